What follows belongs to an exercise in optimizing a design on an open flow for small area; a production flow would make more cautious choices. The RTL was checked by simulation tests, not by an equivalence proof against the original design. The runs stand in the order in which they began. Some may have run side by side, so a run need not build on the results above it, and the first need not be the original design. The series may have gaps, and a smaller design here may also do less where the tests do not look. Power is estimated from default activity; no workload was simulated.

## flow/run.sh

```bash
#!/bin/bash
# synth_recipe.tcl (not shown) runs the flow's synth.tcl, then flattens the netlist and writes it again
# the make line also repeats each setting of config.mk as NAME=value (left out here)
make -C /OpenROAD-flow-scripts/flow DESIGN_CONFIG=/design/flow/config.mk WORK_HOME=/design/flow/orfs CLKGATE_MAP_FILE= SYNTH_SCRIPT=/design/flow/synth_recipe.tcl finish
```

## flow/config.mk

```make
export PLATFORM = sky130hd
export DESIGN_NAME = clk_freq_meter_top
export DESIGN_NICKNAME = clk_freq_meter_top
export VERILOG_FILES = /design/flow/design.v
export SDC_FILE = /design/flow/constraint.sdc
export NUM_CORES = 4
export LEC_CHECK = 0
export CAP_MARGIN = 20
export CORE_MARGIN = 2
export CORE_UTILIZATION = 40
export SLEW_MARGIN = 20
```

## flow/constraint.sdc

```tcl
create_clock -name core_clock -period 7.5 [get_ports {clk}]
set_input_delay 1.5000 -clock core_clock [delete_from_list [all_inputs] [get_ports {clk}]]
set_output_delay 1.5000 -clock core_clock [all_outputs]
set_load 0.01 [all_outputs]
```

## flow/design.v

```verilog
package clk_freq_meter_pkg;
  localparam logic [4:0] ADDR_ID     = 5'd0;
  localparam logic [4:0] ADDR_GATE   = 5'd1;
  localparam logic [4:0] ADDR_STATUS = 5'd2;
  localparam logic [4:0] ADDR_CTRL   = 5'd3;
  localparam logic [31:0] ID_VALUE = 32'h434C_4B46;
endpackage
module clk_freq_meter_chan
#(
  parameter int CW = 13
) (
  input  logic          clk,
  input  logic          reset_n,
  input  logic          clk_meas,
  input  logic          rebase,
  output logic [CW-1:0] cnt_o
);
  logic          s0_q;
  logic [5:1]    sh_q;
  logic          edge_s;
  logic [CW-1:0] cnt_q;
  always_ff @(posedge clk or negedge reset_n) begin
    if (!reset_n) s0_q <= 1'b0;
    else          s0_q <= clk_meas;
  end
  always_ff @(posedge clk) begin
    sh_q  <= {sh_q[4:1], s0_q};
    cnt_q <= (rebase ? {CW{1'b0}} : cnt_q) + CW'(edge_s);
  end
  assign edge_s = sh_q[4] & ~sh_q[5];
  assign cnt_o  = cnt_q;
endmodule
module clk_freq_meter
(
  input  logic        clk,
  input  logic        reset_n,
  input  logic [7:0]  clk_meas,
  input  logic [4:0]  avs_address,
  input  logic        avs_read,
  input  logic        avs_write,
  input  logic [31:0] avs_writedata,
  output logic [31:0] avs_readdata,
  output logic        led_dbg
);
  localparam int CW = 13;
  localparam logic [13:0] TMR_LAST = 14'h0C25;
  localparam logic [2:0] S_ARM0 = 3'd0;
  localparam logic [2:0] S_ARM4 = 3'd4;
  localparam logic [2:0] S_IDLE = 3'd5;
  localparam logic [2:0] S_RUN  = 3'd6;
  logic [2:0]  state_q, state_d;
  logic [13:0] timer_q, timer_d;
  logic        enable_q, enable_d;
  logic        valid_q;
  logic [7:0]  seq_q;
  logic        led_q;
  logic [CW-1:0] cnt_s  [8];
  logic [CW-1:0] freq_q [8];
  logic [CW-1:0] min_q  [8];
  logic [CW-1:0] max_q  [8];
  logic ctrl_wr_s, clear_s, run_s, last_s, gate_done_s, update_s, rebase_s;
  always_comb begin
    ctrl_wr_s   = avs_write && (avs_address == clk_freq_meter_pkg::ADDR_CTRL);
    clear_s     = ctrl_wr_s && avs_writedata[1];
    enable_d    = ctrl_wr_s ? avs_writedata[0] : enable_q;
    run_s       = (state_q == S_RUN);
    last_s      = (timer_q == TMR_LAST);
    gate_done_s = run_s && last_s && enable_d;
    update_s    = gate_done_s && !clear_s;
    rebase_s    = !run_s || gate_done_s;
  end
  for (genvar i = 0; i < 8; i++) begin : g_chan
    clk_freq_meter_chan #(.CW(CW)) u_chan (
      .clk      (clk),
      .reset_n  (reset_n),
      .clk_meas (clk_meas[i]),
      .rebase   (rebase_s),
      .cnt_o    (cnt_s[i])
    );
  end
  always_comb begin
    case (state_q)
      S_ARM4:  state_d = enable_d ? S_RUN : S_IDLE;
      S_IDLE:  state_d = enable_d ? S_RUN : S_IDLE;
      S_RUN:   state_d = enable_d ? S_RUN : S_IDLE;
      default: state_d = state_q + 3'd1;
    endcase
    if (run_s && enable_d && !last_s)
      timer_d = {timer_q[12:0], ~(timer_q[13] ^ timer_q[12])};
    else
      timer_d = 14'd0;
  end
  always_ff @(posedge clk or negedge reset_n) begin
    if (!reset_n) begin
      state_q  <= S_ARM0;
      enable_q <= 1'b1;
      valid_q  <= 1'b0;
      seq_q    <= 8'd0;
      led_q    <= 1'b0;
    end else begin
      state_q  <= state_d;
      enable_q <= enable_d;
      if (clear_s) begin
        valid_q <= 1'b0;
      end else if (update_s) begin
        valid_q <= 1'b1;
        seq_q   <= seq_q + 8'd1;
        led_q   <= ~led_q;
      end
    end
  end
  always_ff @(posedge clk) begin
    timer_q <= timer_d;
  end
  always_ff @(posedge clk) begin
    if (update_s) begin
      for (int i = 0; i < 8; i++) begin
        freq_q[i] <= cnt_s[i];
        if (!valid_q || cnt_s[i] < min_q[i]) min_q[i] <= cnt_s[i];
        if (!valid_q || cnt_s[i] > max_q[i]) max_q[i] <= cnt_s[i];
      end
    end
  end
  logic [15:0] rlo_s, rlo_q;
  logic        rones_s, rones_q;
  logic        rid_s, rid_q;
  logic [2:0]  csel_s;
  always_comb begin
    rlo_s   = 16'h0;
    rones_s = 1'b0;
    rid_s   = 1'b0;
    csel_s  = avs_address[2:0];
    case (avs_address[4:3])
      2'd0: begin
        case (avs_address[2:0])
          3'd0: begin rlo_s = clk_freq_meter_pkg::ID_VALUE[15:0]; rid_s = 1'b1; end
          3'd1: rlo_s = 16'd10000;
          3'd2: rlo_s = {seq_q, 7'd0, valid_q};
          3'd3: rlo_s = {15'd0, enable_q};
          default: rlo_s = 16'h0;
        endcase
      end
      2'd1: rlo_s = valid_q ? 16'(freq_q[csel_s]) : 16'h0;
      2'd2: begin
        rlo_s   = valid_q ? 16'(min_q[csel_s]) : 16'hFFFF;
        rones_s = !valid_q;
      end
      default: rlo_s = valid_q ? 16'(max_q[csel_s]) : 16'h0;
    endcase
  end
  always_ff @(posedge clk or negedge reset_n) begin
    if (!reset_n) begin
      rlo_q   <= 16'h0;
      rones_q <= 1'b0;
      rid_q   <= 1'b0;
    end else if (avs_read) begin
      rlo_q   <= rlo_s;
      rones_q <= rones_s;
      rid_q   <= rid_s;
    end
  end
  assign avs_readdata = {rones_q ? 16'hFFFF : (rid_q ? clk_freq_meter_pkg::ID_VALUE[31:16] : 16'h0), rlo_q};
  assign led_dbg      = led_q;
endmodule
module clk_freq_meter_top (
  input  logic        clk,
  input  logic        reset_n,
  input  logic [7:0]  clk_meas,
  input  logic [4:0]  avs_address,
  input  logic        avs_read,
  input  logic        avs_write,
  input  logic [31:0] avs_writedata,
  output logic [31:0] avs_readdata,
  output logic        led_dbg
);
  clk_freq_meter u_meter (
    .clk           (clk),
    .reset_n       (reset_n),
    .clk_meas      (clk_meas),
    .avs_address   (avs_address),
    .avs_read      (avs_read),
    .avs_write     (avs_write),
    .avs_writedata (avs_writedata),
    .avs_readdata  (avs_readdata),
    .led_dbg       (led_dbg)
  );
endmodule
```

==> flow_metrics.env, run 1 <==
export IMPL_run_status="no timing/DRC/antenna violations"
export IMPL_setup_viol=0
export IMPL_cts_inserted_buffers=55
export IMPL_setup_tns_final_ns=0
export IMPL_fp_dieH_um=253
export IMPL_fin_cells=3012
export IMPL_async_flop_share=0.0784
export IMPL_cts_setup_buffers=0
export IMPL_ys_flop_type="edfxtp_1"
export IMPL_placed_cell_area_um2=25900
export IMPL_portBuffers=51
export IMPL_final_util=0.453
export IMPL_tightest_slew_ns=1.03
export IMPL_cts_root_buffer="clkbuf_16"
export IMPL_p_leak_nw=11.5
export IMPL_syn_to_final_growth_pct=12.5
export IMPL_clock_latency_ns=0.61
export IMPL_ctsHoldBuffers=0
export IMPL_h_tree_depth=2
export IMPL_syn_area_um2=24700
export IMPL_skew_ns=0.0148
export IMPL_synth_cell_types=70
export IMPL_drt_first_iter_violations=1641
export IMPL_worstPathArrival_ns=5.53
export IMPL_via_per_inst=5.64
export IMPL_synth_top_area_cell="edfxtp_1"
export IMPL_p_per_area_nw_per_um2=233
export IMPL_syn_mean_instance_area_um2=11.7
export IMPL_ios=82
export IMPL_ys_warn_count=9
export IMPL_synth_top_area_frac=0.379
export IMPL_fmax_ghz=0.199
export IMPL_hold_viol=0
export IMPL_track_usage=0.224
export IMPL_cap_violations=0
export IMPL_finalMaxSlewViolations=0
export IMPL_grt_start_max_net_pins=75
export IMPL_die_x_um=253
export IMPL_routabilityCongestion=0.960
export IMPL_ys_seq_elements=510
export IMPL_yosysMostFrequentCell="edfxtp_1"
export IMPL_fin_crit_sh=0.672
export IMPL_maxSlewHeadroom=0.311
export IMPL_grt_pass1_vias=16300
export IMPL_crit_path_max_fanout=52
export IMPL_synth_edf_count=312
export IMPL_antenna_found_initial=2
export IMPL_ant_nets=0
export IMPL_drive_above_1_share=0.0783
export IMPL_dr_pass1_iters=6
export IMPL_fill_cells=5599
export IMPL_clkSinkCount=510
export IMPL_overflow=0
export IMPL_critPathRequiredTime_ns=8.00
export IMPL_start_kind="primary input"
export IMPL_crit_path_end_kind="register"
export IMPL_drc=0
export IMPL_wl_per_cell_um=23.6
export IMPL_fp_coreArea_um2=61500
export IMPL_synth_area_leaders="edfxtp_1 38%, dfxtp_1 13%, ha_1 11%"
export IMPL_clock_path_buffers=3
export IMPL_rsz0062_at_grt="false"
export IMPL_rows=91
export IMPL_dp_cells=2904
export IMPL_diodes=0
export IMPL_clkTransAtPathRegs_ns=0.06
export IMPL_initial_core_util=0.403
export IMPL_holdWs_ns=0.319
export IMPL_crit_type="in -> reg"
export IMPL_hold_class="reg -> reg"
export IMPL_ir_drop_v=0.000165
export IMPL_die_area_um2=63900
export IMPL_cts_resized=0
export IMPL_grt_pass1_wl_um=104000
export IMPL_netlist_instances=2122
export IMPL_finalInstanceArea_um2=27800
export IMPL_fin_nets=2446
export IMPL_wirelength_um=71200
export IMPL_place_hpwl_um=51900
export IMPL_via_count=17000
export IMPL_netlist_top_cells_count="312 x edfxtp_1, 224 x inv_1, 221 x ha_1"
export IMPL_period_minus_slack_ns=5.04
export IMPL_cts_tree="built"
export IMPL_synthesis_nets=2392
export IMPL_seq_area_frac_synth=0.547
## where the power goes
part	switching, W	leakage [nW]	total (W)	internal (W)
Sequential	0.0000745	4.55	0.00311	0.00303
Clock	0.00114	0.911	0.00277	0.00164
Combinational	0.000416	6.05	0.000595	0.000179
## state kept, by name, summed over array words and instances (netlist names)
signal	count
u_meter.rid_q	1
u_meter.rones_q	1
u_meter.max_q	104
u_meter.min_q	104
u_meter.state_q	3
u_meter.g_chan.u_chan.s0_q	8
u_meter.led_q	1
u_meter.valid_q	1
u_meter.g_chan.u_chan.cnt_q	104
u_meter.rlo_q	16
u_meter.enable_q	1
u_meter.freq_q	104
u_meter.timer_q	14
u_meter.seq_q	8
u_meter.g_chan.u_chan.sh_q	40
## final cells by class
type,count,area (µm²),area share
flip-flops and latches,510,13500,0.486
multi-input cells,1307,9910,0.356
clock buffers,82,1660,0.0598
well taps,790,988,0.0355
inverters,225,847,0.0304
repair buffers,77,707,0.0254
clock inverters,21,191,0.00687
## cell families (layout without fill, tap and decap cells)
| family | Yosys count | in the layout | synth area share |
|---|---|---|---|
| AO/OA/AOI/OAI | 376 | 376 | 0.103 |
| buffers and inverters | 305 | 405 | 0.0552 |
| AND/OR/NAND/NOR | 540 | 540 | 0.109 |
| adder cells (fa/ha/maj) | 221 | 221 | 0.112 |
| multiplexers | 72 | 72 | 0.0387 |
| flip-flops | 510 | 510 | 0.547 |
| XOR/XNOR | 98 | 98 | 0.0347 |
## per-layer routing
layer	vias up	GRT usage	share of wire
met5	-	0.00618	0.00090
met4	4	0.110	0.051
met3	165	0.0551	0.083
met2	658	0.344	0.44
met1	8386	0.294	0.43
li1	7785	-	-
## per-stage QoR
stage | setup WS, ns | total power (W)
global placement | 1.85 | 0.00374
detailed placement | 1.79 | 0.00376
finish | 2.46 | 0.00647
floorplan | 2.33 | 0.00354
CTS | 2.44 | 0.00653
global route | 2.20 | 0.00670
## cells in the final DEF (no fill, tap or decap), types with 13 or more instances in the layout
cell             instances
nand2_1                111
o21ai_0                 74
clkbuf_1                14
clkbuf_16               60
xor2_1                  60
a221oi_1                45
nand2b_1                13
clkdlybuf4s50_1         47
and3_1                  46
xnor2_1                 38
mux2i_1                 38
nor3_1                  14
inv_1                  223
and2_1                  27
a21o_1                  26
mux2_2                  16
nand3_1                 40
nor2b_1                 36
mux4_2                  17
edfxtp_1               312
a21oi_1                 90
buf_4                   26
o22ai_1                 16
ha_1                   221
nand4_1                 29
dfxtp_1                158
and4_1                  14
dfrtp_1                 39
nor2_1                 174
## worst max-delay path, cell delays in order
cell and delay (ns):
clkdlybuf4s50_1 0.73, nor2_4 0.33, nand4_2 0.21, a21oi_2 0.80
or2_4 0.76, nor2_1 0.16, ha_1 0.23, ha_1 0.23
and4_1 0.21, nand4_1 0.12, xor2_1 0.16, nor2_1 0.05
## worst paths after layout
kind	startpoint	slack (ns)	to	depth (start not counted)
max	avs_address[4]	2.46	u_meter.g_chan[5].u_chan.cnt_q[10]	12
min	u_meter.g_chan[4].u_chan.sh_q[2]	0.32	u_meter.g_chan[4].u_chan.sh_q[3]	0
max reg2reg	u_meter.timer_q[12]	3.66	u_meter.g_chan[5].u_chan.cnt_q[10]	13
min reg2reg	u_meter.g_chan[4].u_chan.sh_q[2]	0.32	u_meter.g_chan[4].u_chan.sh_q[3]	0
max in group asynchronous	reset_n	5.93	u_meter.state_q[0]	2
min in group asynchronous	reset_n	1.02	u_meter.g_chan[7].u_chan.s0_q	2
==> inputs of run 2 (changes only) <==
--- a/flow/design.v
+++ b/flow/design.v
@@ -7,16 +7,10 @@
 endpackage
-module clk_freq_meter_chan
-#(
-  parameter int CW = 13
-) (
-  input  logic          clk,
-  input  logic          reset_n,
-  input  logic          clk_meas,
-  input  logic          rebase,
-  output logic [CW-1:0] cnt_o
+module clk_freq_meter_chan (
+  input  logic clk,
+  input  logic reset_n,
+  input  logic clk_meas,
+  output logic edge_o
 );
-  logic          s0_q;
-  logic [5:1]    sh_q;
-  logic          edge_s;
-  logic [CW-1:0] cnt_q;
+  logic       s0_q;
+  logic [5:1] sh_q;
   always_ff @(posedge clk or negedge reset_n) begin
@@ -26,7 +20,5 @@
   always_ff @(posedge clk) begin
-    sh_q  <= {sh_q[4:1], s0_q};
-    cnt_q <= (rebase ? {CW{1'b0}} : cnt_q) + CW'(edge_s);
-  end
-  assign edge_s = sh_q[4] & ~sh_q[5];
-  assign cnt_o  = cnt_q;
+    sh_q <= {sh_q[4:1], s0_q};
+  end
+  assign edge_o = sh_q[4] & ~sh_q[5];
 endmodule
@@ -54,5 +46,8 @@
   logic        valid_q;
+  logic        first_q;
   logic [7:0]  seq_q;
-  logic        led_q;
-  logic [CW-1:0] cnt_s  [8];
+  logic [2:0]  rot_q;
+  logic [7:0]    edge_s;
+  logic [7:0]    edge_rot_s;
+  logic [CW-1:0] cnt_q  [8];
   logic [CW-1:0] freq_q [8];
@@ -60,2 +55,3 @@
   logic [CW-1:0] max_q  [8];
+  logic [7:0]    pend_q;
   logic ctrl_wr_s, clear_s, run_s, last_s, gate_done_s, update_s, rebase_s;
@@ -72,3 +68,3 @@
   for (genvar i = 0; i < 8; i++) begin : g_chan
-    clk_freq_meter_chan #(.CW(CW)) u_chan (
+    clk_freq_meter_chan u_chan (
       .clk      (clk),
@@ -76,4 +72,3 @@
       .clk_meas (clk_meas[i]),
-      .rebase   (rebase_s),
-      .cnt_o    (cnt_s[i])
+      .edge_o   (edge_s[i])
     );
@@ -98,3 +93,3 @@
       seq_q    <= 8'd0;
-      led_q    <= 1'b0;
+      rot_q    <= 3'd0;
     end else begin
@@ -102,2 +97,3 @@
       enable_q <= enable_d;
+      rot_q    <= rot_q + 3'd1;
       if (clear_s) begin
@@ -107,3 +103,2 @@
         seq_q   <= seq_q + 8'd1;
-        led_q   <= ~led_q;
       end
@@ -114,16 +109,40 @@
   end
+  always_comb begin
+    logic [7:0] r0, r1;
+    r0 = rot_q[0] ? {edge_s[0], edge_s[7:1]} : edge_s;
+    r1 = rot_q[1] ? {r0[1:0], r0[7:2]} : r0;
+    edge_rot_s = rot_q[2] ? {r1[3:0], r1[7:4]} : r1;
+  end
+  logic          head_lt_s, head_gt_s;
+  assign head_lt_s = freq_q[0] < min_q[0];
+  assign head_gt_s = freq_q[0] > max_q[0];
   always_ff @(posedge clk) begin
-    if (update_s) begin
-      for (int i = 0; i < 8; i++) begin
-        freq_q[i] <= cnt_s[i];
-        if (!valid_q || cnt_s[i] < min_q[i]) min_q[i] <= cnt_s[i];
-        if (!valid_q || cnt_s[i] > max_q[i]) max_q[i] <= cnt_s[i];
-      end
-    end
-  end
-  logic [15:0] rlo_s, rlo_q;
-  logic        rones_s, rones_q;
-  logic        rid_s, rid_q;
-  logic [2:0]  csel_s;
-  always_comb begin
+    if (update_s) first_q <= !valid_q;
+    for (int p = 0; p < 8; p++) begin
+      cnt_q[p]  <= (rebase_s ? {CW{1'b0}} : cnt_q[(p+1)%8]) + CW'(edge_rot_s[(p+1)%8]);
+      freq_q[p] <= update_s ? cnt_q[(p+1)%8] : freq_q[(p+1)%8];
+    end
+    for (int p = 0; p < 7; p++) begin
+      min_q[p]  <= min_q[p+1];
+      max_q[p]  <= max_q[p+1];
+      pend_q[p] <= update_s | pend_q[p+1];
+    end
+    min_q[7]  <= (pend_q[0] && (first_q || head_lt_s)) ? freq_q[0] : min_q[0];
+    max_q[7]  <= (pend_q[0] && (first_q || head_gt_s)) ? freq_q[0] : max_q[0];
+    pend_q[7] <= update_s;
+  end
+  logic [15:0]   rlo_s, rlo_q;
+  logic          rones_s, rones_q;
+  logic          rid_s, rid_q;
+  logic [2:0]    pos_s;
+  logic [CW-1:0] f_s, m_s, v_s;
+  logic          pd_s, lt_s, take_f_s;
+  always_comb begin
+    pos_s    = avs_address[2:0] - rot_q;
+    f_s      = freq_q[pos_s];
+    m_s      = avs_address[3] ? max_q[pos_s] : min_q[pos_s];
+    pd_s     = pend_q[pos_s];
+    lt_s     = f_s < m_s;
+    take_f_s = pd_s && (first_q || (avs_address[3] ? !lt_s : lt_s));
+    v_s      = take_f_s ? f_s : m_s;
     rlo_s   = 16'h0;
@@ -131,3 +150,2 @@
     rid_s   = 1'b0;
-    csel_s  = avs_address[2:0];
     case (avs_address[4:3])
@@ -142,8 +160,8 @@
       end
-      2'd1: rlo_s = valid_q ? 16'(freq_q[csel_s]) : 16'h0;
+      2'd1: rlo_s = valid_q ? 16'(f_s) : 16'h0;
       2'd2: begin
-        rlo_s   = valid_q ? 16'(min_q[csel_s]) : 16'hFFFF;
+        rlo_s   = valid_q ? 16'(v_s) : 16'hFFFF;
         rones_s = !valid_q;
       end
-      default: rlo_s = valid_q ? 16'(max_q[csel_s]) : 16'h0;
+      default: rlo_s = valid_q ? 16'(v_s) : 16'h0;
     endcase
@@ -162,3 +180,3 @@
   assign avs_readdata = {rones_q ? 16'hFFFF : (rid_q ? clk_freq_meter_pkg::ID_VALUE[31:16] : 16'h0), rlo_q};
-  assign led_dbg      = led_q;
+  assign led_dbg      = seq_q[0];
 endmodule
==> run 2 against run 1 <==
  * Setup slack worse by 1.4 ns
  * Critical endpoint is now u_meter.rlo_q[10]
  * Highest routed layer is now met4
  * Clock skew is 0.0074 ns higher
  * Sequential power is 8.7% lower
  * Clock power is 4% lower
  * Flip-flop and latch count is 11 higher
  * Final cell count is 15% lower
  * Largest power group unchanged
  * Area after synthesis is 20% lower
  * Critical path depth is 8 higher
  * Die area is 20% lower
==> flow_metrics.env, run 2 <==
export IMPL_ys_flop_type="dfxtp_1"
export IMPL_fmax_ghz=0.156
export IMPL_hold_class="reg -> reg"
export IMPL_gr_usage_met1=0.259
export IMPL_start_kind="primary input"
export IMPL_synth_cell_types=73
export IMPL_h_tree_depth=2
export IMPL_critPathRequiredTime_ns=7.96
export IMPL_grt_start_max_net_pins=99
export IMPL_track_usage=0.189
export IMPL_cts_tree="built"
export IMPL_grt_busiest_layer="met2"
export IMPL_syn_to_final_growth_pct=15.4
export IMPL_cts_root_buffer="clkbuf_16"
export IMPL_netlist_instances=1813
export IMPL_syn_mean_instance_area_um2=10.9
export IMPL_overflow=0
export IMPL_met3_usage=0.0264
export IMPL_wirelength_um=47400
export IMPL_fill_cells=4541
export IMPL_wl_per_cell_um=18.5
export IMPL_synthesis_nets=1924
export IMPL_skew_ns=0.0221
export IMPL_clkTransAtPathRegs_ns=0.07
export IMPL_crit_path_end_kind="register"
export IMPL_hold_start="u_meter.g_chan[5].u_chan.sh_q[1]"
export IMPL_yosysMostFrequentCell="dfxtp_1"
export IMPL_run_status="no timing/DRC/antenna violations"
export IMPL_place_hpwl_um=33300
export IMPL_tightest_slew_ns=0.992
export IMPL_r2r_end="u_meter.rlo_q[10]"
export IMPL_synth_edf_count=1
export IMPL_whs_path_depth=0
export IMPL_crit_type="in -> reg"
export IMPL_setup_viol=0
export IMPL_ir_drop_v=0.000168
export IMPL_finalMaxSlewViolations=0
export IMPL_initial_core_util=0.404
export IMPL_grtUsageMet2=0.310
export IMPL_synth_area_leaders="dfxtp_1 49%, mux2_2 7.8%, dfrtp_1 5.2%"
export IMPL_hold_viol=0
export IMPL_fp_dieH_um=226
export IMPL_netlist_top_cells_count="478 x dfxtp_1, 158 x nor2_1, 137 x mux2_2"
export IMPL_die_x_um=226
export IMPL_final_common_cell="dfxtp_1"
export IMPL_drive_above_1_share=0.174
export IMPL_power_frac_comb=0.080
export IMPL_ctsHoldBuffers=0
export IMPL_seq_area_frac_synth=0.540
export IMPL_clock_latency_ns=0.61
export IMPL_period_minus_slack_ns=6.43
export IMPL_antenna_found_initial=0
export IMPL_timing_final_ws_setup_ns=1.07
export IMPL_fp_coreArea_um2=48800
export IMPL_portBuffers=51
export IMPL_die_area_um2=51100
export IMPL_netSwitchingPower_w=0.00142
export IMPL_ff2ff_setup_slack_ns=1.96
export IMPL_setup_tns_final_ns=0
export IMPL_rows=81
export IMPL_via_count=13100
export IMPL_clkSinkCount=521
export IMPL_drc=0
export IMPL_grt_pass1_wl_um=75000
export IMPL_fin_nets=1966
export IMPL_ys_warn_count=6
export IMPL_cts_resized=0
export IMPL_via_per_inst=5.13
export IMPL_ios=82
export IMPL_async_flop_share=0.0806
export IMPL_mostFrequentLayoutCells="478 x dfxtp_1, 158 x nor2_1, 137 x mux2_2"
export IMPL_dp_slack_ns=0.446
export IMPL_crit_path_max_fanout=19
export IMPL_sw_frac_of_total=0.239
export IMPL_p_per_area_nw_per_um2=262
export IMPL_cts_inserted_buffers=51
export IMPL_routabilityCongestion=0.859
export IMPL_dr_pass1_iters=5
export IMPL_ys_seq_elements=521
export IMPL_grt_pass1_vias=13000
export IMPL_clock_path_buffers=3
export IMPL_worstPathArrival_ns=6.89
export IMPL_synth_top_area_frac=0.485
export IMPL_intPower_w=0.00454
export IMPL_seqPwrFrac=0.476
export IMPL_hold_path_end="u_meter.g_chan[5].u_chan.sh_q[2]"
export IMPL_rsz0062_at_grt="false"
export IMPL_diodes=0
export IMPL_maxSlewHeadroom=0.339
export IMPL_r2r_start="u_meter.rot_q[0]"
export IMPL_p_leak_nw=8.94
export IMPL_cap_violations=0
export IMPL_ant_nets=0
export IMPL_drt_first_iter_violations=712
export IMPL_syn_area_um2=19700
export IMPL_fin_crit_sh=0.857
export IMPL_cts_setup_buffers=0
export IMPL_synth_top_area_cell="dfxtp_1"
export IMPL_pwr_share_clk=0.445
export IMPL_r2r_cells=19
==> run 2: cell types whose count changed in the layout (fill, tap and decap cells not counted), sizes merged, moves of 42 or more <==
cell / before / now
edfxtp: 312 / 1
dfxtp: 158 / 478
mux2: 17 / 137
inv: 226 / 49
ha: 221 / 61
a221oi: 51 / 9
==> run 2: how the worst max path moves through the flow <==
stage | from | to | slack [ns] | depth (start not counted)
4_1_cts | avs_address[1] | u_meter.rlo_q[10] | 1.07 | 20
5_1_grt | avs_address[1] | u_meter.rlo_q[10] | 0.73 | 20
6_report | avs_address[1] | u_meter.rlo_q[10] | 1.07 | 20
3_3_place_gp | avs_address[1] | u_meter.rlo_q[10] | 0.46 | 20
3_5_place_dp | avs_address[1] | u_meter.rlo_q[10] | 0.45 | 20
2_1_floorplan | avs_address[0] | u_meter.rlo_q[10] | 1.33 | 25
==> run 2: power by group through the flow <==
stage,combinational (W),sequential [W],clock (W)
2_1_floorplan,0.000293,0.00290,0
3_3_place_gp,0.000467,0.00290,0
3_5_place_dp,0.000472,0.00290,0
4_1_cts,0.000479,0.00284,0.00271
5_1_grt,0.000519,0.00284,0.00283
6_report,0.000476,0.00284,0.00265
==> run 2: layer usage <==
layer | wire length (µm) | vias up
met5 | 0 | -
met4 | 1030 | 0
met3 | 1500 | 63
met2 | 22000 | 213
met1 | 22900 | 6429
li1 | - | 6423
==> run 2: layout make-up <==
type	count	area [µm²]	area share
clock inverter	23	289	0.0127
timing repair buffer	95	913	0.0401
clock buffer	71	1470	0.0646
sequential	521	10700	0.468
tap	664	831	0.0365
inverter	49	184	0.00808
multi-input combinational	1137	8430	0.370
==> run 2: logic make-up (layout without fill, tap and decap cells) <==
logic type | Yosys count | count (layout) | synth area share
buffers and inverters | 155 | 238 | 0.0353
flip-flops | 521 | 521 | 0.540
multiplexers | 213 | 213 | 0.139
adder cells (fa/ha/maj) | 62 | 62 | 0.0397
AND/OR/NAND/NOR | 516 | 516 | 0.124
AO/OA/AOI/OAI | 268 | 268 | 0.0862
XOR/XNOR | 78 | 78 | 0.0361
==> run 2: through the flow <==
step           utilization  hold WS [ns]  total power [W]  std cells  area [µm²]
4_1_cts              0.466         0.327          0.00602       2560       22800
2_1_floorplan            -         0.310          0.00319       1813       19700
5_1_grt              0.466         0.333          0.00619       2560       22800
6_report             0.466         0.324          0.00597       2560       22800
3_5_place_dp         0.430         0.312          0.00337       2466       21000
3_3_place_gp         0.430         0.310          0.00337       2466       21000
==> run 2: critical path, stage by stage <==
cell and delay, ns:
clkdlybuf4s50_1 0.54, inv_1 0.18, fa_4 0.54, xor3_2 0.68
buf_4 0.26, nand2b_1 0.19, o221ai_1 0.21, a21oi_1 0.14
nor2_1 0.40, ha_1 0.32, a21o_1 0.16, a21o_1 0.18
a21oi_1 0.14, o21ai_0 0.12, nor2_1 0.15, a31oi_2 0.15
nor3b_1 0.28, nor3_2 0.08, a2111oi_0 0.50, o21ai_0 0.13
==> inputs of run 3 (changes only) <==
--- a/flow/config.mk
+++ b/flow/config.mk
@@ -7,5 +7,6 @@
 export LEC_CHECK = 0
+export ABC_AREA = 1
 export CAP_MARGIN = 20
 export CORE_MARGIN = 2
-export CORE_UTILIZATION = 40
+export CORE_UTILIZATION = 70
 export SLEW_MARGIN = 20
==> run 3 against run 2 <==
  * Still clean
  * Via count is 16% higher
  * Sequential share of layout area up 1.4 points
  * Non-clock buffer count decreased by 3
  * Fmax decreased by 1.3%
  * Register-to-register slack got worse by 0.07 ns
  * Setup slack worse by 0.085 ns
  * Utilization is 33 points higher
  * Clock power shrank 3%
  * Die area decreased by 43%
  * Cell area down 2.9%
==> flow_metrics.env, run 3 <==
export IMPL_cts_resized=0
export IMPL_grt_pass1_vias=14800
export IMPL_crit_type="in -> reg"
export IMPL_fmax_ghz=0.153
export IMPL_clkSinkCount=521
export IMPL_start_kind="primary input"
export IMPL_ys_seq_elements=521
export IMPL_syn_to_final_growth_pct=13.2
export IMPL_synth_fa_ha_area_frac=0.0401
export IMPL_portBuffers=51
export IMPL_netlist_instances=2249
export IMPL_cts_root_buffer="clkbuf_16"
export IMPL_synth_top_area_cell="dfxtp_1"
export IMPL_fp_dieH_um=171
export IMPL_synth_cell_types=57
export IMPL_setup_tns_final_ns=0
export IMPL_synth_comb_area_leader="simple AND/OR/NAND/NOR gates"
export IMPL_place_hpwl_um=32200
export IMPL_fin_nets=2406
export IMPL_rows=61
export IMPL_fp_coreArea_um2=27600
export IMPL_synth_xor_area_share=0.0390
export IMPL_synth_simple_area_share=0.201
export IMPL_clock_path_buffers=3
export IMPL_final_common_cell="nand2_1"
export IMPL_ios=82
export IMPL_drc=0
export IMPL_initial_core_util=0.707
export IMPL_syn_area_um2=19500
export IMPL_synthesis_nets=2360
export IMPL_p_per_area_nw_per_um2=266
export IMPL_wirelength_um=47900
export IMPL_async_flop_share=0.0806
export IMPL_ys_flop_type="dfxtp_1"
export IMPL_synth_top_area_frac=0.490
export IMPL_critPathSlowestCell="fa_1"
export IMPL_p_leak_nw=9.32
export IMPL_via_per_inst=5.62
export IMPL_cts_tree="built"
export IMPL_wl_per_cell_um=17.6
export IMPL_yosysMostFrequentCell="nand2_1"
export IMPL_diodes=0
export IMPL_intPower_w=0.00451
export IMPL_pwr_share_clk=0.438
export IMPL_via_count=15200
export IMPL_cts_setup_buffers=0
export IMPL_track_usage=0.328
export IMPL_sw_frac_of_total=0.235
export IMPL_fin_crit_sh=0.869
export IMPL_ctsHoldBuffers=0
export IMPL_tightest_slew_ns=1.03
export IMPL_setup_viol=0
export IMPL_critPathRequiredTime_ns=7.94
export IMPL_drt_first_iter_violations=1468
export IMPL_path_common_cell="nand2_1"
export IMPL_synthMuxAreaShare=0.00154
export IMPL_netSwitchingPower_w=0.00138
export IMPL_placed_cell_area_um2=20400
export IMPL_cts_inserted_buffers=49
export IMPL_cap_violations=0
export IMPL_clkTransAtPathRegs_ns=0.06
export IMPL_seq_area_frac_synth=0.546
export IMPL_grt_start_max_net_pins=93
export IMPL_skew_ns=0.0197
export IMPL_routabilityCongestion=0.935
export IMPL_ys_warn_count=6
export IMPL_run_status="no timing/DRC/antenna violations"
export IMPL_critPathMaxStageDelay_ns=0.57
export IMPL_ant_nets=0
export IMPL_maxSlewHeadroom=0.309
export IMPL_seqPwrFrac=0.482
export IMPL_period_minus_slack_ns=6.52
export IMPL_hold_class="reg -> reg"
export IMPL_synth_edf_count=1
export IMPL_netlist_top_cells_count="514 x nand2_1, 478 x dfxtp_1, 256 x inv_1"
export IMPL_finalInstanceArea_um2=22100
export IMPL_clock_latency_ns=0.57
export IMPL_finalMaxSlewViolations=0
export IMPL_power_frac_comb=0.080
export IMPL_syn_mean_instance_area_um2=8.68
export IMPL_drive_above_1_share=0.0780
export IMPL_crit_path_end_kind="register"
export IMPL_h_tree_depth=2
export IMPL_worstPathArrival_ns=6.96
export IMPL_ir_drop_v=0.000253
export IMPL_antenna_found_initial=2
export IMPL_fill_cells=1852
export IMPL_hold_viol=0
export IMPL_synth_area_leaders="dfxtp_1 49%, nand2_1 9.9%, dfrtp_1 5.3%"
export IMPL_synth_compound_area_frac=0.0980
export IMPL_die_x_um=171
export IMPL_overflow=0
export IMPL_mostFrequentLayoutCells="513 x nand2_1, 478 x dfxtp_1, 256 x inv_1"
export IMPL_die_area_um2=29200
export IMPL_crit_path_max_fanout=18
export IMPL_dr_pass1_iters=5
export IMPL_rsz0062_at_grt="false"
export IMPL_grt_pass1_wl_um=74900
run 3: cell types whose count changed after synthesis, sizes merged, moves of 30 or more:
| cell | change |
|---|---|
| mux4 | -34 |
| a221oi | +30 |
| a21oi | -34 |
| and2 | -38 |
| nand3 | +55 |
| mux2 | -137 |
| mux2i | -39 |
| inv | +215 |
| o21ai | +118 |
| nand2 | +396 |
run 3: final cells by class:
class                           instances  area, µm²  share of cell area
Clock buffer                           77       1490              0.0676
Clock inverter                         13        209             0.00945
Inverter                              264        991              0.0448
Multi-Input combinational cell       1367       7430               0.336
Sequential cell                       521      10700               0.482
Tap cell                              378        473              0.0214
Timing Repair Buffer                   92        863              0.0391
run 3: critical path, delay by kind of cell:
kind / cells / cell delay (ns)
and+or+nand+nor: 14 / 1.64
buffers and inverters: 8 / 1.97
adders and majority gates: 3 / 1.12
AOI/OAI and AO/OA: 3 / 0.72
run 3: worst paths after layout:
path / start / endpoint / slack (ns) / depth (start not counted)
setup / recovery: avs_address[0] / u_meter.rlo_q[4] / 0.98 / 28
hold / removal: u_meter.g_chan[2].u_chan.sh_q[2] / u_meter.g_chan[2].u_chan.sh_q[3] / 0.32 / 0
setup reg to reg: u_meter.rot_q[0] / u_meter.rlo_q[4] / 1.89 / 26
hold reg to reg: u_meter.g_chan[2].u_chan.sh_q[2] / u_meter.g_chan[2].u_chan.sh_q[3] / 0.32 / 0
max in group asynchronous: reset_n / u_meter.enable_q / 6.11 / 2
min in group asynchronous: reset_n / u_meter.rlo_q[5] / 0.84 / 1
run 3: power groups by stage:
stage / Clock, W / Sequential, W / Combinational (W)
6_report: 0.00258 / 0.00284 / 0.000469
4_1_cts: 0.00259 / 0.00284 / 0.000464
3_3_place_gp: 0 / 0.00290 / 0.000448
5_1_grt: 0.00270 / 0.00284 / 0.000513
3_5_place_dp: 0 / 0.00290 / 0.000459
2_1_floorplan: 0 / 0.00290 / 0.000289
run 3: cell families (layout without fill, tap and decap cells):
family,after synthesis,in the layout
buffers and inverters,361,446
flip-flops,521,521
multiplexers,3,3
AO/OA/AOI/OAI,324,324
AND/OR/NAND/NOR,891,891
XOR/XNOR,87,87
adder cells (fa/ha/maj),62,62
run 3: through the flow:
| step | hold slack [ns] | std cells | power, W | util | setup WS (ns) |
|---|---|---|---|---|---|
| after floorplan | 0.310 | 2249 | 0.00319 | - | 2.00 |
| after global placement | 0.310 | 2621 | 0.00335 | 0.738 | 0.630 |
| after detailed placement | 0.312 | 2621 | 0.00336 | 0.738 | 0.603 |
| after CTS | 0.324 | 2711 | 0.00589 | 0.799 | 1.11 |
| after global routing | 0.329 | 2712 | 0.00606 | 0.800 | 0.554 |
| final | 0.323 | 2712 | 0.00589 | 0.800 | 0.984 |
run 3: routing by layer:
layer,vias up,wire length [µm],global-route usage
li1,7359,-,-
met1,7214,20500,0.434
met2,560,22300,0.548
met3,106,3390,0.0451
met4,2,1660,0.130
met5,-,7,0
==> inputs of run 4 (changes only) <==
==> flow/flow/run.sh (new file) <==
#!/bin/bash
set -euo pipefail
export CTS_ARGS="-sink_clustering_enable -repair_clock_nets -dont_use_dummy_load -buf_list {sky130_fd_sc_hd__clkbuf_4 sky130_fd_sc_hd__clkbuf_8}"
export BUFFER_PORTS_ARGS="-buffer_cell sky130_fd_sc_hd__buf_1"
bash standard.sh > standard_flow.log 2>&1
==> flow/standard.sh (new file) <==
#!/bin/bash
# synth_recipe.tcl (not shown) runs the flow's synth.tcl, then flattens the netlist and writes it again
# the make line also repeats each setting of config.mk as NAME=value (left out here)
make -C /OpenROAD-flow-scripts/flow DESIGN_CONFIG=/design/flow/config.mk WORK_HOME=/design/flow/orfs CLKGATE_MAP_FILE= SYNTH_SCRIPT=/design/flow/synth_recipe.tcl "${@:-finish}"
removed: flow/run.sh
==> run 4 against run 3 <==
  * Still clean on timing, DRC and antenna
  * Clock skew is 0.063 ns higher
  * Utilization is 3.7 points lower
  * Via count decreased by 1.7%
  * Critical path type unchanged
  * Largest power group unchanged
==> flow_metrics.env, run 4 <==
export IMPL_critPathRequiredTime_ns=7.98
export IMPL_cts_tree="built"
export IMPL_cts_resized=0
export IMPL_clock_path_buffers=3
export IMPL_setup_tns_final_ns=0
export IMPL_finalMaxSlewViolations=0
export IMPL_cts_inserted_buffers=80
export IMPL_crit_path_end_kind="register"
export IMPL_overflow=0
export IMPL_wl_per_cell_um=17.2
export IMPL_cts_setup_buffers=0
export IMPL_ff_latch_area_um2=10700
export IMPL_grt_pass1_vias=14600
export IMPL_synth_edf_count=1
export IMPL_ys_flop_type="dfxtp_1"
export IMPL_cp_num_buf_inv=7
export IMPL_start_kind="primary input"
export IMPL_holdWs_ns=0.297
export IMPL_h_tree_depth=3
export IMPL_dr_pass1_iters=6
export IMPL_via_count=15000
export IMPL_ant_nets=0
export IMPL_netlist_instances=2249
export IMPL_fp_coreArea_um2=27600
export IMPL_async_flop_share=0.0806
export IMPL_cts_root_buffer="clkbuf_8"
export IMPL_hold_class="reg -> reg"
export IMPL_die_x_um=171
export IMPL_ys_seq_elements=521
export IMPL_routabilityCongestion=0.924
export IMPL_critPathSlowestCell="fa_1"
export IMPL_p_leak_nw=8.89
export IMPL_maxSlewHeadroom=0.330
export IMPL_clkSinkCount=521
export IMPL_final_common_cell="nand2_1"
export IMPL_fill_cells=2038
export IMPL_synthesis_nets=2360
export IMPL_drc=0
export IMPL_fin_nets=2428
export IMPL_grt_start_max_net_pins=107
export IMPL_clkTransAtPathRegs_ns=0.06
export IMPL_run_status="no timing/DRC/antenna violations"
export IMPL_rows=61
export IMPL_portBuffers=51
export IMPL_die_area_um2=29200
export IMPL_clock_latency_ns=0.61
export IMPL_p_per_area_nw_per_um2=245
export IMPL_skew_ns=0.0830
export IMPL_ctsHoldBuffers=0
export IMPL_mostFrequentLayoutCells="513 x nand2_1, 478 x dfxtp_1, 256 x inv_1"
export IMPL_fp_dieH_um=171
export IMPL_setup_viol=0
export IMPL_place_hpwl_um=32500
export IMPL_synth_cell_types=57
export IMPL_synth_top_area_frac=0.490
export IMPL_crit_type="in -> reg"
export IMPL_crit_path_max_fanout=26
export IMPL_rsz0062_at_grt="false"
export IMPL_seq_area_frac_synth=0.546
export IMPL_ys_warn_count=6
export IMPL_cap_violations=0
export IMPL_ios=82
export IMPL_fin_crit_sh=0.826
export IMPL_path_common_cell="nand2_1"
export IMPL_worstPathArrival_ns=6.67
export IMPL_via_per_inst=5.56
export IMPL_diodes=0
export IMPL_syn_mean_instance_area_um2=8.68
export IMPL_synth_top_area_cell="dfxtp_1"
export IMPL_fmax_ghz=0.161
export IMPL_drt_first_iter_violations=1211
export IMPL_tightest_slew_ns=1.00
export IMPL_initial_core_util=0.707
export IMPL_wirelength_um=46400
export IMPL_grt_pass1_wl_um=73200
export IMPL_syn_to_final_growth_pct=8.00
export IMPL_synth_area_leaders="dfxtp_1 49%, nand2_1 9.9%, dfrtp_1 5.3%"
export IMPL_dp_cells=2613
export IMPL_track_usage=0.322
export IMPL_critPathMaxStageDelay_ns=0.45
export IMPL_syn_area_um2=19500
export IMPL_multi_input_area_um2=7430
export IMPL_antenna_found_initial=0
export IMPL_fin_cells=2693
export IMPL_yosysMostFrequentCell="nand2_1"
export IMPL_netlist_top_cells_count="514 x nand2_1, 478 x dfxtp_1, 256 x inv_1"
export IMPL_ir_drop_v=0.000201
export IMPL_cpLargestDelayFamily="simple AND/OR/NAND/NOR gates"
export IMPL_period_minus_slack_ns=6.19
export IMPL_drive_above_1_share=0.0765
export IMPL_hold_viol=0
[run 4: cell counts after synthesis]
Identical to the previous run, type by type.
[run 4: logic make-up after synthesis]
kind of cell,synth area share
compound gates,0.0980
xor+xnor,0.0390
fa+ha+maj,0.0401
buf+inv,0.0753
flops,0.546
mux,0.00154
simple gates,0.201
[run 4: metal layers]
metal | up-vias | part of all wire | global-route usage
met1 | 6972 | 0.44 | 0.423
met5 | - | 0 | 0
met4 | 0 | 0.043 | 0.152
met3 | 126 | 0.066 | 0.0544
met2 | 538 | 0.45 | 0.522
li1 | 7350 | - | -
[run 4: worst paths after layout]
path                                     startpoint                   to  slack [ns]  cells after the start
worst min-delay path            u_meter.max_q[3][9]  u_meter.max_q[2][9]        0.30                      0
worst max-delay path                 avs_address[0]     u_meter.rlo_q[8]        1.31                     29
min in group asynchronous                   reset_n      u_meter.rones_q        1.07                      1
max in group asynchronous                   reset_n   u_meter.state_q[0]        5.78                      1
worst max register to register     u_meter.rot_q[0]     u_meter.rlo_q[8]        1.80                     27
worst min register to register  u_meter.max_q[3][9]  u_meter.max_q[2][9]        0.30                      0
[run 4: stage by stage]
| step | power [W] | utilization | area, µm² | worst slack (ns) |
|---|---|---|---|---|
| after floorplan | 0.00319 | - | 19500 | 2.00 |
| after global routing | 0.00534 | 0.763 | 21100 | 0.902 |
| after global placement | 0.00332 | 0.723 | 20000 | 0.820 |
| after CTS | 0.00518 | 0.763 | 21100 | 1.41 |
| after detailed placement | 0.00333 | 0.723 | 20000 | 0.800 |
| final | 0.00516 | 0.763 | 21100 | 1.31 |
[run 4: where the power goes]
| group | switching (W) | leakage [nW] | total (W) | internal (W) |
|---|---|---|---|---|
| logic | 0.000317 | 3.91 | 0.000434 | 0.000117 |
| registers | 0.0000226 | 4.40 | 0.00284 | 0.00282 |
| clock network | 0.000940 | 0.575 | 0.00188 | 0.000940 |
| total | 0.00128 | 8.89 | 0.00516 | 0.00388 |
[run 4: cell type report]
class | count | share of cell area
clock buffers | 80 | 0.0522
inverters | 264 | 0.0470
multi-input cells | 1367 | 0.352
flip-flops and latches | 521 | 0.505
well taps | 378 | 0.0224
repair buffers | 83 | 0.0211
==> inputs of run 5 (changes only) <==
--- a/flow/design.v
+++ b/flow/design.v
@@ -24,2 +24,16 @@
 endmodule
+module clk_freq_meter_lt #(
+  parameter int W = 13
+) (
+  input  logic [W-1:0] a,
+  input  logic [W-1:0] b,
+  output logic         lt
+);
+  logic [W:0] bw;
+  assign bw[0] = 1'b0;
+  for (genvar i = 0; i < W; i++) begin : g_bit
+    assign bw[i+1] = (~a[i] & b[i]) | (~a[i] & bw[i]) | (b[i] & bw[i]);
+  end
+  assign lt = bw[W];
+endmodule
 module clk_freq_meter
@@ -48,3 +62,3 @@
   logic [7:0]  seq_q;
-  logic [2:0]  rot_q;
+  logic [3:0]  rot_q;
   logic [7:0]    edge_s;
@@ -53,5 +67,3 @@
   logic [CW-1:0] freq_q [8];
-  logic [CW-1:0] min_q  [8];
-  logic [CW-1:0] max_q  [8];
-  logic [7:0]    pend_q;
+  logic [CW-1:0] mm_q   [16];
   logic ctrl_wr_s, clear_s, run_s, last_s, gate_done_s, update_s, rebase_s;
@@ -93,3 +105,3 @@
       seq_q    <= 8'd0;
-      rot_q    <= 3'd0;
+      rot_q    <= 4'd0;
     end else begin
@@ -97,3 +109,3 @@
       enable_q <= enable_d;
-      rot_q    <= rot_q + 3'd1;
+      rot_q    <= rot_q + 4'd1;
       if (clear_s) begin
@@ -115,5 +127,5 @@
   end
-  logic          head_lt_s, head_gt_s;
-  assign head_lt_s = freq_q[0] < min_q[0];
-  assign head_gt_s = freq_q[0] > max_q[0];
+  logic head_lt_s, head_take_s;
+  clk_freq_meter_lt #(.W(CW)) u_head_lt (.a(freq_q[0]), .b(mm_q[0]), .lt(head_lt_s));
+  assign head_take_s = first_q || (rot_q[3] ? !head_lt_s : head_lt_s);
   always_ff @(posedge clk) begin
@@ -121,13 +133,9 @@
     for (int p = 0; p < 8; p++) begin
-      cnt_q[p]  <= (rebase_s ? {CW{1'b0}} : cnt_q[(p+1)%8]) + CW'(edge_rot_s[(p+1)%8]);
+      cnt_q[p]  <= rebase_s ? CW'(edge_rot_s[(p+1)%8]) : cnt_q[(p+1)%8] + CW'(edge_rot_s[(p+1)%8]);
       freq_q[p] <= update_s ? cnt_q[(p+1)%8] : freq_q[(p+1)%8];
     end
-    for (int p = 0; p < 7; p++) begin
-      min_q[p]  <= min_q[p+1];
-      max_q[p]  <= max_q[p+1];
-      pend_q[p] <= update_s | pend_q[p+1];
-    end
-    min_q[7]  <= (pend_q[0] && (first_q || head_lt_s)) ? freq_q[0] : min_q[0];
-    max_q[7]  <= (pend_q[0] && (first_q || head_gt_s)) ? freq_q[0] : max_q[0];
-    pend_q[7] <= update_s;
+    for (int p = 0; p < 15; p++) begin
+      mm_q[p] <= mm_q[p+1];
+    end
+    mm_q[15] <= head_take_s ? freq_q[0] : mm_q[0];
   end
@@ -136,12 +144,11 @@
   logic          rid_s, rid_q;
-  logic [2:0]    pos_s;
+  logic [3:0]    pos_s;
   logic [CW-1:0] f_s, m_s, v_s;
-  logic          pd_s, lt_s, take_f_s;
-  always_comb begin
-    pos_s    = avs_address[2:0] - rot_q;
-    f_s      = freq_q[pos_s];
-    m_s      = avs_address[3] ? max_q[pos_s] : min_q[pos_s];
-    pd_s     = pend_q[pos_s];
-    lt_s     = f_s < m_s;
-    take_f_s = pd_s && (first_q || (avs_address[3] ? !lt_s : lt_s));
+  logic          lt_s, take_f_s;
+  clk_freq_meter_lt #(.W(CW)) u_rd_lt (.a(f_s), .b(m_s), .lt(lt_s));
+  always_comb begin
+    pos_s    = avs_address[3:0] - rot_q;
+    f_s      = freq_q[pos_s[2:0]];
+    m_s      = mm_q[pos_s];
+    take_f_s = first_q || (avs_address[3] ? !lt_s : lt_s);
     v_s      = take_f_s ? f_s : m_s;
==> flow/flow/run.sh (replaced) <==
#!/bin/bash
set -euo pipefail
export CTS_ARGS="-sink_clustering_enable -repair_clock_nets -dont_use_dummy_load -buf_list {sky130_fd_sc_hd__clkbuf_4 sky130_fd_sc_hd__clkbuf_8} -sink_clustering_size 16 -sink_clustering_max_diameter 50"
export BUFFER_PORTS_ARGS="-buffer_cell sky130_fd_sc_hd__buf_1"
bash standard.sh > standard_flow.log 2>&1
--- a/flow/config.mk
+++ b/flow/config.mk
@@ -10,3 +10,3 @@
 export CORE_MARGIN = 2
-export CORE_UTILIZATION = 70
+export CORE_UTILIZATION = 75
 export SLEW_MARGIN = 20
==> run 5 against run 4 <==
  * Synthesized cell count decreased by 1.6%
  * Routed wire length increased by 2.5%
  * Count of clock-buffer cells in the layout decreased by 40
  * Largest power group unchanged
  * Utilization increased by 4.0 points
  * Critical endpoint is now u_meter.rlo_q[4]
  * Area after synthesis decreased by 3.8%
  * Critical path type unchanged
==> flow_metrics.env, run 5 <==
export IMPL_portBuffers=51
export IMPL_track_usage=0.362
export IMPL_setup_viol=0
export IMPL_ys_seq_elements=514
export IMPL_h_tree_depth=2
export IMPL_critPathMaxStageDelay_ns=0.58
export IMPL_fp_coreArea_um2=24500
export IMPL_die_area_um2=26300
export IMPL_ant_nets=0
export IMPL_start_kind="primary input"
export IMPL_initial_core_util=0.768
export IMPL_hold_class="reg -> reg"
export IMPL_grt_pass1_wl_um=74300
export IMPL_clkSinkCount=514
export IMPL_diodes=0
export IMPL_rsz0062_at_grt="false"
export IMPL_antenna_found_initial=0
export IMPL_wirelength_um=47600
export IMPL_critPathRequiredTime_ns=7.98
export IMPL_crit_path_max_fanout=14
export IMPL_syn_mean_instance_area_um2=8.49
export IMPL_ir_drop_v=0.000326
export IMPL_clock_path_buffers=3
export IMPL_synthesis_nets=2290
export IMPL_synth_top_area_frac=0.501
export IMPL_ios=82
export IMPL_netlist_instances=2214
export IMPL_syn_area_um2=18800
export IMPL_die_x_um=162
export IMPL_via_per_inst=5.87
export IMPL_skew_ns=0.0443
export IMPL_cts_setup_buffers=0
export IMPL_synth_top_area_cell="dfxtp_1"
export IMPL_critPathSlowestCell="fa_1"
export IMPL_grt_start_max_net_pins=108
export IMPL_cts_root_buffer="clkbuf_8"
export IMPL_dr_pass1_iters=6
export IMPL_run_status="no timing/DRC/antenna violations"
export IMPL_wl_per_cell_um=18.6
export IMPL_cts_tree="built"
export IMPL_path_common_cell="nand2_1"
export IMPL_dp_slack_ns=1.24
export IMPL_ys_flop_type="dfxtp_1"
export IMPL_routabilityCongestion=0.939
export IMPL_grt_pass1_vias=14200
export IMPL_overflow=0
export IMPL_cp_num_buf_inv=6
export IMPL_timing_final_ws_setup_ns=1.53
export IMPL_mostFrequentLayoutCells="547 x nand2_1, 470 x dfxtp_1, 227 x inv_1"
export IMPL_synth_area_leaders="dfxtp_1 50%, nand2_1 11%, dfrtp_1 5.6%"
export IMPL_finalMaxSlewViolations=0
export IMPL_clkTransAtPathRegs_ns=0.10
export IMPL_fmax_ghz=0.168
export IMPL_cts_inserted_buffers=40
export IMPL_p_per_area_nw_per_um2=231
export IMPL_fill_cells=1634
export IMPL_largest_reg_flops=208
export IMPL_crit_type="in -> reg"
export IMPL_synth_edf_count=1
export IMPL_drive_above_1_share=0.0474
export IMPL_drc=0
export IMPL_rows=57
export IMPL_synth_cell_types=55
export IMPL_async_flop_share=0.0837
export IMPL_netlist_top_cells_count="548 x nand2_1, 470 x dfxtp_1, 227 x inv_1"
export IMPL_top_register="u_meter.mm_q"
export IMPL_top_regs="u_meter.mm_q: 208 flops, u_meter.cnt_q: 104 flops, u_meter.freq_q: 104 flops"
export IMPL_p_leak_nw=7.95
export IMPL_period_minus_slack_ns=5.97
export IMPL_ys_warn_count=8
export IMPL_fin_crit_sh=0.796
export IMPL_crit_path_end_kind="register"
export IMPL_fp_dieH_um=162
export IMPL_final_common_cell="nand2_1"
export IMPL_cpLargestDelayFamily="simple AND/OR/NAND/NOR gates"
export IMPL_place_hpwl_um=33200
export IMPL_fin_cells=2560
export IMPL_fin_nets=2314
export IMPL_dp_cells=2519
export IMPL_syn_to_final_growth_pct=4.52
export IMPL_tightest_slew_ns=1.00
export IMPL_hold_viol=0
export IMPL_yosysMostFrequentCell="nand2_1"
export IMPL_worstPathArrival_ns=6.45
export IMPL_maxSlewHeadroom=0.332
export IMPL_via_count=15000
export IMPL_seq_area_frac_synth=0.560
export IMPL_cap_violations=0
export IMPL_cts_resized=0
export IMPL_clock_latency_ns=0.58
export IMPL_ctsHoldBuffers=0
export IMPL_drt_first_iter_violations=1709
export IMPL_setup_tns_final_ns=0
==> run 5: stage by stage <==
step           total power (W)  area, µm²   util  hold WS (ns)
6_report               0.00453      19600  0.803         0.325
5_1_grt                0.00468      19600  0.803         0.325
4_1_cts                0.00453      19600  0.802         0.323
3_5_place_dp           0.00328      19100  0.779         0.312
3_3_place_gp           0.00326      19100  0.779         0.310
2_1_floorplan          0.00316      18800      -         0.310
==> run 5: path summary, 6_finish.rpt <==
path                                          from                       endpoint  slack, ns  depth (start not counted)
worst max-delay path                avs_address[0]               u_meter.rlo_q[4]       1.53                         33
worst min-delay path            u_meter.mm_q[8][0]             u_meter.mm_q[7][0]       0.33                          0
worst max register to register    u_meter.rot_q[2]               u_meter.rlo_q[4]       2.03                         20
worst min register to register  u_meter.mm_q[8][0]             u_meter.mm_q[7][0]       0.33                          0
max in group asynchronous                  reset_n              u_meter.rlo_q[12]       5.88                          2
min in group asynchronous                  reset_n  u_meter.g_chan[3].u_chan.s0_q       0.77                          1
==> run 5: routing by layer <==
metal	vias to the layer above	share of wire	global-route usage
met5	-	0	0
met4	0	0.043	0.157
met3	141	0.089	0.0546
met2	729	0.46	0.589
met1	6991	0.41	0.485
li1	7173	-	-
==> run 5: area by class of cell <==
class,instances,area [µm²],share of cell area
sequential,514,10500,0.535
multi-input combinational,1373,6930,0.353
inverter,243,912,0.0464
clock buffer,40,551,0.0280
tap,324,405,0.0206
timing repair buffer,66,325,0.0166
==> run 5: kinds of logic (layout without fill, tap and decap cells) <==
kind of cell,after synthesis,after routing,synth area share
fa+ha+maj,27,27,0.0184
simple gates,983,983,0.224
xor+xnor,41,41,0.0191
compound gates,306,306,0.0971
buf+inv,327,349,0.0726
mux,16,16,0.00906
flops,514,514,0.560
==> run 5: report_power, final <==
| group | total (W) | switching [W] | leakage [nW] | internal (W) |
|---|---|---|---|---|
| registers | 0.00281 | 0.0000297 | 4.36 | 0.00278 |
| logic | 0.000422 | 0.000307 | 3.31 | 0.000114 |
| clock network | 0.00130 | 0.000822 | 0.288 | 0.000480 |
==> inputs of run 6 (changes only) <==
==> flow/run.sh (new file) <==
#!/bin/bash
# synth_recipe.tcl (not shown) runs the flow's synth.tcl, then flattens the netlist and writes it again
# the make line also repeats each setting of config.mk as NAME=value (left out here)
make -C /OpenROAD-flow-scripts/flow DESIGN_CONFIG=/design/flow/config.mk WORK_HOME=/design/flow/orfs CLKGATE_MAP_FILE= SYNTH_SCRIPT=/design/flow/synth_recipe.tcl finish
--- a/flow/config.mk
+++ b/flow/config.mk
@@ -11,2 +11,5 @@
 export CORE_UTILIZATION = 75
+export CTS_BUF_LIST = sky130_fd_sc_hd__clkbuf_4 sky130_fd_sc_hd__clkbuf_8
+export CTS_CLUSTER_DIAMETER = 50
+export CTS_CLUSTER_SIZE = 16
 export SLEW_MARGIN = 20
removed: flow/flow/run.sh
removed: flow/standard.sh
==> run 6 against run 5 <==
  * Count of clock-buffer cells in the layout is 18 higher
  * Utilization grew 2.4 points
  * Synthesized cell count unchanged
  * Non-clock buffer count unchanged
  * Hold slack worse by 0.016 ns
  * Final cell count is 1.1% higher
  * Die area is the same
  * Area after synthesis stayed put
  * Routed wire length increased by 1.4%
  * Global-route usage is 0.39 points higher
  * Power is 6.5% higher
  * Critical path depth decreased by 1
  * Critical path type unchanged
==> flow_metrics.env, run 6 <==
export IMPL_ys_flop_type="dfxtp_1"
export IMPL_h_tree_depth=2
export IMPL_seq_area_frac_synth=0.560
export IMPL_finalInstanceArea_um2=20200
export IMPL_netlist_instances=2214
export IMPL_via_per_inst=5.88
export IMPL_critPathSlowestCell="fa_1"
export IMPL_worstPathArrival_ns=6.80
export IMPL_cts_root_buffer="clkbuf_8"
export IMPL_crit_type="in -> reg"
export IMPL_yosysMostFrequentCell="nand2_1"
export IMPL_finalMaxSlewViolations=0
export IMPL_synth_top_area_frac=0.501
export IMPL_track_usage=0.366
export IMPL_die_x_um=162
export IMPL_synth_cell_types=55
export IMPL_fmax_ghz=0.159
export IMPL_maxSlewHeadroom=0.353
export IMPL_ir_drop_v=0.000231
export IMPL_mostFrequentLayoutCells="547 x nand2_1, 470 x dfxtp_1, 227 x inv_1"
export IMPL_fin_nets=2315
export IMPL_place_hpwl_um=33500
export IMPL_syn_area_um2=18800
export IMPL_antenna_found_initial=0
export IMPL_fp_dieH_um=162
export IMPL_wl_per_cell_um=18.6
export IMPL_critPathMaxStageDelay_ns=0.53
export IMPL_cts_resized=0
export IMPL_syn_mean_instance_area_um2=8.49
export IMPL_run_status="no timing/DRC/antenna violations"
export IMPL_rsz0062_at_grt="false"
export IMPL_dr_pass1_iters=7
export IMPL_r2r_end="u_meter.rlo_q[2]"
export IMPL_async_flop_share=0.0837
export IMPL_synth_top_area_cell="dfxtp_1"
export IMPL_rows=57
export IMPL_placed_cell_area_um2=19400
export IMPL_wirelength_um=48200
export IMPL_start_kind="primary input"
export IMPL_initial_core_util=0.768
export IMPL_skew_ns=0.0247
export IMPL_hold_viol=0
export IMPL_r2r_start="u_meter.rot_q[2]"
export IMPL_ant_nets=0
export IMPL_overflow=0
export IMPL_via_count=15200
export IMPL_netlist_top_cells_count="548 x nand2_1, 470 x dfxtp_1, 227 x inv_1"
export IMPL_gr_usage_met1=0.502
export IMPL_portBuffers=51
export IMPL_period_minus_slack_ns=6.30
export IMPL_synth_area_leaders="dfxtp_1 50%, nand2_1 11%, dfrtp_1 5.6%"
export IMPL_ctsHoldBuffers=0
export IMPL_crit_path_max_fanout=14
export IMPL_cap_violations=0
export IMPL_diodes=0
export IMPL_setup_viol=0
export IMPL_crit_path_end_kind="register"
export IMPL_ys_warn_count=8
export IMPL_ios=82
export IMPL_met3_usage=0.0531
export IMPL_p_per_area_nw_per_um2=239
export IMPL_clock_latency_ns=0.59
export IMPL_clock_path_buffers=3
export IMPL_largest_reg_flops=208
export IMPL_grt_start_max_net_pins=105
export IMPL_final_common_cell="nand2_1"
export IMPL_r2r_cells=29
export IMPL_fp_coreArea_um2=24500
export IMPL_ff2ff_setup_slack_ns=2.04
export IMPL_whs_path_depth=0
export IMPL_critPathRequiredTime_ns=8.00
export IMPL_setup_tns_final_ns=0
export IMPL_cts_tree="built"
export IMPL_fin_crit_sh=0.840
export IMPL_top_register="u_meter.mm_q"
export IMPL_routabilityCongestion=0.921
export IMPL_grt_busiest_layer="met2"
export IMPL_cts_setup_buffers=0
export IMPL_tightest_slew_ns=0.970
export IMPL_grt_pass1_wl_um=75100
export IMPL_synthesis_nets=2290
export IMPL_clkTransAtPathRegs_ns=0.10
export IMPL_drt_first_iter_violations=1823
export IMPL_clkSinkCount=514
export IMPL_top_regs="u_meter.mm_q: 208 flops, u_meter.cnt_q: 104 flops, u_meter.freq_q: 104 flops"
export IMPL_p_leak_nw=8.22
export IMPL_drc=0
export IMPL_ys_seq_elements=514
export IMPL_hold_class="reg -> reg"
export IMPL_synth_edf_count=1
export IMPL_grt_pass1_vias=14200
export IMPL_fill_cells=1588
export IMPL_hold_start="u_meter.g_chan[4].u_chan.sh_q[2]"
export IMPL_hold_path_end="u_meter.g_chan[4].u_chan.sh_q[3]"
export IMPL_path_common_cell="nand2_1"
export IMPL_cts_inserted_buffers=41
export IMPL_syn_to_final_growth_pct=7.65
export IMPL_drive_above_1_share=0.0588
export IMPL_die_area_um2=26300
export IMPL_grtUsageMet2=0.587
-- run 6: cell count changes in the layout (fill, tap and decap cells not counted), sizes merged --
cell / change
clkdlybuf4s50: +50
buf: -49
clkbuf: +17
clkinv: +3
clkinvlp: +3
inv: +2
bufinv: +1
-- run 6: where the power goes --
group          total (W)  switching, W  internal, W
logic           0.000450      0.000309     0.000141
registers        0.00281     0.0000294      0.00278
clock network    0.00157      0.000901     0.000670
total            0.00483       0.00124      0.00359
-- run 6: layout make-up --
type | instances | area, µm² | area share
sequential | 514 | 10500 | 0.520
clock buffer | 58 | 723 | 0.0358
multi-input combinational | 1373 | 6930 | 0.343
tap | 324 | 405 | 0.0200
clock inverter | 9 | 103 | 0.00507
timing repair buffer | 66 | 638 | 0.0315
inverter | 243 | 912 | 0.0451
-- run 6: routing by layer --
metal | up-vias | part of all wire | wire length (µm)
li1 | 7211 | - | -
met1 | 7111 | 0.41 | 19900
met2 | 746 | 0.45 | 21900
met3 | 150 | 0.088 | 4240
met4 | 0 | 0.044 | 2140
met5 | - | 0 | 0
-- run 6: logic make-up (layout without fill, tap and decap cells) --
kind of cell             Yosys count  after routing  synth area share
buffers and inverters            327            376            0.0726
AO/OA/AOI/OAI                    306            306            0.0971
adder cells (fa/ha/maj)           27             27            0.0184
AND/OR/NAND/NOR                  983            983             0.224
flip-flops                       514            514             0.560
multiplexers                      16             16           0.00906
XOR/XNOR                          41             41            0.0191
-- run 6: worst max-delay path, delay by kind of cell --
family / cells / cell delay, ns
AOI/OAI and AO/OA: 1 / 0.16
buffers and inverters: 5 / 1.25
and+or+nand+nor: 24 / 3.11
adders and majority gates: 2 / 0.75
-- run 6: how the worst max path moves through the flow --
stage	from	endpoint	slack (ns)	depth (start not counted)
final	avs_address[0]	u_meter.rlo_q[2]	1.20	32
after global routing	avs_address[0]	u_meter.rlo_q[4]	0.92	32
after CTS	avs_address[0]	u_meter.rlo_q[6]	1.40	32
after detailed placement	avs_address[0]	u_meter.rlo_q[6]	0.81	32
after global placement	avs_address[0]	u_meter.rlo_q[2]	1.06	32
after floorplan	avs_address[0]	u_meter.rlo_q[12]	2.87	34
-- run 6: stage by stage --
step                      instances  hold slack [ns]  total power [W]  setup WS [ns]  utilization
final                          2587            0.309          0.00483           1.20        0.827
after global routing           2587            0.307          0.00498          0.916        0.827
after CTS                      2586            0.313          0.00482           1.40        0.826
after detailed placement       2519            0.312          0.00331          0.813        0.792
after global placement         2519            0.310          0.00329           1.06        0.792
after floorplan                2214            0.310          0.00316           2.87            -
==> inputs of run 7 (changes only) <==
==> flow/flow/run.sh (new file) <==
#!/bin/bash
set -euo pipefail
here=$(pwd)
rm -rf "$here/scripts_abc"
cp -r "$FLOW_HOME/scripts" "$here/scripts_abc"
cp "$here/flow/abc_area.script" "$here/scripts_abc/abc_area.script"
export SCRIPTS_DIR="$here/scripts_abc"
export CTS_ARGS="-sink_clustering_enable -repair_clock_nets -dont_use_dummy_load -buf_list {sky130_fd_sc_hd__clkbuf_4 sky130_fd_sc_hd__clkbuf_8} -sink_clustering_size 16 -sink_clustering_max_diameter 50"
export BUFFER_PORTS_ARGS="-buffer_cell sky130_fd_sc_hd__buf_1"
bash standard.sh > standard_flow.log 2>&1
==> flow/flow/abc_area.script (new file) <==
strash
&get -n
&fraig -x
&put
scorr
dc2
strash
&get -n
&synch2
&dch -f
&nf
&put
==> flow/standard.sh (new file) <==
#!/bin/bash
# synth_recipe.tcl (not shown) runs the flow's synth.tcl, then flattens the netlist and writes it again
# the make line also repeats each setting of config.mk as NAME=value (left out here)
make -C /OpenROAD-flow-scripts/flow DESIGN_CONFIG=/design/flow/config.mk WORK_HOME=/design/flow/orfs CLKGATE_MAP_FILE= SYNTH_SCRIPT=/design/flow/synth_recipe.tcl "${@:-finish}"
--- a/flow/config.mk
+++ b/flow/config.mk
@@ -11,5 +11,2 @@
 export CORE_UTILIZATION = 75
-export CTS_BUF_LIST = sky130_fd_sc_hd__clkbuf_4 sky130_fd_sc_hd__clkbuf_8
-export CTS_CLUSTER_DIAMETER = 50
-export CTS_CLUSTER_SIZE = 16
 export SLEW_MARGIN = 20
removed: flow/run.sh
==> run 7 against run 6 <==
  * Count of clock-buffer cells in the layout fell by 18
  * Area after synthesis fell by 8.5%
  * Hold slack improved by 0.013 ns
  * Flip-flop and latch count did not move
  * Clock skew rose by 0.033 ns
  * Sequential power barely moved
  * Via count fell by 17%
  * Sequential share of layout area rose by 4.9 points
  * Cell area fell by 8.7%
==> flow_metrics.env, run 7 <==
export IMPL_syn_area_um2=17200
export IMPL_r2r_end="u_meter.rlo_q[11]"
export IMPL_clkSinkCount=514
export IMPL_top_register="u_meter.mm_q"
export IMPL_ys_flop_type="dfxtp_1"
export IMPL_path_common_cell="o21ai_0"
export IMPL_portBuffers=51
export IMPL_start_kind="primary input"
export IMPL_run_status="no timing/DRC/antenna violations"
export IMPL_skew_ns=0.0575
export IMPL_grt_pass1_vias=12200
export IMPL_path_cells="buf_1, clkinv_1, ha_1, clkinv_1, fa_1, xnor2_1, buf_4, and3_1, a22oi_1, nand2_1, o22ai_1, o311a_1, a222oi_1, o21ai_0, a21oi_1, o21ai_0, a222oi_1, o21a_1, o21ai_0, xor2_1, nor3_1, buf_4, a22o_1, o32a_1"
export IMPL_via_per_inst=6.16
export IMPL_cap_violations=0
export IMPL_rows=55
export IMPL_h_tree_depth=2
export IMPL_setup_viol=0
export IMPL_period_minus_slack_ns=6.55
export IMPL_fmax_ghz=0.153
export IMPL_hold_class="reg -> reg"
export IMPL_fin_nets=1848
export IMPL_finalMaxSlewViolations=0
export IMPL_ant_nets=0
export IMPL_dp_slack_ns=0.568
export IMPL_rsz0062_at_grt="false"
export IMPL_cp_startpoint="avs_address[0]"
export IMPL_synth_top_area_cell="dfxtp_1"
export IMPL_via_count=12700
export IMPL_synth_edf_count=1
export IMPL_mostFrequentLayoutCells="470 x dfxtp_1, 420 x nor2_1, 65 x a22oi_1"
export IMPL_grt_pass1_wl_um=62800
export IMPL_cts_setup_buffers=0
export IMPL_clock_path_buffers=3
export IMPL_ys_seq_elements=514
export IMPL_cts_resized=0
export IMPL_async_flop_share=0.0837
export IMPL_overflow=0
export IMPL_r2r_start="u_meter.rot_q[1]"
export IMPL_top_regs="u_meter.mm_q: 208 flops, u_meter.cnt_q: 104 flops, u_meter.freq_q: 104 flops"
export IMPL_drc=0
export IMPL_critPathSlowestCell="and3_1"
export IMPL_ys_warn_count=8
export IMPL_drt_first_iter_violations=1530
export IMPL_fill_cells=1424
export IMPL_crit_end="u_meter.rlo_q[11]"
export IMPL_grt_start_max_net_pins=95
export IMPL_setup_tns_final_ns=0
export IMPL_fp_coreArea_um2=22600
export IMPL_cpLargestDelayFamily="compound AO/OA/AOI/OAI gates"
export IMPL_p_per_area_nw_per_um2=244
export IMPL_critPathRequiredTime_ns=7.97
export IMPL_syn_to_final_growth_pct=7.51
export IMPL_clock_latency_ns=0.58
export IMPL_worstPathArrival_ns=7.02
export IMPL_synth_top_area_frac=0.548
export IMPL_crit_type="in -> reg"
export IMPL_initial_core_util=0.761
export IMPL_fin_crit_sh=0.874
export IMPL_ff2ff_setup_slack_ns=1.43
export IMPL_ios=82
export IMPL_cp_num_buf_inv=5
export IMPL_tightest_slew_ns=1.10
export IMPL_timing_final_ws_setup_ns=0.948
export IMPL_netlist_instances=1661
export IMPL_hold_viol=0
export IMPL_crit_path_end_kind="register"
export IMPL_netlist_top_cells_count="470 x dfxtp_1, 424 x nor2_1, 65 x a22oi_1"
export IMPL_drive_above_1_share=0.0475
export IMPL_final_common_cell="dfxtp_1"
export IMPL_crit_path_max_fanout=14
export IMPL_ctsHoldBuffers=0
export IMPL_antenna_found_initial=0
export IMPL_cts_root_buffer="clkbuf_8"
export IMPL_dr_pass1_iters=7
export IMPL_die_x_um=155
export IMPL_routabilityCongestion=0.850
export IMPL_wirelength_um=40400
export IMPL_syn_mean_instance_area_um2=10.3
export IMPL_yosysMostFrequentCell="dfxtp_1"
export IMPL_p_leak_nw=7.41
export IMPL_place_hpwl_um=27300
export IMPL_synthesis_nets=1737
export IMPL_wl_per_cell_um=19.7
export IMPL_synth_area_leaders="dfxtp_1 55%, nor2_1 9.3%, dfrtp_1 6.1%"
export IMPL_largest_reg_flops=208
export IMPL_placed_cell_area_um2=17900
export IMPL_synth_cell_types=52
export IMPL_maxSlewHeadroom=0.264
export IMPL_track_usage=0.331
export IMPL_cp_depth=24
export IMPL_finalInstanceArea_um2=18500
export IMPL_final_util=0.819
export IMPL_fp_dieH_um=155
export IMPL_cts_inserted_buffers=40
export IMPL_seq_area_frac_synth=0.612
export IMPL_die_area_um2=24100
export IMPL_clkTransAtPathRegs_ns=0.10
export IMPL_critPathMaxStageDelay_ns=0.62
export IMPL_r2r_cells=21
export IMPL_ir_drop_v=0.000194
export IMPL_diodes=0
export IMPL_cts_tree="built"
==> run 7: cell count changes in the layout (fill, tap and decap cells not counted), sizes merged, moves of 21 or more <==
cell,change
o21ai,-135
inv,-239
and2,+22
nor2,+242
a222oi,+43
clkinv,+23
nand2,-497
nand3,-80
nand4,-29
xnor2,+30
clkdlybuf4s50,-50
and3,+21
a22oi,+60
buf,+67
==> run 7: routing by layer <==
layer  track usage  up-vias  wire length, µm
li1              -     6030                -
met1         0.458     6049            17600
met2         0.532      494            18600
met3        0.0560       90             3030
met4         0.120        0             1130
met5             0        -                0
==> run 7: stage by stage <==
| step | hold WS, ns | total power (W) | cells |
|---|---|---|---|
| finish | 0.322 | 0.00451 | 2055 |
| global placement | 0.310 | 0.00326 | 2014 |
| global route | 0.328 | 0.00466 | 2055 |
| CTS | 0.320 | 0.00451 | 2054 |
| floorplan | 0.310 | 0.00312 | 1661 |
| detailed placement | 0.312 | 0.00327 | 2014 |
==> run 7: final cells by class <==
class                           instances  area [µm²]  area share
Sequential cell                       514       10500       0.569
Multi-Input combinational cell       1100        6480       0.351
Clock buffer                           40         551      0.0298
Timing Repair Buffer                   84         453      0.0245
Tap cell                              285         357      0.0193
Inverter                               32         120     0.00650
==> run 7: kinds of logic (layout without fill, tap and decap cells) <==
family / after synthesis / count (layout) / share of synthesized area
AOI/OAI and AO/OA: 273 / 273 / 0.114
xor gates and xnor gates: 81 / 81 / 0.0413
DFF: 514 / 514 / 0.612
muxes: 41 / 41 / 0.0253
and+or+nand+nor: 671 / 671 / 0.169
adders and majority gates: 34 / 34 / 0.0242
buffers and inverters: 47 / 156 / 0.0135
==> run 7: where the power goes <==
| group | switching, W | internal [W] |
|---|---|---|
| combinational | 0.000275 | 0.000124 |
| clock | 0.000805 | 0.000480 |
| sequential | 0.0000396 | 0.00279 |
==> run 7: how the worst min path moves through the flow <==
stage | start | endpoint | slack [ns] | depth (start not counted)
3_5_place_dp | u_meter.g_chan[1].u_chan.sh_q[3] | u_meter.g_chan[1].u_chan.sh_q[4] | 0.31 | 0
4_1_cts | u_meter.g_chan[4].u_chan.sh_q[3] | u_meter.g_chan[4].u_chan.sh_q[4] | 0.32 | 0
6_report | u_meter.g_chan[4].u_chan.sh_q[3] | u_meter.g_chan[4].u_chan.sh_q[4] | 0.32 | 0
2_1_floorplan | u_meter.g_chan[0].u_chan.sh_q[1] | u_meter.g_chan[0].u_chan.sh_q[2] | 0.31 | 0
5_1_grt | u_meter.g_chan[4].u_chan.sh_q[3] | u_meter.g_chan[4].u_chan.sh_q[4] | 0.33 | 0
3_3_place_gp | u_meter.g_chan[0].u_chan.sh_q[1] | u_meter.g_chan[0].u_chan.sh_q[2] | 0.31 | 0
==> inputs of run 8 (changes only) <==
--- a/flow/config.mk
+++ b/flow/config.mk
@@ -8,5 +8,5 @@
 export ABC_AREA = 1
-export CAP_MARGIN = 20
+export CAP_MARGIN = 5
 export CORE_MARGIN = 2
 export CORE_UTILIZATION = 75
-export SLEW_MARGIN = 20
+export SLEW_MARGIN = 5
==> run 8 against run 7 <==
  * Via count grew 0.16%
  * Power shrank 0.23%
  * Sequential power is essentially flat
  * Largest cell class unchanged
  * Hold slack lost 0.0018 ns
  * Non-clock buffer count shrank 1
  * Fmax is essentially flat
  * Highest routed layer unchanged
  * Global-route usage is the same
  * Sequential share of layout area grew 0.062 points
  * Routed wire length shrank 0.21%
  * Clock power is essentially flat
  * Area after synthesis is the same
  * Utilization shrank 0.089 points
  * Still clean on timing, DRC and antenna
==> flow_metrics.env, run 8 <==
export IMPL_run_status="no timing/DRC/antenna violations"
export IMPL_h_tree_depth=2
export IMPL_tightest_slew_ns=1.19
export IMPL_rsz0062_at_grt="false"
export IMPL_fin_nets=1847
export IMPL_synth_cell_types=52
export IMPL_ios=82
export IMPL_ys_warn_count=8
export IMPL_top_regs="u_meter.mm_q: 208 flops, u_meter.cnt_q: 104 flops, u_meter.freq_q: 104 flops"
export IMPL_critPathMaxStageDelay_ns=0.63
export IMPL_netlist_top_cells_count="470 x dfxtp_1, 424 x nor2_1, 65 x a22oi_1"
export IMPL_synth_edf_count=1
export IMPL_multi_input_area_um2=6480
export IMPL_path_cells="buf_1, clkinv_1, ha_1, clkinv_1, fa_1, xnor2_1, buf_4, and3_1, a22oi_1, nand2_1, o22ai_1, o311a_1, a222oi_1, o21ai_0, a21oi_1, o21ai_0, a222oi_1, o21a_1, o21ai_0, xor2_1, nor3_1, buf_4, a22o_1, o32a_1"
export IMPL_finalMaxSlewViolations=0
export IMPL_critPathSlowestCell="and3_1"
export IMPL_ys_seq_elements=514
export IMPL_track_usage=0.331
export IMPL_worstPathArrival_ns=7.03
export IMPL_critPathRequiredTime_ns=7.97
export IMPL_setup_viol=0
export IMPL_hold_class="reg -> reg"
export IMPL_cts_inserted_buffers=40
export IMPL_cts_root_buffer="clkbuf_8"
export IMPL_netSwitchingPower_w=0.00112
export IMPL_path_common_cell="o21ai_0"
export IMPL_place_hpwl_um=27300
export IMPL_dp_cells=2014
export IMPL_async_flop_share=0.0837
export IMPL_wl_per_cell_um=19.6
export IMPL_ys_flop_type="dfxtp_1"
export IMPL_synth_top_area_frac=0.548
export IMPL_clkSinkCount=514
export IMPL_clkTransAtPathRegs_ns=0.10
export IMPL_fin_cells=2054
export IMPL_dp_slack_ns=0.568
export IMPL_crit_type="in -> reg"
export IMPL_via_per_inst=6.17
export IMPL_ir_drop_v=0.000194
export IMPL_die_x_um=155
export IMPL_crit_path_max_fanout=14
export IMPL_grt_busiest_layer="met2"
export IMPL_clock_latency_ns=0.58
export IMPL_rows=55
export IMPL_fill_cells=1430
export IMPL_clock_path_buffers=3
export IMPL_pwr_share_clk=0.285
export IMPL_synth_top_area_cell="dfxtp_1"
export IMPL_met3_usage=0.0560
export IMPL_intPower_w=0.00339
export IMPL_top_register="u_meter.mm_q"
export IMPL_synth_simple_area_share=0.169
export IMPL_mostFrequentLayoutCells="470 x dfxtp_1, 420 x nor2_1, 65 x a22oi_1"
export IMPL_period_minus_slack_ns=6.55
export IMPL_crit_path_end_kind="register"
export IMPL_fp_coreArea_um2=22600
export IMPL_placed_cell_area_um2=17900
export IMPL_ctsHoldBuffers=0
export IMPL_cap_violations=0
export IMPL_syn_to_final_growth_pct=7.39
export IMPL_p_per_area_nw_per_um2=244
export IMPL_fin_crit_sh=0.874
export IMPL_syn_area_um2=17200
export IMPL_synth_compound_area_frac=0.114
export IMPL_ant_nets=0
export IMPL_synth_area_leaders="dfxtp_1 55%, nor2_1 9.3%, dfrtp_1 6.1%"
export IMPL_grt_start_max_net_pins=95
export IMPL_yosysMostFrequentCell="dfxtp_1"
export IMPL_ff_latch_area_um2=10500
export IMPL_cts_setup_buffers=0
export IMPL_setup_tns_final_ns=0
export IMPL_drive_above_1_share=0.0469
export IMPL_power_w=0.00450
export IMPL_synthesis_nets=1737
export IMPL_die_area_um2=24100
export IMPL_drc=0
export IMPL_final_common_cell="dfxtp_1"
export IMPL_syn_mean_instance_area_um2=10.3
export IMPL_cts_resized=0
export IMPL_gr_usage_met1=0.458
export IMPL_synth_xor_area_share=0.0413
export IMPL_grtUsageMet2=0.532
export IMPL_start_kind="primary input"
export IMPL_dr_pass1_iters=6
export IMPL_fmax_ghz=0.153
export IMPL_finalInstanceArea_um2=18500
export IMPL_diodes=0
export IMPL_portBuffers=51
export IMPL_grt_pass1_wl_um=62800
export IMPL_maxSlewHeadroom=0.208
export IMPL_overflow=0
export IMPL_synth_comb_area_leader="simple AND/OR/NAND/NOR gates"
export IMPL_largest_reg_flops=208
export IMPL_cts_tree="built"
export IMPL_hold_viol=0
export IMPL_netlist_instances=1661
export IMPL_seqPwrFrac=0.628
export IMPL_via_count=12700
export IMPL_power_frac_comb=0.086
export IMPL_routabilityCongestion=0.850
export IMPL_wirelength_um=40300
export IMPL_p_leak_nw=7.40
export IMPL_seq_area_frac_synth=0.612
export IMPL_initial_core_util=0.761
export IMPL_synth_fa_ha_area_frac=0.0242
export IMPL_drt_first_iter_violations=1431
export IMPL_antenna_found_initial=0
export IMPL_grt_pass1_vias=12200
export IMPL_timing_final_ws_setup_ns=0.945
export IMPL_fp_dieH_um=155
export IMPL_synthMuxAreaShare=0.0253
export IMPL_sw_frac_of_total=0.248
export IMPL_skew_ns=0.0579
==> run 8: cell counts after synthesis <==
Identical to the previous run, type by type.
==> run 8: final cells by class <==
type	count	area share
sequential	514	0.570
multi-input combinational	1100	0.351
clock buffer	40	0.0298
timing repair buffer	83	0.0235
tap	285	0.0193
inverter	32	0.00651
==> run 8: final timing paths <==
path | from | endpoint | slack, ns | cells after the start
setup / recovery | avs_address[0] | u_meter.rlo_q[11] | 0.95 | 24
hold / removal | u_meter.g_chan[4].u_chan.sh_q[3] | u_meter.g_chan[4].u_chan.sh_q[4] | 0.32 | 0
setup reg to reg | u_meter.rot_q[1] | u_meter.rlo_q[11] | 1.41 | 21
hold reg to reg | u_meter.g_chan[4].u_chan.sh_q[3] | u_meter.g_chan[4].u_chan.sh_q[4] | 0.32 | 0
max in group asynchronous | reset_n | u_meter.rlo_q[15] | 6.04 | 2
min in group asynchronous | reset_n | u_meter.rones_q | 1.03 | 2
==> run 8: metal layers <==
metal	vias up	share of wire	wire [µm]
met4	0	0.029	1160
met2	538	0.46	18500
met1	6016	0.43	17300
met3	96	0.083	3340
li1	6033	-	-
met5	-	0	0
==> run 8: per-stage QoR <==
step                 util  hold slack, ns
floorplan               -           0.310
detailed placement  0.793           0.312
CTS                 0.818           0.320
global route        0.818           0.328
finish              0.818           0.321
global placement    0.793           0.310
==> run 8: power by group through the flow <==
| stage | Clock, W | Combinational (W) | Sequential [W] |
|---|---|---|---|
| after floorplan | 0 | 0.000240 | 0.00288 |
| after global placement | 0 | 0.000370 | 0.00289 |
| after detailed placement | 0 | 0.000383 | 0.00289 |
| after CTS | 0.00129 | 0.000386 | 0.00283 |
| after global routing | 0.00139 | 0.000425 | 0.00284 |
| final | 0.00128 | 0.000389 | 0.00283 |
==> run 8: logic make-up after synthesis <==
logic type	count (synthesis)
flops	514
mux	41
simple gates	671
fa+ha+maj	34
compound gates	273
xor+xnor	81
buf+inv	47
==> run 8: critical path: cells and delay by family <==
family,cells,cell delay [ns]
buffers and inverters,5,0.74
xor gates and xnor gates,2,0.58
and+or+nand+nor,3,0.87
AOI/OAI and AO/OA,12,2.68
adders and majority gates,2,0.65
==> inputs of run 9 (changes only) <==
==> flow/flow/abc_area.script (replaced) <==
strash
&get -n
&fraig -x
&put
scorr
dc2
strash
&get -n
&synch2
&dch -f
&nf -R 1000 -p -C 32 -F 8
&put
--- a/flow/config.mk
+++ b/flow/config.mk
@@ -8,5 +8,5 @@
 export ABC_AREA = 1
-export CAP_MARGIN = 5
+export CAP_MARGIN = 20
 export CORE_MARGIN = 2
-export CORE_UTILIZATION = 75
-export SLEW_MARGIN = 5
+export CORE_UTILIZATION = 78
+export SLEW_MARGIN = 20
==> run 9 against run 8 <==
  * First-iteration DRC count down 27%
  * Still clean
  * Area after synthesis fell by 0.52%
  * Sequential share of layout area up 0.29 points
  * Via count down 7.4%
  * Final cell count fell by 9.9%
  * Count of clock-buffer cells in the layout did not move
  * Power down 1.0%
  * Die area fell by 4.2%
  * Utilization up 2.9 points
  * Critical path depth is 3 higher
  * Setup slack got worse by 0.20 ns
==> flow_metrics.env, run 9 <==
export IMPL_cts_tree="built"
export IMPL_netlist_top_cells_count="470 x dfxtp_1, 131 x nor2_1, 110 x mux2_1"
export IMPL_critPathMaxStageDelay_ns=0.61
export IMPL_place_hpwl_um=27000
export IMPL_run_status="no timing/DRC/antenna violations"
export IMPL_synth_top_area_cell="dfxtp_1"
export IMPL_hold_class="reg -> reg"
export IMPL_critPathRequiredTime_ns=7.92
export IMPL_top_regs="u_meter.mm_q: 208 flops, u_meter.cnt_q: 104 flops, u_meter.freq_q: 104 flops"
export IMPL_cpLargestDelayFamily="compound AO/OA/AOI/OAI gates"
export IMPL_wirelength_um=38700
export IMPL_drt_first_iter_violations=1049
export IMPL_cap_violations=0
export IMPL_crit_type="in -> reg"
export IMPL_cts_inserted_buffers=40
export IMPL_hold_path_end="u_meter.g_chan[4].u_chan.sh_q[3]"
export IMPL_initial_core_util=0.788
export IMPL_fin_crit_sh=0.901
export IMPL_drive_above_1_share=0.0510
export IMPL_p_leak_nw=7.01
export IMPL_synthesis_nets=1540
export IMPL_mostFrequentLayoutCells="470 x dfxtp_1, 130 x nor2_1, 110 x mux2_1"
export IMPL_final_common_cell="dfxtp_1"
export IMPL_finalMaxSlewViolations=0
export IMPL_cts_resized=0
export IMPL_r2r_cells=24
export IMPL_rsz0062_at_grt="false"
export IMPL_clkTransAtPathRegs_ns=0.08
export IMPL_clock_path_buffers=3
export IMPL_largest_reg_flops=208
export IMPL_p_per_area_nw_per_um2=243
export IMPL_syn_area_um2=17100
export IMPL_clock_latency_ns=0.58
export IMPL_whs_path_depth=0
export IMPL_ir_drop_v=0.000171
export IMPL_r2r_end="u_meter.rlo_q[2]"
export IMPL_synth_top_area_frac=0.550
export IMPL_die_area_um2=23100
export IMPL_track_usage=0.333
export IMPL_setup_viol=0
export IMPL_async_flop_share=0.0837
export IMPL_crit_path_max_fanout=10
export IMPL_path_common_cell="clkinv_1"
export IMPL_wl_per_cell_um=20.9
export IMPL_drc=0
export IMPL_synth_area_leaders="dfxtp_1 55%, mux2_1 7.2%, dfrtp_1 6.1%"
export IMPL_r2r_start="u_meter.rot_q[1]"
export IMPL_h_tree_depth=2
export IMPL_pwr_share_clk=0.287
export IMPL_fp_dieH_um=152
export IMPL_grt_pass1_wl_um=62000
export IMPL_intPower_w=0.00337
export IMPL_power_frac_comb=0.082
export IMPL_die_x_um=152
export IMPL_synth_cell_types=53
export IMPL_routabilityCongestion=0.861
export IMPL_grt_pass1_vias=11700
export IMPL_critPathSlowestCell="nor2b_2"
export IMPL_ys_warn_count=8
export IMPL_cp_num_buf_inv=6
export IMPL_yosysMostFrequentCell="dfxtp_1"
export IMPL_fin_nets=1648
export IMPL_cts_setup_buffers=0
export IMPL_worstPathArrival_ns=7.18
export IMPL_hold_viol=0
export IMPL_fp_coreArea_um2=21700
export IMPL_period_minus_slack_ns=6.76
export IMPL_met3_usage=0.0582
export IMPL_cts_root_buffer="clkbuf_8"
export IMPL_diodes=0
export IMPL_sw_frac_of_total=0.244
export IMPL_power_w=0.00446
export IMPL_skew_ns=0.0846
export IMPL_gr_usage_met1=0.465
export IMPL_fill_cells=1220
export IMPL_syn_mean_instance_area_um2=11.7
export IMPL_portBuffers=51
export IMPL_antenna_found_initial=0
export IMPL_maxSlewHeadroom=0.284
export IMPL_grt_busiest_layer="met2"
export IMPL_netlist_instances=1464
export IMPL_top_register="u_meter.mm_q"
export IMPL_ys_seq_elements=514
export IMPL_via_count=11700
export IMPL_dp_cells=1810
export IMPL_dr_pass1_iters=6
export IMPL_tightest_slew_ns=1.07
export IMPL_ios=82
export IMPL_ys_flop_type="dfxtp_1"
export IMPL_overflow=0
export IMPL_setup_tns_final_ns=0
export IMPL_syn_to_final_growth_pct=7.41
export IMPL_start_kind="primary input"
export IMPL_seqPwrFrac=0.631
export IMPL_ant_nets=0
export IMPL_grt_start_max_net_pins=70
export IMPL_ctsHoldBuffers=0
export IMPL_via_per_inst=6.35
export IMPL_netSwitchingPower_w=0.00109
export IMPL_ff2ff_setup_slack_ns=1.24
export IMPL_synth_edf_count=1
export IMPL_fin_cells=1850
export IMPL_fmax_ghz=0.148
export IMPL_hold_start="u_meter.g_chan[4].u_chan.sh_q[2]"
export IMPL_cp_depth=27
export IMPL_seq_area_frac_synth=0.615
export IMPL_rows=54
export IMPL_crit_path_end_kind="register"
export IMPL_grtUsageMet2=0.539
export IMPL_clkSinkCount=514
run 9: cell types whose count changed in the layout (fill, tap and decap cells not counted), sizes merged, moves of 5 or more:
cell | before | now
mux2 | 20 | 110
nand4 | 17 | 29
o22a | 8 | 1
a31oi | 21 | 16
o21ai | 24 | 46
nor3 | 29 | 24
nor2 | 424 | 131
and3 | 21 | 11
nor2b | 8 | 17
clkinv | 31 | 37
nand2b | 9 | 15
nand3 | 52 | 43
a221oi | 6 | 15
run 9: how the worst max path moves through the flow:
stage | startpoint | end | slack [ns]
after CTS | avs_address[0] | u_meter.rlo_q[4] | 0.82
after global placement | avs_address[0] | u_meter.rlo_q[11] | 0.34
after detailed placement | avs_address[0] | u_meter.rlo_q[11] | 0.22
after global routing | avs_address[0] | u_meter.rlo_q[12] | 0.18
final | avs_address[0] | u_meter.rlo_q[2] | 0.74
after floorplan | avs_address[0] | u_meter.rlo_q[9] | 0.18
run 9: power by group through the flow:
| stage | Combinational [W] | Sequential, W | Clock, W |
|---|---|---|---|
| floorplan | 0.000222 | 0.00287 | 0 |
| global placement | 0.000348 | 0.00287 | 0 |
| detailed placement | 0.000360 | 0.00288 | 0 |
| CTS | 0.000363 | 0.00281 | 0.00129 |
| global route | 0.000401 | 0.00282 | 0.00139 |
| finish | 0.000364 | 0.00281 | 0.00128 |
run 9: cell families (layout without fill, tap and decap cells):
group,count (synthesis),count (layout),share of synthesized area
AOI/OAI and AO/OA,275,275,0.112
and+or+nand+nor,377,377,0.107
DFF,514,514,0.615
muxes,128,128,0.0830
buffers and inverters,52,158,0.0147
adders and majority gates,34,34,0.0243
xor gates and xnor gates,84,84,0.0430
run 9: per-stage QoR:
step / instance area, µm² / hold slack [ns] / util / setup WS (ns)
after global placement: 17800 / 0.310 / 0.821 / 0.345
after floorplan: 17100 / 0.310 / - / 0.178
after CTS: 18400 / 0.331 / 0.847 / 0.823
after detailed placement: 17800 / 0.312 / 0.821 / 0.221
final: 18400 / 0.332 / 0.847 / 0.742
after global routing: 18400 / 0.338 / 0.847 / 0.178
run 9: final cells by class:
| class | count | area [µm²] | share of cell area |
|---|---|---|---|
| clock buffer | 40 | 551 | 0.0300 |
| sequential | 514 | 10500 | 0.573 |
| inverter | 37 | 139 | 0.00756 |
| tap | 280 | 350 | 0.0191 |
| multi-input combinational | 898 | 6370 | 0.347 |
| timing repair buffer | 81 | 430 | 0.0234 |
run 9: routing by layer:
layer	wire length, µm	up-vias
met5	0	-
met4	1000	0
met3	2570	81
met2	18100	433
met1	17100	5740
li1	-	5492
run 9: worst register-to-register path: stages, from the launching register on:
cell,delay (ns)
dfrtp_1,0.59
clkinv_1,0.32
fa_1,0.67
nor2b_1,0.37
nor2b_2,0.61
a22oi_1,0.16
and4b_1,0.25
a41oi_1,0.31
clkinv_1,0.14
o21ai_0,0.17
nor2_1,0.06
a21oi_1,0.12
a21oi_1,0.05
o221ai_1,0.21
o221ai_1,0.16
a221oi_1,0.28
o221ai_1,0.17
a21oi_1,0.17
a21oi_1,0.10
o21ai_0,0.25
clkinv_1,0.12
nand3_1,0.21
clkinv_1,0.20
a221oi_1,0.36
nor2_1,0.08
==> inputs of run 10 (changes only) <==
--- a/flow/config.mk
+++ b/flow/config.mk
@@ -10,3 +10,3 @@
 export CORE_MARGIN = 2
-export CORE_UTILIZATION = 78
+export CORE_UTILIZATION = 81
 export SLEW_MARGIN = 20
==> run 10 against run 9 <==
  * Combinational power is 3% higher
  * Power is 0.80% higher
  * Utilization is 3.3 points higher
  * Area after synthesis stayed put
  * Cell area is 0.12% higher
  * Via count is 3.5% higher
  * Global-route usage is 3.5 points higher
  * Flip-flop and latch count stayed put
  * Synthesized cell count stayed put
  * Sequential share of layout area is 0.070 points lower
  * First-iteration DRC count is 36% higher
  * Final cell count is 0.11% lower
==> flow_metrics.env, run 10 <==
export IMPL_run_status="no timing/DRC/antenna violations"
export IMPL_ff_latch_area_um2=10500
export IMPL_ios=82
export IMPL_drt_first_iter_violations=1431
export IMPL_start_kind="primary input"
export IMPL_whs_path_depth=0
export IMPL_worstPathArrival_ns=7.47
export IMPL_ys_warn_count=8
export IMPL_seq_area_frac_synth=0.615
export IMPL_via_count=12200
export IMPL_finalMaxSlewViolations=0
export IMPL_skew_ns=0.0770
export IMPL_r2r_cells=24
export IMPL_cts_tree="built"
export IMPL_fmax_ghz=0.142
export IMPL_routabilityCongestion=0.866
export IMPL_diodes=0
export IMPL_die_x_um=149
export IMPL_multi_input_area_um2=6370
export IMPL_hold_class="reg -> reg"
export IMPL_p_leak_nw=7.03
export IMPL_track_usage=0.369
export IMPL_finalInstanceArea_um2=18400
export IMPL_dr_pass1_iters=8
export IMPL_wl_per_cell_um=22.1
export IMPL_rows=53
export IMPL_via_per_inst=6.58
export IMPL_placed_cell_area_um2=17800
export IMPL_final_util=0.880
export IMPL_cts_resized=0
export IMPL_crit_path_max_fanout=10
export IMPL_maxSlewHeadroom=0.317
export IMPL_fp_dieH_um=149
export IMPL_power_w=0.00449
export IMPL_grt_pass1_wl_um=64000
export IMPL_top_regs="u_meter.mm_q: 208 flops, u_meter.cnt_q: 104 flops, u_meter.freq_q: 104 flops"
export IMPL_grt_start_max_net_pins=69
export IMPL_ant_nets=0
export IMPL_ctsHoldBuffers=0
export IMPL_hold_viol=0
export IMPL_grt_pass1_vias=12200
export IMPL_top_register="u_meter.mm_q"
export IMPL_fp_coreArea_um2=20900
export IMPL_clock_latency_ns=0.58
export IMPL_syn_to_final_growth_pct=7.54
export IMPL_path_common_cell="a21oi_1"
export IMPL_fin_cells=1848
export IMPL_antenna_found_initial=0
export IMPL_cap_violations=0
export IMPL_cts_setup_buffers=0
export IMPL_synth_top_area_cell="dfxtp_1"
export IMPL_critPathMaxStageDelay_ns=0.58
export IMPL_rsz0062_at_grt="false"
export IMPL_largest_reg_flops=208
export IMPL_setup_tns_final_ns=0
export IMPL_setup_viol=0
export IMPL_wirelength_um=40900
export IMPL_clkSinkCount=514
export IMPL_portBuffers=51
export IMPL_cts_inserted_buffers=41
export IMPL_fin_nets=1651
export IMPL_dp_cells=1807
export IMPL_synthesis_nets=1540
export IMPL_yosysMostFrequentCell="dfxtp_1"
export IMPL_h_tree_depth=2
export IMPL_clkTransAtPathRegs_ns=0.10
export IMPL_period_minus_slack_ns=7.03
export IMPL_fin_crit_sh=0.937
export IMPL_ys_flop_type="dfxtp_1"
export IMPL_p_per_area_nw_per_um2=244
export IMPL_die_area_um2=22300
export IMPL_crit_path_end_kind="register"
export IMPL_tightest_slew_ns=1.02
export IMPL_critPathRequiredTime_ns=7.94
export IMPL_place_hpwl_um=27600
export IMPL_cts_root_buffer="clkbuf_8"
export IMPL_overflow=0
export IMPL_critPathSlowestCell="nor2b_2"
export IMPL_syn_mean_instance_area_um2=11.7
export IMPL_syn_area_um2=17100
export IMPL_synth_cell_types=53
export IMPL_final_common_cell="dfxtp_1"
export IMPL_drc=0
export IMPL_synth_top_area_frac=0.550
export IMPL_crit_type="in -> reg"
export IMPL_synth_area_leaders="dfxtp_1 55%, mux2_1 7.2%, dfrtp_1 6.1%"
export IMPL_drive_above_1_share=0.0528
export IMPL_clock_path_buffers=3
export IMPL_netlist_top_cells_count="470 x dfxtp_1, 131 x nor2_1, 110 x mux2_1"
export IMPL_fill_cells=1000
export IMPL_ys_seq_elements=514
export IMPL_initial_core_util=0.818
export IMPL_async_flop_share=0.0837
export IMPL_ir_drop_v=0.000221
export IMPL_synth_edf_count=1
export IMPL_netlist_instances=1464
export IMPL_mostFrequentLayoutCells="470 x dfxtp_1, 130 x nor2_1, 110 x mux2_1"
==> run 10: cell counts after synthesis <==
Identical to the previous run, type by type.
==> run 10: cell families (layout without fill, tap and decap cells) <==
family	after synthesis	count (layout)	synth area share
AO/OA/AOI/OAI	275	275	0.112
XOR/XNOR	84	84	0.0430
adder cells (fa/ha/maj)	34	34	0.0243
buffers and inverters	52	161	0.0147
flip-flops	514	514	0.615
multiplexers	128	128	0.0830
AND/OR/NAND/NOR	377	377	0.107
==> run 10: path summary, 6_finish.rpt <==
path | from | to | slack [ns]
min in group asynchronous | reset_n | u_meter.g_chan[6].u_chan.s0_q | 0.75
min | u_meter.mm_q[15][2] | u_meter.mm_q[14][2] | 0.30
max | avs_address[0] | u_meter.rlo_q[12] | 0.47
max in group asynchronous | reset_n | u_meter.rot_q[1] | 5.96
min reg2reg | u_meter.mm_q[15][2] | u_meter.mm_q[14][2] | 0.30
max reg2reg | u_meter.rot_q[0] | u_meter.rlo_q[12] | 1.11
==> run 10: through the flow <==
stage / setup slack, ns / hold WS, ns
5_1_grt: 0.0171 / 0.311
6_report: 0.474 / 0.303
4_1_cts: 0.619 / 0.324
2_1_floorplan: 0.178 / 0.310
3_3_place_gp: 0.333 / 0.310
3_5_place_dp: 0.164 / 0.313
==> run 10: final cells by class <==
type | count | share of cell area
clock buffer | 41 | 0.0307
inverter | 37 | 0.00755
multi-input combinational | 898 | 0.347
sequential | 514 | 0.572
tap | 275 | 0.0187
timing repair buffer | 83 | 0.0242
==> run 10: power by group <==
| group | switching [W] | total, W | leakage [nW] | internal (W) |
|---|---|---|---|---|
| combinational | 0.000267 | 0.000376 | 2.40 | 0.000109 |
| sequential | 0.0000337 | 0.00281 | 4.34 | 0.00278 |
| clock | 0.000811 | 0.00130 | 0.295 | 0.000491 |
| total | 0.00111 | 0.00449 | 7.03 | 0.00338 |
==> run 10: critical path, delay by kind of cell <==
family | cells | cell delay [ns]
fa+ha+maj | 2 | 0.71
compound gates | 14 | 2.80
simple gates | 5 | 1.68
buf+inv | 5 | 0.77
==> run 10: metal layers <==
metal	global-route usage	wire length [µm]	vias to the layer above
met3	0.0716	3660	120
li1	-	-	5508
met1	0.484	16600	5937
met5	0	0	-
met4	0.132	1220	0
met2	0.614	19500	597
==> inputs of run 11 (changes only) <==
==> flow/flow/run.sh (replaced) <==
#!/bin/bash
set -euo pipefail
here=$(pwd)
rm -rf "$here/scripts_abc"
cp -r "$FLOW_HOME/scripts" "$here/scripts_abc"
cp "$here/flow/abc_area.script" "$here/scripts_abc/abc_area.script"
export SCRIPTS_DIR="$here/scripts_abc"
export CTS_ARGS="-sink_clustering_enable -repair_clock_nets -dont_use_dummy_load -buf_list {sky130_fd_sc_hd__clkbuf_4} -sink_clustering_size 10 -sink_clustering_max_diameter 40"
export BUFFER_PORTS_ARGS="-buffer_cell sky130_fd_sc_hd__buf_1"
bash standard.sh > standard_flow.log 2>&1
==> flow/flow/abc_area.script (replaced) <==
strash
&get -n
&fraig -x
&put
scorr
dc2
strash
&get -n
&synch2
&dch -f
&nf -R 1000 -p -C 32 -F 8 -E 50
&put
--- a/flow/config.mk
+++ b/flow/config.mk
@@ -10,3 +10,3 @@
 export CORE_MARGIN = 2
-export CORE_UTILIZATION = 81
+export CORE_UTILIZATION = 78
 export SLEW_MARGIN = 20
==> run 11 against run 10 <==
  * Still clean
  * Critical path depth increased by 1
  * Critical endpoint is now u_meter.rlo_q[1]
  * Area after synthesis decreased by 0.33%
  * Die area increased by 3.4%
  * Non-clock buffer count increased by 7
  * Count of clock-buffer cells in the layout increased by 18
  * Sequential power about the same
  * Clock skew decreased by 0.0068 ns
  * Power decreased by 3.4%
  * Routed wire length decreased by 3.2%
==> flow_metrics.env, run 11 <==
export IMPL_run_status="no timing/DRC/antenna violations"
export IMPL_fin_crit_sh=0.887
export IMPL_cts_tree="built"
export IMPL_period_minus_slack_ns=6.65
export IMPL_die_x_um=152
export IMPL_ios=82
export IMPL_initial_core_util=0.788
export IMPL_antenna_found_initial=1
export IMPL_seqPwrFrac=0.649
export IMPL_cts_inserted_buffers=59
export IMPL_finalInstanceArea_um2=18300
export IMPL_wl_per_cell_um=21.2
export IMPL_setup_tns_final_ns=0
export IMPL_synth_area_leaders="dfxtp_1 55%, mux2_1 7.3%, dfrtp_1 6.2%"
export IMPL_syn_mean_instance_area_um2=11.8
export IMPL_netlist_instances=1449
export IMPL_portBuffers=51
export IMPL_dr_pass1_iters=9
export IMPL_grt_busiest_layer="met2"
export IMPL_multi_input_area_um2=6300
export IMPL_p_per_area_nw_per_um2=238
export IMPL_cap_violations=0
export IMPL_drc=0
export IMPL_via_count=12000
export IMPL_maxSlewHeadroom=0.340
export IMPL_skew_ns=0.0703
export IMPL_finalMaxSlewViolations=0
export IMPL_syn_to_final_growth_pct=7.12
export IMPL_dp_slack_ns=0.188
export IMPL_via_per_inst=6.45
export IMPL_top_register="u_meter.mm_q"
export IMPL_clock_path_buffers=3
export IMPL_grtUsageMet2=0.548
export IMPL_intPower_w=0.00325
export IMPL_critPathSlowestCell="fa_1"
export IMPL_async_flop_share=0.0837
export IMPL_placed_cell_area_um2=17800
export IMPL_mostFrequentLayoutCells="470 x dfxtp_1, 130 x nor2_1, 110 x mux2_1"
export IMPL_ff_latch_area_um2=10500
export IMPL_hold_viol=0
export IMPL_wirelength_um=39600
export IMPL_grt_pass1_vias=11900
export IMPL_routabilityCongestion=0.952
export IMPL_synth_top_area_cell="dfxtp_1"
export IMPL_cts_resized=0
export IMPL_fp_coreArea_um2=21600
export IMPL_clkTransAtPathRegs_ns=0.10
export IMPL_critPathRequiredTime_ns=8.17
export IMPL_timing_final_ws_setup_ns=0.846
export IMPL_place_hpwl_um=27600
export IMPL_gr_usage_met1=0.465
export IMPL_cts_root_buffer="clkbuf_4"
export IMPL_crit_type="in -> reg"
export IMPL_tightest_slew_ns=0.989
export IMPL_seq_area_frac_synth=0.617
export IMPL_final_util=0.844
export IMPL_setup_viol=0
export IMPL_top_regs="u_meter.mm_q: 208 flops, u_meter.cnt_q: 104 flops, u_meter.freq_q: 104 flops"
export IMPL_syn_area_um2=17000
export IMPL_sw_frac_of_total=0.251
export IMPL_h_tree_depth=2
export IMPL_p_leak_nw=7.00
export IMPL_ys_seq_elements=514
export IMPL_power_frac_comb=0.083
export IMPL_drive_above_1_share=0.0682
export IMPL_overflow=0
export IMPL_yosysMostFrequentCell="dfxtp_1"
export IMPL_ir_drop_v=0.000192
export IMPL_rsz0062_at_grt="false"
export IMPL_fmax_ghz=0.150
export IMPL_grt_start_max_net_pins=77
export IMPL_synth_cell_types=50
export IMPL_worstPathArrival_ns=7.32
export IMPL_pwr_share_clk=0.268
export IMPL_fill_cells=1251
export IMPL_synth_edf_count=1
export IMPL_clock_latency_ns=0.75
export IMPL_drt_first_iter_violations=1307
export IMPL_synthesis_nets=1525
export IMPL_ys_warn_count=8
export IMPL_fp_dieH_um=152
export IMPL_crit_path_max_fanout=11
export IMPL_hold_class="reg -> reg"
export IMPL_synth_top_area_frac=0.552
export IMPL_critPathMaxStageDelay_ns=0.74
export IMPL_met3_usage=0.0556
export IMPL_cts_setup_buffers=0
export IMPL_crit_path_end_kind="register"
export IMPL_largest_reg_flops=208
export IMPL_fin_nets=1661
export IMPL_ctsHoldBuffers=0
export IMPL_netSwitchingPower_w=0.00109
export IMPL_ant_nets=0
export IMPL_ys_flop_type="dfxtp_1"
export IMPL_clkSinkCount=514
export IMPL_track_usage=0.338
export IMPL_start_kind="primary input"
export IMPL_netlist_top_cells_count="470 x dfxtp_1, 131 x nor2_1, 110 x mux2_1"
export IMPL_final_common_cell="dfxtp_1"
export IMPL_rows=54
export IMPL_die_area_um2=23000
export IMPL_grt_pass1_wl_um=62600
run 11: path summary, 6_finish.rpt:
| check | start | slack (ns) | to | depth (start not counted) |
|---|---|---|---|---|
| setup / recovery | avs_address[0] | 0.85 | u_meter.rlo_q[1] | 27 |
| hold / removal | u_meter.g_chan[2].u_chan.sh_q[2] | 0.27 | u_meter.g_chan[2].u_chan.sh_q[3] | 0 |
| setup reg to reg | u_meter.rot_q[0] | 0.93 | u_meter.rlo_q[1] | 25 |
| hold reg to reg | u_meter.g_chan[2].u_chan.sh_q[2] | 0.27 | u_meter.g_chan[2].u_chan.sh_q[3] | 0 |
| max in group asynchronous | reset_n | 6.13 | u_meter.g_chan[2].u_chan.s0_q | 2 |
| min in group asynchronous | reset_n | 0.87 | u_meter.g_chan[0].u_chan.s0_q | 2 |
run 11: final cells by class:
cell class,instances,area share
sequential,514,0.576
multi-input combinational,880,0.345
clock buffer,59,0.0243
inverter,40,0.00823
tap,280,0.0192
timing repair buffer,90,0.0266
antenna,1,0.000137
run 11: power groups by stage:
stage / sequential (W) / combinational, W / clock (W)
6_report: 0.00282 / 0.000361 / 0.00116
5_1_grt: 0.00282 / 0.000395 / 0.00127
4_1_cts: 0.00282 / 0.000355 / 0.00117
3_5_place_dp: 0.00288 / 0.000355 / 0
3_3_place_gp: 0.00287 / 0.000342 / 0
2_1_floorplan: 0.00287 / 0.000217 / 0
run 11: cell families after synthesis:
logic type | synth area share
compound gates | 0.117
xor+xnor | 0.0406
fa+ha+maj | 0.0244
buf+inv | 0.0154
flops | 0.617
mux | 0.0827
simple gates | 0.103
run 11: metrics by stage:
stage | hold WS [ns] | power (W) | std cells
final | 0.269 | 0.00434 | 1864
after global placement | 0.311 | 0.00322 | 1804
after floorplan | 0.310 | 0.00309 | 1449
after detailed placement | 0.312 | 0.00323 | 1804
after global routing | 0.267 | 0.00449 | 1864
after CTS | 0.270 | 0.00434 | 1863
run 11: worst max-delay path: cells and delay by family:
family / cells / cell delay, ns
AO/OA/AOI/OAI: 13 / 2.42
XOR/XNOR: 1 / 0.15
adder cells (fa/ha/maj): 3 / 1.30
buffers and inverters: 5 / 0.89
AND/OR/NAND/NOR: 5 / 1.02
run 11: routing by layer:
metal / share of wire / vias up / wire length, µm
li1: - / 5569 / -
met1: 0.42 / 5778 / 16700
met2: 0.47 / 572 / 18600
met3: 0.080 / 101 / 3180
met4: 0.027 / 0 / 1070
met5: 0 / - / 0
==> inputs of run 12 (changes only) <==
--- a/flow/design.v
+++ b/flow/design.v
@@ -142,4 +142,3 @@
   logic [15:0]   rlo_s, rlo_q;
-  logic          rones_s, rones_q;
-  logic          rid_s, rid_q;
+  logic          rones_s, rid_s;
   logic [3:0]    pos_s;
@@ -155,4 +154,2 @@
     rlo_s   = 16'h0;
-    rones_s = 1'b0;
-    rid_s   = 1'b0;
     case (avs_address[4:3])
@@ -160,3 +157,3 @@
         case (avs_address[2:0])
-          3'd0: begin rlo_s = clk_freq_meter_pkg::ID_VALUE[15:0]; rid_s = 1'b1; end
+          3'd0: rlo_s = clk_freq_meter_pkg::ID_VALUE[15:0];
           3'd1: rlo_s = 16'd10000;
@@ -168,6 +165,3 @@
       2'd1: rlo_s = valid_q ? 16'(f_s) : 16'h0;
-      2'd2: begin
-        rlo_s   = valid_q ? 16'(v_s) : 16'hFFFF;
-        rones_s = !valid_q;
-      end
+      2'd2: rlo_s = valid_q ? 16'(v_s) : 16'hFFFF;
       default: rlo_s = valid_q ? 16'(v_s) : 16'h0;
@@ -177,12 +171,10 @@
     if (!reset_n) begin
-      rlo_q   <= 16'h0;
-      rones_q <= 1'b0;
-      rid_q   <= 1'b0;
+      rlo_q <= 16'h0;
     end else if (avs_read) begin
-      rlo_q   <= rlo_s;
-      rones_q <= rones_s;
-      rid_q   <= rid_s;
-    end
-  end
-  assign avs_readdata = {rones_q ? 16'hFFFF : (rid_q ? clk_freq_meter_pkg::ID_VALUE[31:16] : 16'h0), rlo_q};
+      rlo_q <= rlo_s;
+    end
+  end
+  assign rones_s = rlo_q[15] & rlo_q[1];
+  assign rid_s   = rlo_q[14] & ~rlo_q[15] & rlo_q[1];
+  assign avs_readdata = {rones_s ? 16'hFFFF : (rid_s ? clk_freq_meter_pkg::ID_VALUE[31:16] : 16'h0), rlo_q};
   assign led_dbg      = seq_q[0];
==> run 12 against run 11 <==
  * Global-route usage rose by 1.0 points
  * Fmax rose by 6.6%
  * Routed wire length rose by 2.6%
  * Register-to-register slack improved by 0.53 ns
  * Synthesized cell count rose by 2.2%
  * Sequential power barely moved
  * Cell area rose by 0.27%
  * Flip-flop and latch count fell by 2
  * Clock power barely moved
  * First-iteration DRC count rose by 0.46%
  * Utilization barely moved
  * Critical endpoint unchanged
  * Largest power group unchanged
==> flow_metrics.env, run 12 <==
export IMPL_run_status="no timing/DRC/antenna violations"
export IMPL_ant_nets=0
export IMPL_track_usage=0.349
export IMPL_skew_ns=0.0606
export IMPL_synth_xor_area_share=0.0405
export IMPL_final_common_cell="dfxtp_1"
export IMPL_fin_crit_sh=0.832
export IMPL_cap_violations=0
export IMPL_synth_cell_types=55
export IMPL_synthMuxAreaShare=0.0784
export IMPL_setup_viol=0
export IMPL_multi_input_area_um2=6440
export IMPL_via_count=12200
export IMPL_dr_pass1_iters=8
export IMPL_grt_start_max_net_pins=97
export IMPL_fp_dieH_um=152
export IMPL_placed_cell_area_um2=17900
export IMPL_synthesis_nets=1557
export IMPL_antenna_found_initial=1
export IMPL_portBuffers=51
export IMPL_die_x_um=152
export IMPL_p_leak_nw=7.05
export IMPL_synth_top_area_cell="dfxtp_1"
export IMPL_top_regs="u_meter.mm_q: 208 flops, u_meter.cnt_q: 104 flops, u_meter.freq_q: 104 flops"
export IMPL_critPathRequiredTime_ns=8.09
export IMPL_synth_compound_area_frac=0.123
export IMPL_hold_class="reg -> reg"
export IMPL_cts_setup_buffers=0
export IMPL_cts_tree="built"
export IMPL_start_kind="primary input"
export IMPL_clock_latency_ns=0.75
export IMPL_fmax_ghz=0.160
export IMPL_synth_simple_area_share=0.110
export IMPL_ios=82
export IMPL_finalInstanceArea_um2=18300
export IMPL_ff_latch_area_um2=10500
export IMPL_cts_resized=0
export IMPL_via_per_inst=6.46
export IMPL_synth_edf_count=1
export IMPL_clock_path_buffers=3
export IMPL_holdWs_ns=0.275
export IMPL_cts_root_buffer="clkbuf_4"
export IMPL_drive_above_1_share=0.0634
export IMPL_seq_area_frac_synth=0.612
export IMPL_yosysMostFrequentCell="dfxtp_1"
export IMPL_synth_area_leaders="dfxtp_1 55%, mux2_1 6.8%, dfrtp_1 5.9%"
export IMPL_synth_comb_area_leader="compound AO/OA/AOI/OAI gates"
export IMPL_worstPathArrival_ns=6.84
export IMPL_ir_drop_v=0.000204
export IMPL_syn_area_um2=17100
export IMPL_cts_inserted_buffers=59
export IMPL_async_flop_share=0.0801
export IMPL_wirelength_um=40600
export IMPL_h_tree_depth=2
export IMPL_synth_top_area_frac=0.550
export IMPL_ctsHoldBuffers=0
export IMPL_top_register="u_meter.mm_q"
export IMPL_crit_path_end_kind="register"
export IMPL_tightest_slew_ns=0.835
export IMPL_netlist_top_cells_count="470 x dfxtp_1, 153 x nor2_1, 103 x mux2_1"
export IMPL_p_per_area_nw_per_um2=239
export IMPL_wl_per_cell_um=21.5
export IMPL_fin_nets=1688
export IMPL_drc=0
export IMPL_clkTransAtPathRegs_ns=0.09
export IMPL_finalMaxSlewViolations=0
export IMPL_rsz0062_at_grt="false"
export IMPL_ys_flop_type="dfxtp_1"
export IMPL_crit_type="in -> reg"
export IMPL_rows=54
export IMPL_maxSlewHeadroom=0.439
export IMPL_period_minus_slack_ns=6.24
export IMPL_crit_path_max_fanout=14
export IMPL_clkSinkCount=512
export IMPL_routabilityCongestion=0.918
export IMPL_mostFrequentLayoutCells="470 x dfxtp_1, 152 x nor2_1, 103 x mux2_1"
export IMPL_netlist_instances=1481
export IMPL_die_area_um2=23100
export IMPL_ys_warn_count=8
export IMPL_place_hpwl_um=28600
export IMPL_setup_tns_final_ns=0
export IMPL_grt_pass1_wl_um=64300
export IMPL_ys_seq_elements=512
export IMPL_fill_cells=1240
export IMPL_grt_pass1_vias=12100
export IMPL_synth_fa_ha_area_frac=0.0208
export IMPL_syn_to_final_growth_pct=7.05
export IMPL_fp_coreArea_um2=21700
export IMPL_overflow=0
export IMPL_syn_mean_instance_area_um2=11.5
export IMPL_drt_first_iter_violations=1313
export IMPL_hold_viol=0
export IMPL_largest_reg_flops=208
export IMPL_initial_core_util=0.788
==> run 12: changes by cell type after synthesis, moves of 5 or more <==
cell / previous run / this run
nor2_1: 131 / 153
nand2_1: 58 / 73
a221oi_1: 13 / 25
nor2b_1: 18 / 28
a21oi_1: 53 / 61
o21a_1: 9 / 1
mux2_1: 110 / 103
nand3_1: 34 / 27
nand4_1: 38 / 31
o22ai_1: 6 / 13
maj3_1: 7 / 1
a222oi_1: 42 / 37
o2111ai_1: 3 / 8
==> run 12: logic make-up (layout without fill, tap and decap cells) <==
logic type      after synthesis  in the layout
other cells                   0              1
flops                       512            512
mux                         121            121
simple gates                395            395
buf+inv                      53            182
compound gates              293            293
fa+ha+maj                    28             28
xor+xnor                     79             79
==> run 12: layout make-up <==
| cell class | instances | area share |
|---|---|---|
| well taps | 280 | 0.0191 |
| multi-input cells | 916 | 0.352 |
| flip-flops and latches | 512 | 0.572 |
| diodes | 1 | 0.000137 |
| repair buffers | 85 | 0.0252 |
| inverters | 38 | 0.00779 |
| clock buffers | 59 | 0.0242 |
==> run 12: critical path, stage by stage <==
cell and delay (ns):
buf_1 0.13, clkinv_1 0.13, ha_1 0.16, clkinv_1 0.09, fa_1 0.41, xnor2_1 0.31, buf_4 0.28, nor3b_4 0.59
buf_4 0.34, a221oi_1 0.11, a21oi_1 0.13, a2111oi_0 0.07, a31oi_1 0.40, a21oi_1 0.11, a221oi_1 0.34, o221ai_1 0.16
o221ai_1 0.12, a21oi_1 0.10, a221oi_1 0.20, o21ai_0 0.17, xnor2_1 0.24, o22ai_1 0.13, buf_4 0.18, a221oi_1 0.34
nor2_1 0.07
==> run 12: where the power goes <==
part           internal [W]  leakage (nW)  switching, W  total (W)
Clock              0.000360         0.271      0.000801    0.00116
Sequential          0.00277          4.36     0.0000364    0.00281
Combinational      0.000122          2.42      0.000277   0.000399
Total               0.00325          7.05       0.00111    0.00436
==> run 12: worst paths after layout <==
check                                                  from                                to  slack, ns  cells after the start
min in group asynchronous                           reset_n                  u_meter.rlo_q[2]       0.85                      2
min                        u_meter.g_chan[1].u_chan.sh_q[2]  u_meter.g_chan[1].u_chan.sh_q[3]       0.28                      0
max reg2reg                                u_meter.rot_q[0]                  u_meter.rlo_q[1]       1.46                     23
max in group asynchronous                           reset_n                 u_meter.rlo_q[11]       6.18                      2
max                                          avs_address[0]                  u_meter.rlo_q[1]       1.26                     25
min reg2reg                u_meter.g_chan[1].u_chan.sh_q[2]  u_meter.g_chan[1].u_chan.sh_q[3]       0.28                      0
==> run 12: through the flow <==
| stage | setup WS [ns] | util | std cells | power [W] |
|---|---|---|---|---|
| global route | 0.834 | 0.844 | 1891 | 0.00451 |
| floorplan | 0.0879 | - | 1481 | 0.00310 |
| global placement | 0.758 | 0.823 | 1831 | 0.00324 |
| finish | 1.26 | 0.844 | 1891 | 0.00436 |
| CTS | 1.42 | 0.844 | 1890 | 0.00437 |
| detailed placement | 0.684 | 0.823 | 1831 | 0.00326 |
==> run 12: metal layers <==
metal / routed length (µm) / share of wire / global-route usage / up-vias
met4: 1330 / 0.033 / 0.127 / 0
met3: 3660 / 0.090 / 0.0610 / 111
met1: 16800 / 0.41 / 0.481 / 5880
met2: 18800 / 0.46 / 0.561 / 577
met5: 0 / 0 / 0 / -
li1: - / - / - / 5649

port drivers added, routing unchanged:
How much do the figures lean on ideal ports? The routed layouts below were timed once more, with nothing changed but the port constraints. Step 1 (the two cells are an assumption about what drives the block):
set clk [get_ports {clk}]
set_driving_cell -lib_cell sky130_fd_sc_hd__clkbuf_16 $clk
set_driving_cell -lib_cell sky130_fd_sc_hd__buf_2 [delete_from_list [all_inputs] $clk]
Step 2 times the ports against the registers' clock, not the clock port: input delays grow and output delays shrink by t, the midpoint of the rising clock arrivals with the driver on. a / b / c = no drivers / after step 1 / after step 2; a / b = the first two.
| run | shift t [ns] | slack for setup (ns) | clock arrival spread, ns |
|---|---|---|---|
| run 1 | 0.663 | 2.464 / 2.498 / 1.836 | 0.018 / 0.017 |
| run 2 | 0.649 | 1.069 / 1.102 / 0.453 | 0.023 / 0.023 |
| run 3 | 0.607 | 0.984 / 1.011 / 0.404 | 0.020 / 0.020 |
| run 4 | 0.621 | 1.307 / 1.331 / 0.710 | 0.083 / 0.083 |
| run 5 | 0.607 | 1.532 / 1.550 / 0.942 | 0.044 / 0.045 |
| run 6 | 0.625 | 1.201 / 1.216 / 0.592 | 0.025 / 0.025 |
| run 7 | 0.603 | 0.948 / 0.973 / 0.370 | 0.058 / 0.058 |
| run 8 | 0.601 | 0.945 / 0.970 / 0.369 | 0.058 / 0.058 |
| run 9 | 0.584 | 0.742 / 0.753 / 0.169 | 0.085 / 0.085 |
| run 10 | 0.581 | 0.474 / 0.488 / -0.093 | 0.079 / 0.079 |
| run 11 | 0.760 | 0.846 / 0.871 / 0.111 | 0.074 / 0.074 |
| run 12 | 0.754 | 1.257 / 1.284 / 0.529 | 0.087 / 0.087 |
With both steps, setup timing fails in run 10, where it was met with ideal ports. The setup slack of run 11, which loses most, moves by +0.025 ns with the drivers and by -0.735 ns with both steps.
